This is an optimization exercise on Yosys and OpenROAD, whose aim is a short achievable clock period and few clock cycles, not a production implementation.
At most, simulation tests tie the RTL to the original design; equivalence was not proved.
The runs stand in the order in which they began. Some may have run side by side, so a run need not build on the results above it, and the first need not be the original design.
The series may have gaps, and a smaller design here may also do less where the tests do not look.
Function not checked in run 2: the RTL went through the layout flow alone.
Power figures rest on the tool's default switching activity, not on a simulated workload.

==> design.v <==
`timescale 1ns/1ns
package corePkg;
	typedef logic [32-1:0] wordT;
	typedef logic [4:0] regIdxT;
	typedef enum logic [5:0] {
		opSpecial = 6'd0,
		opJ       = 6'd2,
		opBeq     = 6'd4,
		opBne     = 6'd5,
		opAddiu   = 6'd9,
		opSlti    = 6'd10,
		opAndi    = 6'd12,
		opOri     = 6'd13,
		opXori    = 6'd14,
		opLui     = 6'd15,
		opLw      = 6'd35,
		opSw      = 6'd43
	} opcodeT;
	typedef enum logic [5:0] {
		fnSll  = 6'd0,
		fnSrl  = 6'd2,
		fnSra  = 6'd3,
		fnAdd  = 6'd32,  
		fnAddu = 6'd33,
		fnSub  = 6'd34,  
		fnSubu = 6'd35,
		fnAnd  = 6'd36,
		fnOr   = 6'd37,
		fnXor  = 6'd38,
		fnNor  = 6'd39,
		fnSlt  = 6'd42,
		fnSltu = 6'd43
	} functT;
	typedef enum logic [3:0] {
		aluAdd, aluSub, aluAnd, aluOr, aluXor, aluNor,
		aluSlt, aluSltu, aluSll, aluSrl, aluSra, aluLui
	} aluOpT;
	typedef struct packed {
		wordT pc;
		wordT instr;
	} fetchPayloadT;
	typedef struct packed {
		wordT pc;
		aluOpT aluOp;
		wordT opA;
		wordT opB;
		wordT storeData;
		wordT branchTarget;  
		regIdxT destReg;
		logic writes;
		logic isLoad;
		logic isStore;
		logic isBeq;
		logic isBne;
		logic isJump;
	} decodePayloadT;
	typedef struct packed {
		wordT result;  
		wordT storeData;
		regIdxT destReg;
		logic writes;
		logic isLoad;
		logic isStore;
	} execPayloadT;
endpackage
`timescale 1ns/1ns
module fetchStage (
	input logic Clk,
	input logic rstN,
	input logic redirect,
	input corePkg::wordT redirectPc,
	output logic instCyc,
	output logic instStb,
	output corePkg::wordT instAdr,
	input corePkg::wordT instDatIn,
	input logic instAck,
	output logic outValid,
	input logic outHold,
	output corePkg::fetchPayloadT outPayload
);
	corePkg::wordT pc;  
	logic discard;  
	logic outFree;
	logic outFire;
	logic acceptWord;
	assign outFire = outValid && !outHold;
	assign outFree = !outValid || !outHold;
	assign acceptWord = instCyc && instAck && !discard && !redirect;
	always_ff @(posedge Clk or negedge rstN) begin
		if (!rstN) begin
			pc <= 32'h0000_0000;
			instAdr <= 32'h0000_0000;
			instCyc <= 1'b0;
			instStb <= 1'b0;
			discard <= 1'b0;
			outValid <= 1'b0;
		end else begin
			if (outFire)
				outValid <= 1'b0;
			if (instCyc) begin
				if (instAck) begin
					instCyc <= 1'b0;
					instStb <= 1'b0;
					discard <= 1'b0;
					if (acceptWord) begin
						outValid <= 1'b1;
						pc <= instAdr + 4;
					end
				end else if (redirect) begin
					discard <= 1'b1;  
				end
			end else if (outFree && !redirect) begin
				instCyc <= 1'b1;
				instStb <= 1'b1;
				instAdr <= pc;
			end
			if (redirect)
				pc <= redirectPc;
		end
	end
	always_ff @(posedge Clk) begin
		if (acceptWord) begin
			outPayload.pc <= instAdr;
			outPayload.instr <= instDatIn;
		end
	end
endmodule
`timescale 1ns/1ns
module decodeStage (
	input logic Clk,
	input logic rstN,
	input logic inValid,
	output logic inHold,
	input corePkg::fetchPayloadT inPayload,
	output logic outValid,
	input logic outHold,
	output corePkg::decodePayloadT outPayload,
	input logic redirect,
	input logic wbEn,
	input corePkg::regIdxT wbReg,
	input corePkg::wordT wbData
);
	corePkg::wordT regs [32];
	corePkg::wordT instr, rsVal, rtVal, simm, zimm;
	corePkg::regIdxT rs, rt, rd;
	corePkg::opcodeT opcode;
	corePkg::functT funct;
	corePkg::decodePayloadT dec;
	logic [32-1:0] pending, pendNow, clrMask, setMask;
	logic useRs, useRt, stall, outFree, issue, inFire;
	assign instr = inPayload.instr;
	assign opcode = corePkg::opcodeT'(instr[31:26]);
	assign funct = corePkg::functT'(instr[5:0]);
	assign rs = instr[25:21];
	assign rt = instr[20:16];
	assign rd = instr[15:11];
	assign simm = {{(32-16){instr[15]}}, instr[15:0]};
	assign zimm = {{(32-16){1'b0}}, instr[15:0]};
	assign rsVal = (rs == '0) ? '0 : (wbEn && wbReg == rs) ? wbData : regs[rs];
	assign rtVal = (rt == '0) ? '0 : (wbEn && wbReg == rt) ? wbData : regs[rt];
	always_ff @(posedge Clk) begin
		if (wbEn && wbReg != '0)
			regs[wbReg] <= wbData;
	end
	always_comb begin
		dec = '0;
		dec.pc = inPayload.pc;
		dec.aluOp = corePkg::aluAdd;
		dec.opA = rsVal;
		dec.opB = rtVal;
		dec.storeData = rtVal;
		dec.destReg = rt;
		useRs = 1'b0;
		useRt = 1'b0;
		if (instr != '0) begin  
			case (opcode)
				corePkg::opSpecial: begin
					dec.destReg = rd;
					dec.writes = 1'b1;
					useRs = 1'b1;
					useRt = 1'b1;
					case (funct)
						corePkg::fnSll, corePkg::fnSrl, corePkg::fnSra: begin
							dec.aluOp = (funct == corePkg::fnSll) ? corePkg::aluSll :
								(funct == corePkg::fnSrl) ? corePkg::aluSrl : corePkg::aluSra;
							dec.opA = rtVal;
							dec.opB = corePkg::wordT'(instr[10:6]);  
							useRs = 1'b0;
						end
						corePkg::fnAdd, corePkg::fnAddu: dec.aluOp = corePkg::aluAdd;
						corePkg::fnSub, corePkg::fnSubu: dec.aluOp = corePkg::aluSub;
						corePkg::fnAnd: dec.aluOp = corePkg::aluAnd;
						corePkg::fnOr: dec.aluOp = corePkg::aluOr;
						corePkg::fnXor: dec.aluOp = corePkg::aluXor;
						corePkg::fnNor: dec.aluOp = corePkg::aluNor;
						corePkg::fnSlt: dec.aluOp = corePkg::aluSlt;
						corePkg::fnSltu: dec.aluOp = corePkg::aluSltu;
						default: dec.writes = 1'b0;
					endcase
				end
				corePkg::opAddiu, corePkg::opSlti, corePkg::opLw, corePkg::opSw: begin
					dec.aluOp = (opcode == corePkg::opSlti) ? corePkg::aluSlt : corePkg::aluAdd;
					dec.opB = simm;
					dec.writes = (opcode != corePkg::opSw);
					dec.isLoad = (opcode == corePkg::opLw);
					dec.isStore = (opcode == corePkg::opSw);
					useRs = 1'b1;
					useRt = (opcode == corePkg::opSw);  
				end
				corePkg::opAndi, corePkg::opOri, corePkg::opXori, corePkg::opLui: begin
					dec.aluOp = (opcode == corePkg::opAndi) ? corePkg::aluAnd :
						(opcode == corePkg::opOri) ? corePkg::aluOr :
						(opcode == corePkg::opXori) ? corePkg::aluXor : corePkg::aluLui;
					dec.opB = zimm;
					dec.writes = 1'b1;
					useRs = (opcode != corePkg::opLui);
				end
				corePkg::opBeq, corePkg::opBne: begin
					dec.isBeq = (opcode == corePkg::opBeq);
					dec.isBne = (opcode == corePkg::opBne);
					dec.branchTarget = {simm[32-3:0], 2'b00};
					useRs = 1'b1;
					useRt = 1'b1;
				end
				corePkg::opJ: begin
					dec.isJump = 1'b1;
					dec.branchTarget = corePkg::wordT'({instr[25:0], 2'b00});
				end
				default: ;
			endcase
		end
		if (dec.destReg == '0)
			dec.writes = 1'b0;
	end
	assign clrMask = wbEn ? (32'(1) << wbReg) : '0;
	assign pendNow = pending & ~clrMask;
	assign setMask = (issue && dec.writes) ? (32'(1) << dec.destReg) : '0;
	assign stall = (useRs && pendNow[rs]) || (useRt && pendNow[rt]) ||
		(dec.writes && pendNow[dec.destReg]);
	assign outFree = !outValid || !outHold;
	assign inHold = !redirect && (stall || !outFree);
	assign inFire = inValid && !inHold;
	assign issue = inFire && !redirect;  
	always_ff @(posedge Clk or negedge rstN) begin
		if (!rstN) begin
			pending <= '0;
			outValid <= 1'b0;
		end else begin
			pending <= pendNow | setMask;
			if (redirect)
				outValid <= 1'b0;
			else if (outFree)
				outValid <= issue;
		end
	end
	always_ff @(posedge Clk) begin
		if (issue)
			outPayload <= dec;
	end
endmodule
`timescale 1ns/1ns
module executeStage (
	input logic Clk,
	input logic rstN,
	input logic inValid,
	output logic inHold,
	input corePkg::decodePayloadT inPayload,
	output logic outValid,
	input logic outHold,
	output corePkg::execPayloadT outPayload,
	output logic redirect,
	output corePkg::wordT redirectPc
);
	localparam int W = 32;
	corePkg::wordT a, b, result, pcPlus4;
	logic taken, isCtl, inFire;
	assign a = inPayload.opA;
	assign b = inPayload.opB;
	assign pcPlus4 = inPayload.pc + 4;
	always_comb begin
		case (inPayload.aluOp)
			corePkg::aluAdd: result = a + b;
			corePkg::aluSub: result = a - b;
			corePkg::aluAnd: result = a & b;
			corePkg::aluOr: result = a | b;
			corePkg::aluXor: result = a ^ b;
			corePkg::aluNor: result = ~(a | b);
			corePkg::aluSlt: result = corePkg::wordT'($signed(a) < $signed(b));
			corePkg::aluSltu: result = corePkg::wordT'(a < b);
			corePkg::aluSll: result = a << b[4:0];
			corePkg::aluSrl: result = a >> b[4:0];
			corePkg::aluSra: result = $signed(a) >>> b[4:0];
			corePkg::aluLui: result = {b[15:0], 16'h0000};
			default: result = a + b;
		endcase
	end
	assign isCtl = inPayload.isBeq || inPayload.isBne || inPayload.isJump;
	assign taken = inPayload.isJump || (inPayload.isBeq && a == b) ||
		(inPayload.isBne && a != b);
	assign inFire = inValid && !inHold;
	assign redirect = inFire && taken;
	assign redirectPc = inPayload.isJump ?
		{pcPlus4[W-1:W-4], inPayload.branchTarget[W-5:0]} :
		pcPlus4 + inPayload.branchTarget;
	assign inHold = outValid && outHold;
	always_ff @(posedge Clk or negedge rstN) begin
		if (!rstN)
			outValid <= 1'b0;
		else if (!inHold)
			outValid <= inValid && !isCtl;  
	end
	always_ff @(posedge Clk) begin
		if (inFire) begin
			outPayload.result <= result;
			outPayload.storeData <= inPayload.storeData;
			outPayload.destReg <= inPayload.destReg;
			outPayload.writes <= inPayload.writes;
			outPayload.isLoad <= inPayload.isLoad;
			outPayload.isStore <= inPayload.isStore;
		end
	end
endmodule
`timescale 1ns/1ns
module memoryStage (
	input logic Clk,
	input logic rstN,
	input logic inValid,
	output logic inHold,
	input corePkg::execPayloadT inPayload,
	output logic dataCyc,
	output logic dataStb,
	output logic dataWe,
	output corePkg::wordT dataAdr,
	output corePkg::wordT dataWrDat,
	input corePkg::wordT dataRdDat,
	input logic dataAck,
	output logic wbEn,
	output corePkg::regIdxT wbReg,
	output corePkg::wordT wbData
);
	logic isMem;
	logic busDone;
	logic inFire;
	assign isMem = inPayload.isLoad || inPayload.isStore;
	assign busDone = dataCyc && dataAck;
	assign inHold = inValid && isMem && !busDone;
	assign inFire = inValid && !inHold;
	assign dataAdr = inPayload.result;
	assign dataWrDat = inPayload.storeData;
	always_ff @(posedge Clk or negedge rstN) begin
		if (!rstN) begin
			dataCyc <= 1'b0;
			dataStb <= 1'b0;
			dataWe <= 1'b0;
		end else if (dataCyc) begin
			if (dataAck) begin
				dataCyc <= 1'b0;
				dataStb <= 1'b0;
				dataWe <= 1'b0;
			end
		end else if (inValid && isMem) begin
			dataCyc <= 1'b1;
			dataStb <= 1'b1;
			dataWe <= inPayload.isStore;
		end
	end
	assign wbEn = inFire && inPayload.writes;
	assign wbReg = inPayload.destReg;
	assign wbData = inPayload.isLoad ? dataRdDat : inPayload.result;  
endmodule
`timescale 1ns/1ns
module mipsCore (
	input logic Clk,
	input logic rstN,
	output logic instCyc,
	output logic instStb,
	output corePkg::wordT instAdr,
	input corePkg::wordT instDatIn,
	input logic instAck,
	output logic dataCyc,
	output logic dataStb,
	output logic dataWe,
	output corePkg::wordT dataAdr,
	output corePkg::wordT dataWrDat,
	input corePkg::wordT dataRdDat,
	input logic dataAck
);
	logic redirect;
	corePkg::wordT redirectPc;
	logic wbEn;
	corePkg::regIdxT wbReg;
	corePkg::wordT wbData;
	logic fdValid, fdHold;
	corePkg::fetchPayloadT fdPayload;
	logic deValid, deHold;
	corePkg::decodePayloadT dePayload;
	logic emValid, emHold;
	corePkg::execPayloadT emPayload;
	fetchStage fetchStage_inst (
		.Clk(Clk),
		.rstN(rstN),
		.redirect(redirect),
		.redirectPc(redirectPc),
		.instCyc(instCyc),
		.instStb(instStb),
		.instAdr(instAdr),
		.instDatIn(instDatIn),
		.instAck(instAck),
		.outValid(fdValid),
		.outHold(fdHold),
		.outPayload(fdPayload)
	);
	decodeStage decodeStage_inst (
		.Clk(Clk),
		.rstN(rstN),
		.inValid(fdValid),
		.inHold(fdHold),
		.inPayload(fdPayload),
		.outValid(deValid),
		.outHold(deHold),
		.outPayload(dePayload),
		.redirect(redirect),
		.wbEn(wbEn),
		.wbReg(wbReg),
		.wbData(wbData)
	);
	executeStage executeStage_inst (
		.Clk(Clk),
		.rstN(rstN),
		.inValid(deValid),
		.inHold(deHold),
		.inPayload(dePayload),
		.outValid(emValid),
		.outHold(emHold),
		.outPayload(emPayload),
		.redirect(redirect),
		.redirectPc(redirectPc)
	);
	memoryStage memoryStage_inst (
		.Clk(Clk),
		.rstN(rstN),
		.inValid(emValid),
		.inHold(emHold),
		.inPayload(emPayload),
		.dataCyc(dataCyc),
		.dataStb(dataStb),
		.dataWe(dataWe),
		.dataAdr(dataAdr),
		.dataWrDat(dataWrDat),
		.dataRdDat(dataRdDat),
		.dataAck(dataAck),
		.wbEn(wbEn),
		.wbReg(wbReg),
		.wbData(wbData)
	);
endmodule
==> run.sh <==
#!/bin/bash
# synth_recipe.tcl (not shown) runs the flow's synth.tcl, then flattens the netlist and writes it again
# the make line also repeats each setting of config.mk as NAME=value (left out here)
make -C /OpenROAD-flow-scripts/flow DESIGN_CONFIG=/design/flow/config.mk WORK_HOME=/design/flow/orfs CLKGATE_MAP_FILE= SYNTH_SCRIPT=/design/flow/synth_recipe.tcl finish
==> config.mk <==
export PLATFORM = sky130hd
export DESIGN_NAME = mipsCore
export DESIGN_NICKNAME = mipsCore
export VERILOG_FILES = /design/flow/design.v
export SDC_FILE = /design/flow/constraint.sdc
export NUM_CORES = 4
export LEC_CHECK = 0
export CAP_MARGIN = 20
export CORE_MARGIN = 2
export CORE_UTILIZATION = 40
export SLEW_MARGIN = 20
==> constraint.sdc <==
create_clock -name core_clock -period 7.0 [get_ports {Clk}]
set_input_delay 1.4000 -clock core_clock [delete_from_list [all_inputs] [get_ports {Clk}]]
set_output_delay 1.4000 -clock core_clock [all_outputs]
set_load 0.01 [all_outputs]
==> results by group, run 1 <==
Status
  – Status: timing/DRC/antenna clean

Clock tree
  – Clk Latency, worst-skew pair: ~0.83 ns
  – Clock buffer depth: 3
  – Clock slew at reported path FFs: ~0.060 ns
  – Hold-fix buffers, CTS: 0
  – Clk root buf: clkbuf_16
  – CTS tree: built
  – CTS sink count: approximately 1400
  – Clock H-tree levels: 4
  – TritonCTS buffer count: 158
  – Resized cells post-CTS: 0
  – Post-CTS Setup Inserts: 0

Synth
  – Top_reg_cell synth: edfxtp_1
  – Flops & latches, synth: between 1000 and 1500
  – Cells after synthesis: roughly 5000
  – Post-synthesis compound-gate area fraction: about 8.0%
  – Ys async rst share: 7.266%
  – Combinational family with the most area after synthesis: multiplexers
  – Mapped Avg Cell Area: 15.30 µm²
  – Adder-cell share of the synthesized area: under 10%
  – Xor and xnor area share after synthesis: roughly 1.1%
  – Netlist cell types: 98
  – Post-synthesis simple-gate area fraction: approximately 5.5%
  – Mux share of post-synthesis cell area: 24.04%
  – Post-synth EDFFs: 1330
  – Ys Warns: 4
  – Mapped Area: around 76000 µm²
  – Sequential share of the synthesized area: between 50 and 60%

STA
  – Worst-Margin Slew: 1.047 ns
  – Final setup vio count: 0
  – Fin worst setup slack: roughly 1.6 ns
  – RSZ-0062 raised after global routing: false
  – F_max: between 0.15 and 0.2 GHz
  – Setup_tns: 0 ns
  – Final Hold Fails: 0
  – Fin crit share: about 77%
  – Tmin final: 5.382 ns
  – Final Slew Violations: 0
  – Layout Skew: slightly below 0.04 ns
  – Worst slew margin: between 30% and 40%

Die
  – # IOs: 169
  – Die footprint: between 150000 and 200000 µm²
  – Initial Utilization: 40.23%
  – Die height: 441.1 µm
  – Die width: ~440 µm
  – Core Region: roughly 190000 µm²
  – Site Rows: 160

Layout
  – Final Net Count: between 5000 and 6000
  – Fraction of layout cells with a size suffix above 1: a little under a quarter
  – Synthesis-to-layout area growth: 12.74%
  – Area of the multi-input gates: about 32000 µm²
  – Register area: 42800 µm²
  – # fillers: 16384
  – ANT cells: 0
  – Final instance count without filler cells: 7696

Placed design
  – I/O Buffers: around 170
  – Placed Cells incl. Taps: 7406
  – Pre-CTS setup slack: 0.9127 ns
  – Dpl hpwl: 155.0 mm
  – GP Congestion: approximately 0.95

Routing
  – Pre-antenna DRT Iters: 7
  – DRC viols: 0
  – Final wirelength: about 240 mm
  – Antenna Nets Post-Route: 0
  – Initial drt markers: ~6000
  – Via Count: between 40000 and 50000
  – Wirelength per Cell: between 30 and 40 µm
  – Via density: around 6.3

Power
  – Peak supply drop: 277.5 µV
  – Pwr Density: approximately 440 nW/µm²
  – P_leak: approximately 0.029 µW

Setup path
  – Cell family with most CP delay: simple AND/OR/NAND/NOR gates
  – Crit path arrival time: 5.86 ns
  – Worst path cell trace: or4_1 -> nor3_1 -> o31a_2 -> mux2i_2 -> o22ai_1 -> a22oi_1 -> a221oi_2 -> nor3_4 -> nand3_2 -> clkinvlp_4 -> buf_12
  – Slowest stage delay, CP: approximately 0.86 ns
  – Critical setup path kind: reg2reg
  – Startpoint types: flip-flop
  – Crit path buf inv count: 2
  – Peak fanout along the critical path: 50
  – CP endpoint kind: flip-flop
  – Crit path max-delay cell type: mux2i_2
  – CP required: 7.48 ns

GRT
  – Largest net degree at the start of global routing: 114
  – Vias in the first global route: ~48000
  – Global-route wire length before repair: 349.0 mm
  – Initial antenna violation count: 12
  – Gr usage total: 24.95%
  – Total gr overflow: 0

Run
  – Max cap viols: 0

Worst hold path
  – Worst hold path class: reg2reg
==> cell usage after synthesis (8+ instances only) <==
library cell	instances	area (µm²)
nor3_1	58	290.3
nand2b_1	24	150.1
a21oi_1	192	960.9
buf_2	19	95.09
mux2_2	54	608.1
o31ai_1	42	315.3
nor4_1	21	131.4
buf_4	64	480.5
nand3b_1	8	60.06
dfxtp_1	10	200.2
o21ai_0	221	1106
or4_1	9	67.56
mux2_4	28	420.4
ha_1	128	1602
and2_1	25	156.4
o22ai_1	52	325.3
inv_1	165	619.3
xnor2_1	52	455.4
a222oi_1	12	120.1
o21bai_1	16	120.1
o211ai_1	64	480.5
buf_1	79	296.5
a21o_1	36	270.3
and3_1	30	187.7
o41ai_1	32	280.3
clkbuf_1	260	975.9
a211oi_1	48	360.4
edfxtp_1	1330	39940
nand2_1	256	960.9
nand3_1	65	325.3
a221o_1	12	120.1
a31oi_1	16	100.1
nor2_1	288	1081
or3_1	24	150.1
o21a_1	17	127.6
mux2i_1	117	1171
xor2_1	43	376.6
nor2b_1	18	112.6
a22oi_1	33	247.7
a221oi_1	29	254.0
mux4_2	714	16080
nand4_1	29	181.4
dfrtp_1	105	2628
==> cell type report <==
cell class	count	share of cell area [%]
multi-input cells	2986	36.62
inverters	169	0.7435
clock inverters	92	1.079
clock buffers	197	4.879
well taps	2511	3.646
flip-flops and latches	1445	49.68
repair buffers	296	3.353
==> sequential cells by signal, summed over array words and instances, names as in the netlist, named ones only <==
name                          count
fetchStage_inst.discard           1
fetchStage_inst.instAdr          32
decodeStage_inst.outPayload     170
executeStage_inst.outPayload     72
fetchStage_inst.pc               32
fetchStage_inst.instCyc           1
decodeStage_inst.outValid         1
fetchStage_inst.outValid          1
executeStage_inst.outValid        1
memoryStage_inst.dataWe           1
fetchStage_inst.outPayload       64
memoryStage_inst.dataStb          1
memoryStage_inst.dataCyc          1
decodeStage_inst.regs          1024
fetchStage_inst.instStb           1
decodeStage_inst.pending         32
==> where the power goes <==
part / internal, µW / switching (µW)
sequential: 11500 / 1680
clock: 4800 / 3550
combinational: 6880 / 9360
==> through the flow <==
step | total power (µW) | instance area, µm² | util [%] | hold slack, ns
floorplan | 23750 | 76550 | - | 0.4003
finish | 37780 | 86170 | 45.35 | 0.4171
detailed placement | 29360 | 80990 | 42.63 | 0.4045
global route | 39470 | 86170 | 45.35 | 0.4214
global placement | 29280 | 80990 | 42.63 | 0.4005
CTS | 37750 | 86120 | 45.33 | 0.4181
==> final timing paths <==
check,from,endpoint,slack (ns),cells after the start
setup / recovery,fetchStage_inst.outPayload[29]$_DFFE_PP_,decodeStage_inst.outPayload[80]$_DFFE_PN_,1.62,11
hold / removal,decodeStage_inst.outPayload[61]$_DFFE_PN_,executeStage_inst.outPayload[26]$_DFFE_PP_,0.42,0
setup reg to reg,fetchStage_inst.outPayload[29]$_DFFE_PP_,decodeStage_inst.outPayload[80]$_DFFE_PN_,1.62,11
hold reg to reg,decodeStage_inst.outPayload[61]$_DFFE_PN_,executeStage_inst.outPayload[26]$_DFFE_PP_,0.42,0
max in group asynchronous,rstN,fetchStage_inst.instAdr[10]$_DFFE_PN0P_,5.30,2
min in group asynchronous,rstN,decodeStage_inst.pending[21]$_DFF_PN0_,0.61,1
==> logic make-up after synthesis <==
| kind of cell | count (synthesis) |
|---|---|
| flip-flops | 1445 |
| multiplexers | 920 |
| AO/OA/AOI/OAI | 916 |
| AND/OR/NAND/NOR | 892 |
| buffers and inverters | 594 |
| adder cells (fa/ha/maj) | 131 |
| XOR/XNOR | 95 |
| other | 1 |
==> cells in the final DEF (no fill, tap or decap), types with 64 or more instances in the layout <==
cell             instances
dfrtp_1                105
o21ai_0                221
mux2i_1                117
nor2_1                 256
ha_1                   128
mux4_2                 714
a21oi_1                191
edfxtp_1              1330
o211ai_1                64
nand3_1                 64
buf_4                  109
inv_1                  162
clkdlybuf4s50_1        167
clkbuf_16              161
nand2_1                255
==> routing by layer <==
layer / global-route usage [%] / part of all wire (%) / up-vias
met3: 4.782 / 8.6 / 451
met4: 10.66 / 4.4 / 4
met5: 0 / 0.010 / -
met2: 39.78 / 48 / 2372
li1: - / - / 20354
met1: 33.48 / 39 / 25550
Testbench counts, summed over its fixed seeds: cycles 48,587.
==> run 2: changes to the inputs <==
==> design.v (replaced) <==
`timescale 1ns/1ns
package corePkg;
	typedef logic [32-1:0] wordT;
	typedef logic [4:0] regIdxT;
	typedef enum logic [5:0] {
		opSpecial = 6'd0,
		opJ       = 6'd2,
		opBeq     = 6'd4,
		opBne     = 6'd5,
		opAddiu   = 6'd9,
		opSlti    = 6'd10,
		opAndi    = 6'd12,
		opOri     = 6'd13,
		opXori    = 6'd14,
		opLui     = 6'd15,
		opLw      = 6'd35,
		opSw      = 6'd43
	} opcodeT;
	typedef enum logic [5:0] {
		fnSll  = 6'd0,
		fnSrl  = 6'd2,
		fnSra  = 6'd3,
		fnAdd  = 6'd32,  
		fnAddu = 6'd33,
		fnSub  = 6'd34,  
		fnSubu = 6'd35,
		fnAnd  = 6'd36,
		fnOr   = 6'd37,
		fnXor  = 6'd38,
		fnNor  = 6'd39,
		fnSlt  = 6'd42,
		fnSltu = 6'd43
	} functT;
	typedef enum logic [3:0] {
		aluAdd, aluSub, aluAnd, aluOr, aluXor, aluNor,
		aluSlt, aluSltu, aluSll, aluSrl, aluSra, aluLui
	} aluOpT;
	typedef struct packed {
		wordT pc;
		wordT instr;
	} fetchPayloadT;
	typedef struct packed {
		wordT pc;
		aluOpT aluOp;
		wordT opA;
		wordT opB;
		wordT storeData;
		wordT branchTarget;  
		regIdxT destReg;
		logic writes;
		logic isLoad;
		logic isStore;
		logic isBeq;
		logic isBne;
		logic isJump;
	} decodePayloadT;
	typedef struct packed {
		wordT result;  
		wordT storeData;
		regIdxT destReg;
		logic writes;
		logic isLoad;
		logic isStore;
	} execPayloadT;
	typedef struct packed {
		logic uA, uB;        
		logic bRt;           
		logic wr;            
		logic ldW;           
		logic load, store, br, bne;
		logic add, sub, slt, sltu, andOp, orOp, xorOp, norOp, sll, srl, sra;
		logic sRt;           
		logic sZero;         
		logic dRd;           
		logic iZ;            
		logic iLui;          
	} ctlT;
	typedef struct packed {
		ctlT c;
		logic [4:0] srcA;    
		logic [4:0] rt;
		logic [4:0] dst;
		logic [4:0] shamt;
		logic [31:0] imm;
	} decT;
endpackage
`timescale 1ns/1ns
module ksAdd32 (
	input logic [31:0] x,
	input logic [31:0] y,
	input logic cin,
	output logic [31:0] s,
	output logic cout
);
	logic [32:0] g0, p0, g1, p1, g2, p2, g3, p3, g4, p4, g5, p5, g6;
	assign g0 = {x & y, cin};
	assign p0 = {x ^ y, 1'b0};
	assign g1 = g0 | (p0 & {g0[31:0], 1'b0});
	assign p1 = p0 & {p0[31:0], 1'b0};
	assign g2 = g1 | (p1 & {g1[30:0], 2'b0});
	assign p2 = p1 & {p1[30:0], 2'b0};
	assign g3 = g2 | (p2 & {g2[28:0], 4'b0});
	assign p3 = p2 & {p2[28:0], 4'b0};
	assign g4 = g3 | (p3 & {g3[24:0], 8'b0});
	assign p4 = p3 & {p3[24:0], 8'b0};
	assign g5 = g4 | (p4 & {g4[16:0], 16'b0});
	assign p5 = p4 & {p4[16:0], 16'b0};
	assign g6 = g5 | (p5 & {g5[0:0], 32'b0});
	assign s = p0[32:1] ^ g6[31:0];
	assign cout = g6[32];
endmodule
`timescale 1ns/1ns
module mipsCore (
	input logic Clk,
	input logic rstN,
	output logic instCyc,
	output logic instStb,
	output logic [31:0] instAdr,
	input logic [31:0] instDatIn,
	input logic instAck,
	output logic dataCyc,
	output logic dataStb,
	output logic dataWe,
	output logic [31:0] dataAdr,
	output logic [31:0] dataWrDat,
	input logic [31:0] dataRdDat,
	input logic dataAck
);
	localparam int CSIZE = 64;      
	localparam int LIMIT = 32;    
	localparam int IB = $clog2(CSIZE);
	localparam int TW = 12 - IB;               
	logic [11:0] pc;
	logic fHitQ;
	logic exV, exStall, exRedir, idStall, idFire;
	logic [11:0] fptr;
	logic [11:0] instW;
	logic fillV;
	logic [11:0] fillWa;   
	logic [31:0] fillIns;
	logic [31:0] cIns [CSIZE];
	logic [11:0] cTgt [CSIZE];
	localparam int CTLW = 25;            
	logic [CTLW-1:0] cCtl [CSIZE];
	logic [TW-1:0] cTag [CSIZE];
	logic cPred [CSIZE];
	logic [CSIZE-1:0] cValid;
	assign instAdr = {18'd0, instW, 2'b00};
	logic [5:0] fOp;
	logic fIsJ, fIsBr, fSame, fPred;
	logic [11:0] fTgt;
	corePkg::ctlT fCtl;
	assign fCtl = predecode(fillIns);
	assign fOp = fillIns[31:26];
	assign fIsJ = (fOp == 6'd2);
	assign fIsBr = (fOp == 6'd4 || fOp == 6'd5) && (fillIns[15:0] != 16'd0);
	assign fSame = (fillIns[25:21] == fillIns[20:16]);
	assign fPred = fIsJ || (fIsBr && ((fOp == 6'd5) ? !fSame : (fSame || fillIns[15])));
	assign fTgt = fIsJ ? fillIns[11:0] : fillWa + 12'd1 + fillIns[11:0];
	logic [TW-1:0] pTag;
	logic cHit, fHit, hit;
	logic [31:0] hIns;
	corePkg::ctlT hCtl;
	logic hPred;
	logic [11:0] hTgt;
	logic [11:0] pc1;
	logic [11:0] exAlt, alt1;
	assign pTag = pc[11:IB];
	localparam int NLO = 8;
	localparam int NHI = CSIZE / NLO;
	localparam int EW = 32 + CTLW + 1 + 12;
	logic [CSIZE-1:0] pMatch, aMatch;
	logic [NLO-1:0] pLo, aLo;
	logic [NHI-1:0] pHi, aHi;
	logic [EW-1:0] pRd, aRd;
	logic pRdM, aRdM;
	always_comb begin
		pRd = '0;
		aRd = '0;
		pRdM = 1'b0;
		aRdM = 1'b0;
		for (int i = 0; i < CSIZE; i++) begin
			pMatch[i] = cValid[i] && (cTag[i] == pTag);
			aMatch[i] = cValid[i] && (cTag[i] == exAlt[11:IB]);
			pRd = pRd | ({EW{pHi[i / NLO] & pLo[i % NLO]}} &
				{cIns[i], cCtl[i], cPred[i], cTgt[i]});
			aRd = aRd | ({EW{aHi[i / NLO] & aLo[i % NLO]}} &
				{cIns[i], cCtl[i], cPred[i], cTgt[i]});
			pRdM = pRdM | (pHi[i / NLO] & pLo[i % NLO] & pMatch[i]);
			aRdM = aRdM | (aHi[i / NLO] & aLo[i % NLO] & aMatch[i]);
		end
	end
	function automatic logic [NLO-1:0] ohLo(input logic [11:0] w);
		ohLo = NLO'(1) << w[2:0];
	endfunction
	function automatic logic [NHI-1:0] ohHi(input logic [11:0] w);
		ohHi = NHI'(1) << w[IB-1:3];
	endfunction
	assign cHit = pRdM;
	assign fHit = fHitQ;
	assign hit = cHit || fHit;
	assign hIns = fHit ? fillIns : pRd[EW-1 -: 32];
	assign hCtl = fHit ? fCtl : pRd[12+1 +: CTLW];
	assign hPred = fHit ? fPred : pRd[12];
	assign hTgt = fHit ? fTgt : pRd[11:0];
	assign pc1 = pc + 12'd1;
	logic aHit, aFHit, aPred;
	logic [31:0] aIns;
	corePkg::ctlT aCtl;
	logic [11:0] aTgt;
	assign aFHit = fillV && (fillWa == exAlt);
	assign aHit = aFHit || aRdM;
	assign aIns = aFHit ? fillIns : aRd[EW-1 -: 32];
	assign aCtl = aFHit ? fCtl : aRd[12+1 +: CTLW];
	assign aPred = aFHit ? fPred : aRd[12];
	assign aTgt = aFHit ? fTgt : aRd[11:0];
	assign alt1 = exAlt + 12'd1;
	logic busFreeI, inFlight, miss, okReq;
	logic [11:0] fDist;
	assign busFreeI = !instCyc || instAck;
	assign inFlight = instCyc && (instW == pc);
	assign miss = !hit && !inFlight && !(fillV && fillWa == pc);
	assign fDist = fptr - pc;
	assign okReq = miss || (fDist < 12'(LIMIT));
	assign instStb = instCyc;
	always_ff @(posedge Clk or negedge rstN) begin
		if (!rstN) begin
			instCyc <= 1'b0;
			instW <= 12'd0;
			fptr <= 12'd0;
			fillV <= 1'b0;
			fHitQ <= 1'b0;
			cValid <= '0;
		end else begin
			if (busFreeI && okReq) begin
				instCyc <= 1'b1;
				instW <= miss ? pc : fptr;
				fptr <= miss ? pc1 : fptr + 12'd1;
			end else begin
				if (instAck)
					instCyc <= 1'b0;
				if (miss)
					fptr <= pc;
			end
			fillV <= instCyc && instAck;
			fHitQ <= instCyc && instAck && !exRedir &&
				((idStall || !hit) ? (instW == pc) : (hPred ? (instW == hTgt) : (instW == pc1)));
			if (fillV)
				cValid[fillWa[IB-1:0]] <= 1'b1;
		end
	end
	always_ff @(posedge Clk) begin
		if (instCyc && instAck) begin
			fillWa <= instW;
			fillIns <= instDatIn;
		end
		if (fillV) begin
			cIns[fillWa[IB-1:0]] <= fillIns;
			cTgt[fillWa[IB-1:0]] <= fTgt;
			cTag[fillWa[IB-1:0]] <= fillWa[11:IB];
			cPred[fillWa[IB-1:0]] <= fPred;
			cCtl[fillWa[IB-1:0]] <= fCtl;
		end
	end
	function automatic corePkg::ctlT predecode(input logic [31:0] w);
		corePkg::ctlT d;
		logic [5:0] o, f;
		logic [4:0] dst;
		o = w[31:26];
		f = w[5:0];
		d = '0;
		case (o)
			6'd0: begin
				d.dRd = 1'b1;
				d.bRt = 1'b1;
				d.uA = 1'b1;
				d.uB = 1'b1;
				d.wr = 1'b1;
				case (f)
					6'd0: begin d.sll = 1'b1; d.sRt = 1'b1; d.uA = 1'b0; end
					6'd2: begin d.srl = 1'b1; d.sRt = 1'b1; d.uA = 1'b0; end
					6'd3: begin d.sra = 1'b1; d.sRt = 1'b1; d.uA = 1'b0; end
					6'd32, 6'd33: d.add = 1'b1;
					6'd34, 6'd35: d.sub = 1'b1;
					6'd36: d.andOp = 1'b1;
					6'd37: d.orOp = 1'b1;
					6'd38: d.xorOp = 1'b1;
					6'd39: d.norOp = 1'b1;
					6'd42: begin d.slt = 1'b1; d.sub = 1'b1; end
					6'd43: begin d.sltu = 1'b1; d.sub = 1'b1; end
					default: d.wr = 1'b0;
				endcase
			end
			6'd9: begin d.add = 1'b1; d.wr = 1'b1; d.uA = 1'b1; end
			6'd10: begin d.slt = 1'b1; d.sub = 1'b1; d.wr = 1'b1; d.uA = 1'b1; end
			6'd12: begin d.andOp = 1'b1; d.wr = 1'b1; d.uA = 1'b1; d.iZ = 1'b1; end
			6'd13: begin d.orOp = 1'b1; d.wr = 1'b1; d.uA = 1'b1; d.iZ = 1'b1; end
			6'd14: begin d.xorOp = 1'b1; d.wr = 1'b1; d.uA = 1'b1; d.iZ = 1'b1; end
			6'd15: begin d.orOp = 1'b1; d.wr = 1'b1; d.sZero = 1'b1; d.iLui = 1'b1; end
			6'd35: begin d.add = 1'b1; d.load = 1'b1; d.uA = 1'b1; end
			6'd43: begin d.add = 1'b1; d.store = 1'b1; d.uA = 1'b1; d.uB = 1'b1; end
			6'd4, 6'd5: begin
				d.br = (w[15:0] != 16'd0);
				d.bne = o[0];
				d.bRt = 1'b1;
				d.uA = 1'b1;
				d.uB = 1'b1;
			end
			default: ;
		endcase
		dst = d.dRd ? w[15:11] : w[20:16];
		if (dst == 5'd0)
			d.wr = 1'b0;
		d.ldW = d.load && (dst != 5'd0);
		predecode = d;
	endfunction
	function automatic corePkg::decT decode(input logic [31:0] w, input corePkg::ctlT c);
		corePkg::decT d;
		d.c = c;
		d.srcA = c.sZero ? 5'd0 : c.sRt ? w[20:16] : w[25:21];
		d.rt = w[20:16];
		d.dst = c.dRd ? w[15:11] : w[20:16];
		d.shamt = w[10:6];
		d.imm = c.iLui ? {w[15:0], 16'd0} : c.iZ ? {16'd0, w[15:0]} : {{16{w[15]}}, w[15:0]};
		decode = d;
	endfunction
	logic idV;
	corePkg::decT id, hDec, aDec;
	logic idPred;
	logic [11:0] idAlt;
	logic [31:0] regs [32];
	logic ldDone;
	logic [4:0] busDst;
	logic busLdW;
	logic wbV;
	logic [4:0] wbDst;
	logic [31:0] lastRes;
	logic [31:0] res;
	logic [4:0] exDst;
	logic exWr, exLdW;
	logic skV, skLdW;
	logic [4:0] skDst;
	assign hDec = decode(hIns, hCtl);
	assign aDec = decode(aIns, aCtl);
	logic hzEx, hzSk, hzBus, hazard;
	function automatic logic hzOn(input corePkg::decT d, input logic [4:0] r);
		hzOn = (d.c.uA && d.srcA == r) || (d.c.uB && d.rt == r) ||
			((d.c.wr || d.c.load) && d.dst == r);
	endfunction
	assign hzEx = exV && exLdW && hzOn(id, exDst);
	assign hzSk = skV && skLdW && hzOn(id, skDst);
	assign hzBus = dataCyc && busLdW && hzOn(id, busDst);
	assign hazard = hzEx || hzSk || (hzBus && !dataAck);
	assign idStall = idV && (hazard || exStall);
	assign idFire = idV && !idStall && !exRedir;
	logic [31:0] rAVal, rtVal;
	assign rAVal = (id.srcA == 5'd0) ? 32'd0 :
		(ldDone && busDst == id.srcA) ? dataRdDat :
		(wbV && wbDst == id.srcA) ? lastRes : regs[id.srcA];
	assign rtVal = (id.rt == 5'd0) ? 32'd0 :
		(ldDone && busDst == id.rt) ? dataRdDat :
		(wbV && wbDst == id.rt) ? lastRes : regs[id.rt];
	logic [31:0] bVal;
	assign bVal = id.c.bRt ? rtVal : id.imm;
	logic fwdA, fwdB, fwdSt;
	assign fwdA = exV && exWr && (exDst == id.srcA);
	assign fwdB = exV && exWr && id.c.bRt && (exDst == id.rt);
	assign fwdSt = exV && exWr && (exDst == id.rt);
	logic [11:0] pcN;
	assign pcN = exRedir ? (aHit ? (aPred ? aTgt : alt1) : exAlt) :
		(!idStall && hit) ? (hPred ? hTgt : pc1) : pc;
	always_ff @(posedge Clk or negedge rstN) begin
		if (!rstN) begin
			pc <= 12'd0;
			pLo <= ohLo(12'd0);
			pHi <= ohHi(12'd0);
			idV <= 1'b0;
		end else begin
			pc <= pcN;
			pLo <= ohLo(pcN);
			pHi <= ohHi(pcN);
			if (exRedir)
				idV <= aHit;
			else if (!idStall)
				idV <= hit;
		end
	end
	always_ff @(posedge Clk) begin
		if (exRedir) begin
			id <= aDec;
			idPred <= aPred;
			idAlt <= aPred ? alt1 : aTgt;
		end else if (!idStall) begin
			id <= hDec;
			idPred <= hPred;
			idAlt <= hPred ? pc1 : hTgt;
		end
	end
	logic [31:0] exA, exB, exBx, exSt;
	logic [4:0] exSh;
	logic exLoad, exStore, exBr, exBne, exPred;
	logic exAdd, exSub, exSlt, exSltu, exAnd, exOr, exXor, exNor, exSll, exSrl, exSra;
	always_ff @(posedge Clk or negedge rstN) begin
		if (!rstN)
			exV <= 1'b0;
		else if (!exStall)
			exV <= idFire;
	end
	always_ff @(posedge Clk) begin
		if (!exStall) begin
			exA <= fwdA ? res : rAVal;
			exB <= fwdB ? res : bVal;
			exBx <= fwdB ? (res ^ {32{id.c.sub}}) : (bVal ^ {32{id.c.sub}});
			exSt <= fwdSt ? res : rtVal;
			exSh <= id.shamt;
			exDst <= id.dst;
			exWr <= id.c.wr;
			exLdW <= id.c.ldW;
			exLoad <= id.c.load;
			exStore <= id.c.store;
			exBr <= id.c.br;
			exBne <= id.c.bne;
			exPred <= idPred;
			exAlt <= idAlt;
			aLo <= ohLo(idAlt);
			aHi <= ohHi(idAlt);
			exAdd <= id.c.add; exSub <= id.c.sub; exSlt <= id.c.slt; exSltu <= id.c.sltu;
			exAnd <= id.c.andOp; exOr <= id.c.orOp; exXor <= id.c.xorOp; exNor <= id.c.norOp;
			exSll <= id.c.sll; exSrl <= id.c.srl; exSra <= id.c.sra;
		end
	end
	logic [31:0] sum;
	logic cout, lt, ltu, eq, taken;
	ksAdd32 adder (
		.x(exA),
		.y(exBx),
		.cin(exSub),
		.s(sum),
		.cout(cout)
	);
	assign ltu = !cout;
	assign lt = (exA[31] ^ exB[31]) ? exA[31] : sum[31];
	assign eq = (exA == exB);
	always_comb begin
		res = 32'd0;
		if (exAdd || (exSub && !exSlt && !exSltu)) res = res | sum;
		if (exSlt) res = res | {31'd0, lt};
		if (exSltu) res = res | {31'd0, ltu};
		if (exAnd) res = res | (exA & exB);
		if (exOr) res = res | (exA | exB);
		if (exXor) res = res | (exA ^ exB);
		if (exNor) res = res | ~(exA | exB);
		if (exSll) res = res | (exA << exSh);
		if (exSrl) res = res | (exA >> exSh);
		if (exSra) res = res | 32'($signed(exA) >>> exSh);
	end
	assign taken = exBne ? !eq : eq;
	assign exRedir = exV && exBr && (taken != exPred);
	logic skWe;
	logic [31:0] skAdr, skDat;
	logic busFreeD, exMem, exMemGo;
	assign exMem = exLoad || exStore;
	assign exStall = exV && exMem && skV;
	assign exMemGo = exV && exMem && !skV;
	assign busFreeD = !dataCyc || dataAck;
	assign ldDone = dataCyc && dataAck && !dataWe;
	assign dataStb = dataCyc;
	always_ff @(posedge Clk or negedge rstN) begin
		if (!rstN) begin
			dataCyc <= 1'b0;
			skV <= 1'b0;
		end else begin
			if (busFreeD) begin
				dataCyc <= skV || exMemGo;
				skV <= 1'b0;
			end else if (exMemGo) begin
				skV <= 1'b1;
			end
		end
	end
	always_ff @(posedge Clk) begin
		if (busFreeD) begin
			if (skV) begin
				dataWe <= skWe;
				dataAdr <= skAdr;
				dataWrDat <= skDat;
				busDst <= skDst;
				busLdW <= skLdW;
			end else begin
				dataWe <= exStore;
				dataAdr <= sum;
				dataWrDat <= exSt;
				busDst <= exDst;
				busLdW <= exLdW;
			end
		end
		if (!skV) begin
			skWe <= exStore;
			skAdr <= sum;
			skDat <= exSt;
			skDst <= exDst;
			skLdW <= exLdW;
		end
	end
	always_ff @(posedge Clk or negedge rstN) begin
		if (!rstN)
			wbV <= 1'b0;
		else
			wbV <= exV && exWr;
	end
	always_ff @(posedge Clk) begin
		lastRes <= res;
		wbDst <= exDst;
		for (int i = 1; i < 32; i++) begin
			if (wbV && wbDst == 5'(i))
				regs[i] <= lastRes;
			else if (ldDone && busDst == 5'(i))
				regs[i] <= dataRdDat;
		end
	end
endmodule
--- a/config.mk
+++ b/config.mk
@@ -7,5 +7,8 @@
 export LEC_CHECK = 0
+export ABC_CLOCK_PERIOD_IN_PS = 2500
 export CAP_MARGIN = 20
 export CORE_MARGIN = 2
-export CORE_UTILIZATION = 40
+export CORE_UTILIZATION = 55
+export SETUP_SLACK_MARGIN = 4.5
 export SLEW_MARGIN = 20
+export TNS_END_PERCENT = 10
==> run 2 against run 1 <==
  * The flow now stops in global routing
  * Area after synthesis increased to 3.6 times the previous value
  * Synthesized cell count rose to 4.0 times the previous value
==> results by group, run 2 <==
Clock tree
  – Clock H-tree levels: 6 (was 4)
  – Clk root buf: clkbuf_16 (unchanged)
  – TritonCTS buffer count: 633 (was 158)
  – Clock buffer depth: 4 (was 3)
  – Hold-fix buffers, CTS: 0 (unchanged)
  – CTS sink count: 6038 (was 1445)

Synth
  – Top_reg_cell synth: edfxtp_1 (unchanged)
  – Top post-synthesis cells by area: edfxtp_1 (62%), a22oi_1 (6.7%), mux2_2 (4.4%) (was edfxtp_1 (52%), mux4_2 (21%), dfrtp_1 (3.4%))
  – Top cell type by total area after synthesis: edfxtp_1 (unchanged)
  – Most instantiated library cell after synthesis: edfxtp_1 (unchanged)
  – Ys async rst share: 2.054% (was 7.266%)
  – Ys Warns: 34 (was 4)
  – Mapped Avg Cell Area: 13.98 µm² (was 15.30 µm²)
  – Cells after synthesis: 19934 (was 4994)
  – Mapped Area: 278800 µm² (was 76430 µm²)
  – Flops & latches, synth: 6038 (was 1445)
  – Synth top area share: 62.40% (was 52.26%)
  – Post-synth EDFFs: 5792 (was 1330)
  – Sequential share of the synthesized area: 64.39% (was 55.96%)
  – Post-synth top cells: edfxtp_1 (5792), a22oi_1 (2484), clkbuf_1 (1210) (was edfxtp_1 (1330), mux4_2 (714), nor2_1 (288))
  – Netlist cell types: 112 (was 98)

GRT
  – Largest net degree at the start of global routing: 87
  – Total gr overflow: 11
  – Gr usage total: 80.19%

Status
  – Run Error: [ERROR GRT-0232] Routing congestion too high. Check the congestion heatmap in the GUI.
  – Status: aborted with a tool error (was timing/DRC/antenna clean)
  – Stage reached: global routing

Die
  – Die width: 715.9 µm (was 441.1 µm)
  – Initial Utilization: 55.21% (was 40.23%)
  – Die height: 715.9 µm (was 441.1 µm)
  – # IOs: 169 (unchanged)
  – Site Rows: 261 (was 160)

Placed design
  – I/O Buffers: 148 (was 168)
  – Dpl hpwl: 1063 mm (was 155.0 mm)
  – GP Congestion: 1.101 (was 0.9495)
run 2: cell count changes after synthesis, sizes merged, moves of 352 or more:
cell and delta:
a22o +1189, clkbuf +951, mux4 -653, xnor2 +535
a221oi +1015, buf +454, nand3 +565, xor2 +352
nand4 +636, edfxtp +4462, mux2 +1011, a22oi +2453
run 2: logic make-up after synthesis:
logic type	count (synthesis)	synth area share, %
and+or+nand+nor	3313	6.293
adders and majority gates	126	0.5710
other	1	0.001345
buffers and inverters	2011	2.900
xor gates and xnor gates	982	3.085
muxes	1270	5.328
AOI/OAI and AO/OA	6193	17.44
DFF	6038	64.39
run 2: how the worst max path moves through the flow:
| stage | from | endpoint | slack (ns) | cells after the start |
|---|---|---|---|---|
| CTS | id[45]$_DFFE_PP_ | exBx[6]$_DFFE_PN_ | 3.17 | 13 |
| detailed placement | exA[9]$_DFFE_PN_ | id[70]$_DFFE_PP_ | 1.60 | 10 |
| floorplan | dataAck | idAlt[0]$_DFFE_PP_ | 1.69 | 4 |
| global placement | exA[9]$_DFFE_PN_ | id[48]$_DFFE_PP_ | 1.10 | 9 |
run 2: what timing repair did:
item,4_1_cts
resized for setup,2612
endpoints found under the setup margin,8913
gates cloned,135
setup buffers,1568
pin swaps,626
endpoints found under the hold margin,0
run 2: layer usage:
| metal | overflow | global-route usage, % |
|---|---|---|
| met3 | 2 | 70.69 |
| met2 | 7 | 89.57 |
| met1 | 0 | 81.23 |
| met4 | 2 | 78.58 |
| met5 | 0 | 55.13 |
run 2: power by group through the flow:
| stage | logic [µW] | clock network (µW) | registers, µW |
|---|---|---|---|
| after floorplan | 22800 | 0 | 45700 |
| after global placement | 45200 | 0 | 47800 |
| after detailed placement | 45300 | 0 | 47900 |
| after CTS | 59400 | 34600 | 46200 |
run 2: metrics by stage:
step           cells  setup slack (ns)  area (µm²)  hold slack (ns)
4_1_cts        28973             3.172      346500           0.2392
3_3_place_gp   26107             1.097      294600           0.4099
3_5_place_dp   26122             1.599      295000           0.4068
2_1_floorplan  19953             1.686      279500           0.4003
==> run 3: changes to the inputs <==
--- a/design.v
+++ b/design.v
@@ -129,4 +129,4 @@
 	localparam int CSIZE = 64;      
-	localparam int LIMIT = 32;    
-	localparam int IB = $clog2(CSIZE);
+	localparam int LIMIT = 40;    
+	localparam int IB = 6;
 	localparam int TW = 12 - IB;               
@@ -139,2 +139,3 @@
 	logic [11:0] fillWa;   
+	logic [CSIZE-1:0] fillOh;  
 	logic [31:0] fillIns;
@@ -166,3 +167,6 @@
 	logic [11:0] pc1;
-	logic [11:0] exAlt, alt1;
+	logic [11:0] idTgt, tgt1;
+	logic xaHit, xaPred;
+	corePkg::decT xaDec;
+	logic [11:0] xaTgt, xaAddr, xaNext;
 	assign pTag = pc[11:IB];
@@ -172,7 +176,28 @@
 	logic [CSIZE-1:0] pMatch, aMatch;
-	logic [NLO-1:0] pLo, aLo;
-	logic [NHI-1:0] pHi, aHi;
+	logic [NLO-1:0] pLo, aLo, pLoB;
+	logic [NHI-1:0] pHi, aHi, pHiB;
 	logic [EW-1:0] pRd, aRd;
 	logic pRdM, aRdM;
+	logic [EW-1:0] pGrp [NHI];
+	logic [EW-1:0] aGrp [NHI];
+	logic [NHI-1:0] pGrpM, aGrpM;
 	always_comb begin
+		for (int i = 0; i < CSIZE; i++) begin
+			pMatch[i] = cValid[i] && (cTag[i] == pTag);
+			aMatch[i] = cValid[i] && (cTag[i] == idTgt[11:IB]);
+		end
+		for (int j = 0; j < NHI; j++) begin
+			pGrp[j] = '0;
+			aGrp[j] = '0;
+			pGrpM[j] = 1'b0;
+			aGrpM[j] = 1'b0;
+			for (int l = 0; l < NLO; l++) begin
+				pGrp[j] = pGrp[j] | ({EW{!pLoB[l]}} &
+					{cIns[j*NLO+l], cCtl[j*NLO+l], cPred[j*NLO+l], cTgt[j*NLO+l]});
+				aGrp[j] = aGrp[j] | ({EW{aLo[l]}} &
+					{cIns[j*NLO+l], cCtl[j*NLO+l], cPred[j*NLO+l], cTgt[j*NLO+l]});
+				pGrpM[j] = pGrpM[j] | (pLo[l] & pMatch[j*NLO+l]);
+				aGrpM[j] = aGrpM[j] | (aLo[l] & aMatch[j*NLO+l]);
+			end
+		end
 		pRd = '0;
@@ -181,11 +206,7 @@
 		aRdM = 1'b0;
-		for (int i = 0; i < CSIZE; i++) begin
-			pMatch[i] = cValid[i] && (cTag[i] == pTag);
-			aMatch[i] = cValid[i] && (cTag[i] == exAlt[11:IB]);
-			pRd = pRd | ({EW{pHi[i / NLO] & pLo[i % NLO]}} &
-				{cIns[i], cCtl[i], cPred[i], cTgt[i]});
-			aRd = aRd | ({EW{aHi[i / NLO] & aLo[i % NLO]}} &
-				{cIns[i], cCtl[i], cPred[i], cTgt[i]});
-			pRdM = pRdM | (pHi[i / NLO] & pLo[i % NLO] & pMatch[i]);
-			aRdM = aRdM | (aHi[i / NLO] & aLo[i % NLO] & aMatch[i]);
+		for (int j = 0; j < NHI; j++) begin
+			pRd = pRd | ({EW{!pHiB[j]}} & pGrp[j]);
+			aRd = aRd | ({EW{aHi[j]}} & aGrp[j]);
+			pRdM = pRdM | (pHi[j] & pGrpM[j]);
+			aRdM = aRdM | (aHi[j] & aGrpM[j]);
 		end
@@ -210,3 +231,3 @@
 	logic [11:0] aTgt;
-	assign aFHit = fillV && (fillWa == exAlt);
+	assign aFHit = fillV && (fillWa == idTgt);
 	assign aHit = aFHit || aRdM;
@@ -216,3 +237,3 @@
 	assign aTgt = aFHit ? fTgt : aRd[11:0];
-	assign alt1 = exAlt + 12'd1;
+	assign tgt1 = idTgt + 12'd1;
 	logic busFreeI, inFlight, miss, okReq;
@@ -245,6 +266,7 @@
 			fillV <= instCyc && instAck;
-			fHitQ <= instCyc && instAck && !exRedir &&
-				((idStall || !hit) ? (instW == pc) : (hPred ? (instW == hTgt) : (instW == pc1)));
-			if (fillV)
-				cValid[fillWa[IB-1:0]] <= 1'b1;
+			fHitQ <= instCyc && instAck && !exRedir && !takeRedir &&
+				((idStall || !hit) ? (instW == pc) : (instW == pc1));
+			for (int i = 0; i < CSIZE; i++)
+				if (fillV && fillOh[i])
+					cValid[i] <= 1'b1;
 		end
@@ -254,10 +276,13 @@
 			fillWa <= instW;
+			fillOh <= CSIZE'(1) << instW[IB-1:0];
 			fillIns <= instDatIn;
 		end
-		if (fillV) begin
-			cIns[fillWa[IB-1:0]] <= fillIns;
-			cTgt[fillWa[IB-1:0]] <= fTgt;
-			cTag[fillWa[IB-1:0]] <= fillWa[11:IB];
-			cPred[fillWa[IB-1:0]] <= fPred;
-			cCtl[fillWa[IB-1:0]] <= fCtl;
+		for (int i = 0; i < CSIZE; i++) begin
+			if (fillV && fillOh[i]) begin
+				cIns[i] <= fillIns;
+				cTgt[i] <= fTgt;
+				cTag[i] <= fillWa[11:IB];
+				cPred[i] <= fPred;
+				cCtl[i] <= fCtl;
+			end
 		end
@@ -329,3 +354,3 @@
 	logic idPred;
-	logic [11:0] idAlt;
+	logic [31:0] idOhA, idOhT;
 	logic [31:0] regs [32];
@@ -336,2 +361,3 @@
 	logic [4:0] wbDst;
+	logic [31:0] wbOh, busOh;    
 	logic [31:0] lastRes;
@@ -356,8 +382,15 @@
 	logic [31:0] rAVal, rtVal;
-	assign rAVal = (id.srcA == 5'd0) ? 32'd0 :
-		(ldDone && busDst == id.srcA) ? dataRdDat :
-		(wbV && wbDst == id.srcA) ? lastRes : regs[id.srcA];
-	assign rtVal = (id.rt == 5'd0) ? 32'd0 :
-		(ldDone && busDst == id.rt) ? dataRdDat :
-		(wbV && wbDst == id.rt) ? lastRes : regs[id.rt];
+	logic [31:0] rfA, rfT;
+	always_comb begin
+		rfA = 32'd0;
+		rfT = 32'd0;
+		for (int i = 1; i < 32; i++) begin
+			rfA = rfA | ({32{idOhA[i]}} & regs[i]);
+			rfT = rfT | ({32{idOhT[i]}} & regs[i]);
+		end
+	end
+	assign rAVal = (ldDone && busDst == id.srcA && id.srcA != 5'd0) ? dataRdDat :
+		(wbV && wbDst == id.srcA) ? lastRes : rfA;
+	assign rtVal = (ldDone && busDst == id.rt && id.rt != 5'd0) ? dataRdDat :
+		(wbV && wbDst == id.rt) ? lastRes : rfT;
 	logic [31:0] bVal;
@@ -368,5 +401,30 @@
 	assign fwdSt = exV && exWr && (exDst == id.rt);
+	logic exAddI;
+	logic [31:0] exNegImm;
+	logic fuse, zeroNew, earlyTaken, idTaken, takeRedir;
+	assign fuse = exV && exAddI && (exDst == id.srcA) && id.c.br && (id.rt == 5'd0);
+	assign zeroNew = (exA == exNegImm);
+	assign earlyTaken = id.c.bne ? !zeroNew : zeroNew;
+	assign idTaken = fuse ? earlyTaken : idPred;
+	assign takeRedir = idFire && idTaken;
+	function automatic logic [NLO-1:0] rotLo(input logic [NLO-1:0] lo);
+		rotLo = {lo[NLO-2:0], lo[NLO-1]};
+	endfunction
+	function automatic logic [NHI-1:0] rotHi(input logic [NLO-1:0] lo, input logic [NHI-1:0] hi);
+		rotHi = lo[NLO-1] ? {hi[NHI-2:0], hi[NHI-1]} : hi;
+	endfunction
+	logic advance;
+	assign advance = !idStall && hit;
 	logic [11:0] pcN;
-	assign pcN = exRedir ? (aHit ? (aPred ? aTgt : alt1) : exAlt) :
-		(!idStall && hit) ? (hPred ? hTgt : pc1) : pc;
+	logic [NLO-1:0] pLoN;
+	logic [NHI-1:0] pHiN;
+	assign pcN = exRedir ? (xaHit ? xaNext : xaAddr) :
+		takeRedir ? (aHit ? tgt1 : idTgt) :
+		advance ? pc1 : pc;
+	assign pLoN = exRedir ? ohLo(xaHit ? xaNext : xaAddr) :
+		takeRedir ? (aHit ? rotLo(aLo) : aLo) :
+		advance ? rotLo(pLo) : pLo;
+	assign pHiN = exRedir ? ohHi(xaHit ? xaNext : xaAddr) :
+		takeRedir ? (aHit ? rotHi(aLo, aHi) : aHi) :
+		advance ? rotHi(pLo, pHi) : pHi;
 	always_ff @(posedge Clk or negedge rstN) begin
@@ -376,2 +434,4 @@
 			pHi <= ohHi(12'd0);
+			pLoB <= ~ohLo(12'd0);
+			pHiB <= ~ohHi(12'd0);
 			idV <= 1'b0;
@@ -379,5 +439,9 @@
 			pc <= pcN;
-			pLo <= ohLo(pcN);
-			pHi <= ohHi(pcN);
+			pLo <= pLoN;
+			pHi <= pHiN;
+			pLoB <= ~pLoN;
+			pHiB <= ~pHiN;
 			if (exRedir)
+				idV <= xaHit;
+			else if (takeRedir)
 				idV <= aHit;
@@ -389,9 +453,25 @@
 		if (exRedir) begin
+			id <= xaDec;
+			idOhA <= 32'd1 << xaDec.srcA;
+			idOhT <= 32'd1 << xaDec.rt;
+			idPred <= xaPred;
+			idTgt <= xaTgt;
+			aLo <= ohLo(xaTgt);
+			aHi <= ohHi(xaTgt);
+		end else if (takeRedir) begin
 			id <= aDec;
+			idOhA <= 32'd1 << aDec.srcA;
+			idOhT <= 32'd1 << aDec.rt;
 			idPred <= aPred;
-			idAlt <= aPred ? alt1 : aTgt;
+			idTgt <= aTgt;
+			aLo <= ohLo(aTgt);
+			aHi <= ohHi(aTgt);
 		end else if (!idStall) begin
 			id <= hDec;
+			idOhA <= 32'd1 << hDec.srcA;
+			idOhT <= 32'd1 << hDec.rt;
 			idPred <= hPred;
-			idAlt <= hPred ? pc1 : hTgt;
+			idTgt <= hTgt;
+			aLo <= ohLo(hTgt);
+			aHi <= ohHi(hTgt);
 		end
@@ -422,6 +502,11 @@
 			exBne <= id.c.bne;
-			exPred <= idPred;
-			exAlt <= idAlt;
-			aLo <= ohLo(idAlt);
-			aHi <= ohHi(idAlt);
+			exPred <= idTaken;
+			exAddI <= id.c.add && !id.c.bRt && id.c.wr;
+			exNegImm <= 32'd0 - id.imm;
+			xaHit <= idTaken ? hit : aHit;
+			xaDec <= idTaken ? hDec : aDec;
+			xaPred <= idTaken ? hPred : aPred;
+			xaTgt <= idTaken ? hTgt : aTgt;
+			xaAddr <= idTaken ? pc : idTgt;
+			xaNext <= idTaken ? pc1 : tgt1;
 			exAdd <= id.c.add; exSub <= id.c.sub; exSlt <= id.c.slt; exSltu <= id.c.sltu;
@@ -488,2 +573,3 @@
 				busLdW <= skLdW;
+				busOh <= skLdW ? (32'd1 << skDst) : 32'd0;
 			end else begin
@@ -494,2 +580,3 @@
 				busLdW <= exLdW;
+				busOh <= exLdW ? (32'd1 << exDst) : 32'd0;
 			end
@@ -513,6 +600,7 @@
 		wbDst <= exDst;
+		wbOh <= (exV && exWr) ? (32'd1 << exDst) : 32'd0;
 		for (int i = 1; i < 32; i++) begin
-			if (wbV && wbDst == 5'(i))
+			if (wbOh[i])
 				regs[i] <= lastRes;
-			else if (ldDone && busDst == 5'(i))
+			else if (ldDone && busOh[i])
 				regs[i] <= dataRdDat;
--- a/config.mk
+++ b/config.mk
@@ -7,8 +7,8 @@
 export LEC_CHECK = 0
-export ABC_CLOCK_PERIOD_IN_PS = 2500
+export ABC_CLOCK_PERIOD_IN_PS = 1500
 export CAP_MARGIN = 20
 export CORE_MARGIN = 2
-export CORE_UTILIZATION = 55
-export SETUP_SLACK_MARGIN = 4.5
+export CORE_UTILIZATION = 35
+export SETUP_SLACK_MARGIN = 4.0
 export SLEW_MARGIN = 20
-export TNS_END_PERCENT = 10
+export TNS_END_PERCENT = 20
==> run 3 against run 2 <==
  * The layout now fails its checks (max-slew violations)
  * Area after synthesis up 5.5%
  * Synthesized cell count increased by 5.0%
==> results by group, run 3 <==
Routing
  – Antenna Nets Post-Route: 0
  – Via density: between 7 and 8
  – DRC viols: 0
  – Pre-antenna DRT Iters: 16
  – Wirelength per Cell: between 40 and 50 µm
  – Initial drt markers: ~57000
  – Via Count: between 200k and 300k
  – Final wirelength: 1544 mm

Synth
  – Top cell type by total area after synthesis: edfxtp_1 (unchanged)
  – Ys async rst share: 2.197% (was 2.054%)
  – Flops & latches, synth: 6373 (was 6038)
  – Mapped Avg Cell Area: 14.05 µm² (was 13.98 µm²)
  – Mapped Area: 294100 µm² (was 278800 µm²)
  – Sequential share of the synthesized area: 64.32% (was 64.39%)
  – Synth top area share: 62.08% (was 62.40%)
  – Top post-synthesis cells by area: edfxtp_1 (62%), a22oi_1 (11%), mux2_2 (4.4%) (was edfxtp_1 (62%), a22oi_1 (6.7%), mux2_2 (4.4%))
  – Netlist cell types: 107 (was 112)
  – Most instantiated library cell after synthesis: edfxtp_1 (unchanged)
  – Ys Warns: 9 (was 34)
  – Top_reg_cell synth: edfxtp_1 (unchanged)
  – Post-synth top cells: edfxtp_1 (6080), a22oi_1 (4420), mux2_2 (1159) (was edfxtp_1 (5792), a22oi_1 (2484), clkbuf_1 (1210))
  – Cells after synthesis: 20936 (was 19934)
  – Post-synth EDFFs: 6080 (was 5792)

STA
  – Final Slew Violations: 17
  – Layout Skew: roughly 0.22 ns
  – Worst slew margin: -4.349%
  – Fin crit share: approximately three fifths
  – Final Hold Fails: 0
  – RSZ-0062 raised after global routing: true
  – Fin worst setup slack: between 2 and 3 ns
  – Setup_tns: 0 ns
  – Worst-Margin Slew: ~1.6 ns
  – Tmin final: between 4 and 5 ns
  – F_max: between 0.2 and 0.25 GHz
  – Final setup vio count: 0

GRT
  – Total gr overflow: 0
  – Initial antenna violation count: around 120
  – Gr usage total: approximately a third
  – Vias in the first global route: about 230k
  – Largest net degree at the start of global routing: 113
  – Global-route wire length before repair: 2003 mm

Power
  – Peak supply drop: roughly 380 µV
  – Total power: roughly 180000 µW
  – P_leak: 0.1181 µW
  – Pwr Density: approximately 500 nW/µm²

Layout
  – Fraction of layout cells with a size suffix above 1: between 20% and 30%
  – Most frequent cells in the layout: edfxtp_1 (6080), a22oi_1 (4168), mux2_2 (1091)
  – # fillers: around 73000
  – Largest regs: cIns x1664, cCtl x1536, regs x992
  – Max reg flops: about 1700
  – Synthesis-to-layout area growth: 24.05%
  – Most common cell after layout, fill and taps aside: edfxtp_1
  – Final Net Count: about 22000
  – Top reg by flops: cIns

Die
  – Die footprint: about 850000 µm²
  – Site Rows: 336 (was 261)
  – Die width: 920.6 µm (was 715.9 µm)
  – Die height: 920.6 µm (was 715.9 µm)
  – Core Region: around 840000 µm²
  – Initial Utilization: 35.12% (was 55.21%)
  – # IOs: 169 (unchanged)

Setup path
  – Reg2Reg Depth: 10
  – CP endpoint kind: flip-flop
  – CP required: ~8 ns
  – Startpoint types: flip-flop
  – Critical setup path kind: reg2reg
  – Worst path most repeated cell: buf_12
  – FF-to-FF Start: pHiB[6]$_DFF_PN1_
  – Reg-to-reg slack, setup: between 2 and 3 ns
  – Peak fanout along the critical path: 44
  – Worst path cell trace: buf_12 -> o22ai_1 -> o41a_4 -> mux2i_4 -> nor3_4 -> a221oi_4 -> buf_12 -> clkinv_8 -> or3_4 -> nor2_2
  – Reg-to-Reg End: idOhA[19]$_SDFFCE_PN0P_
  – Crit path max-delay cell type: dfstp_4
  – Slowest stage delay, CP: between 1 and 1.5 ns
  – Crit path arrival time: ~5.2 ns

Placed design
  – Dpl hpwl: 752.5 mm (was 1063 mm)
  – I/O Buffers: 148 (unchanged)
  – Pre-CTS setup slack: 1.331 ns (was 1.599 ns)
  – GP Congestion: 0.9662 (was 1.101)

Status
  – Status: complete, but fails checks (was aborted with a tool error)
  – SO Viols: max-slew violations

Clock tree
  – Clock buffer depth: 4 (unchanged)
  – Clk root buf: clkbuf_16 (unchanged)
  – Clock slew at reported path FFs: ~0.060 ns
  – Clock H-tree levels: 6 (unchanged)
  – TritonCTS buffer count: 681 (was 633)
  – Hold-fix buffers, CTS: 0 (unchanged)
  – CTS tree: built
  – Clk Latency, worst-skew pair: 1.30 ns
  – CTS sink count: 6373 (was 6038)

Run
  – Max cap viols: 0

Worst hold path
  – Worst hold path class: in2async
[run 3: changes by cell type after synthesis, moves of 119 or more]
cell	delta
o22ai_1	+183
buf_1	-119
nand4_1	-184
buf_2	+363
a22o_1	-906
a222oi_1	-135
nand3_1	-393
edfxtp_1	+288
clkbuf_1	-182
a221oi_1	-739
and4_1	+450
a41oi_1	+354
a22oi_1	+1936
[run 3: layout make-up]
class,count,area (µm²),area share (%)
diodes,202,505.5,0.1386
clock buffers,862,18250,5.004
clock inverters,394,4402,1.207
inverters,229,1172,0.3214
multi-input cells,12397,105200,28.83
flip-flops and latches,6373,189300,51.90
well taps,11154,13960,3.826
repair buffers,2272,31770,8.708
repair inverters,21,249.0,0.06825
[run 3: worst max path at each step]
stage / start / to / cells past startpoint
after detailed placement: dataAck / idOhA[18]$_SDFFCE_PN0P_ / 9
final: pHiB[6]$_DFF_PN1_ / idOhA[19]$_SDFFCE_PN0P_ / 10
after floorplan: dataAck / aHi[0]$_SDFFCE_PP0P_ / 3
after global placement: exA[9]$_DFFE_PN_ / idOhA[18]$_SDFFCE_PN0P_ / 13
after CTS: exBx[0]$_DFFE_PN_ / exBx[23]$_DFFE_PN_ / 11
after global routing: pLoB[4]$_DFF_PN1_ / idOhA[19]$_SDFFCE_PN0P_ / 13
[run 3: worst max-delay path, delay by kind of cell (launching register included)]
kind	cells	cell delay, ns
AOI/OAI and AO/OA	3	1.12
buffers and inverters	3	0.70
DFF	1	1.03
muxes	1	0.31
and+or+nand+nor	3	0.54
[run 3: stage by stage]
step | std cells | instance area [µm²] | util (%) | hold slack, ns
finish | 33904 | 364800 | 43.56 | 0.2024
global route | 33780 | 364500 | 43.52 | 0.2130
CTS | 33360 | 356200 | 42.54 | 0.1810
detailed placement | 31104 | 309300 | 36.94 | 0.4135
global placement | 31103 | 309300 | 36.93 | 0.4171
floorplan | 20955 | 294300 | - | 0.3427
[run 3: logic make-up (layout without fill, tap and decap cells)]
family                   Yosys count  count (layout)  share of synthesized area, %
AND/OR/NAND/NOR                 2949            2963                         5.764
XOR/XNOR                        1045            1045                         3.112
adder cells (fa/ha/maj)          123             123                        0.5284
AO/OA/AOI/OAI                   6861            6866                         17.50
flip-flops                      6373            6373                         64.32
buffers and inverters           2204            3778                         3.311
multiplexers                    1380            1380                         5.458
other                              1             222                      0.001275
[run 3: power breakdown]
part           leakage [µW]  switching (µW)  total [µW]  internal, µW
clock network        0.0110           16600       37700         21100
logic                0.0470           59400       91800         32400
registers            0.0601            4140       53000         48900
total                 0.118           80100      183000        102000
[run 3: per-layer routing]
| layer | wire length (µm) | GRT usage (%) | up-vias | part of all wire, % |
|---|---|---|---|---|
| li1 | - | - | 89027 | - |
| met1 | 481400 | 39.66 | 123359 | 31 |
| met2 | 601500 | 46.22 | 31024 | 39 |
| met3 | 290300 | 17.50 | 9824 | 19 |
| met4 | 168100 | 27.64 | 94 | 11 |
| met5 | 2885 | 1.184 | - | 0.19 |
[run 3: what timing repair did]
action                     4_1_cts  5_1_grt
gates cloned                   266       63
resized for setup             2170     1034
pin swaps                      398      439
setup buffers                  734      275
setup endpoints to repair     2980     2285
Testbench counts for the RTL of run 3, summed over its fixed seeds: cycles 15,944.
==> run 4: changes to the inputs <==
--- a/design.v
+++ b/design.v
@@ -70,6 +70,3 @@
 		logic load, store, br, bne;
-		logic add, sub, slt, sltu, andOp, orOp, xorOp, norOp, sll, srl, sra;
-		logic sRt;           
-		logic sZero;         
-		logic dRd;           
+		logic [3:0] aluOp;   
 		logic iZ;            
@@ -134,3 +131,3 @@
 	logic fHitQ;
-	logic exV, exStall, exRedir, idStall, idFire;
+	logic exV, exStall, redirQ, idStall, idFire;
 	logic [11:0] fptr;
@@ -141,5 +138,5 @@
 	logic [31:0] fillIns;
-	logic [31:0] cIns [CSIZE];
+	logic [30:0] cIns [CSIZE];
 	logic [11:0] cTgt [CSIZE];
-	localparam int CTLW = 25;            
+	localparam int CTLW = 15;            
 	logic [CTLW-1:0] cCtl [CSIZE];
@@ -153,3 +150,5 @@
 	corePkg::ctlT fCtl;
+	logic [30:0] fPw;
 	assign fCtl = predecode(fillIns);
+	assign fPw = preword(fillIns);
 	assign fOp = fillIns[31:26];
@@ -162,3 +161,3 @@
 	logic cHit, fHit, hit;
-	logic [31:0] hIns;
+	logic [30:0] hIns;
 	corePkg::ctlT hCtl;
@@ -171,2 +170,5 @@
 	logic [11:0] xaTgt, xaAddr, xaNext;
+	logic xqHit, xqPred;
+	corePkg::decT xqDec;
+	logic [11:0] xqTgt, xqAddr, xqNext;
 	assign pTag = pc[11:IB];
@@ -174,6 +176,6 @@
 	localparam int NHI = CSIZE / NLO;
-	localparam int EW = 32 + CTLW + 1 + 12;
+	localparam int EW = 31 + CTLW + 1 + 12;
 	logic [CSIZE-1:0] pMatch, aMatch;
-	logic [NLO-1:0] pLo, aLo, pLoB;
-	logic [NHI-1:0] pHi, aHi, pHiB;
+	logic [NLO-1:0] pLo, aLo, pLoB, aLoB;
+	logic [NHI-1:0] pHi, aHi, pHiB, aHiB;
 	logic [EW-1:0] pRd, aRd;
@@ -196,3 +198,3 @@
 					{cIns[j*NLO+l], cCtl[j*NLO+l], cPred[j*NLO+l], cTgt[j*NLO+l]});
-				aGrp[j] = aGrp[j] | ({EW{aLo[l]}} &
+				aGrp[j] = aGrp[j] | ({EW{!aLoB[l]}} &
 					{cIns[j*NLO+l], cCtl[j*NLO+l], cPred[j*NLO+l], cTgt[j*NLO+l]});
@@ -208,3 +210,3 @@
 			pRd = pRd | ({EW{!pHiB[j]}} & pGrp[j]);
-			aRd = aRd | ({EW{aHi[j]}} & aGrp[j]);
+			aRd = aRd | ({EW{!aHiB[j]}} & aGrp[j]);
 			pRdM = pRdM | (pHi[j] & pGrpM[j]);
@@ -222,3 +224,3 @@
 	assign hit = cHit || fHit;
-	assign hIns = fHit ? fillIns : pRd[EW-1 -: 32];
+	assign hIns = fHit ? fPw : pRd[EW-1 -: 31];
 	assign hCtl = fHit ? fCtl : pRd[12+1 +: CTLW];
@@ -228,3 +230,3 @@
 	logic aHit, aFHit, aPred;
-	logic [31:0] aIns;
+	logic [30:0] aIns;
 	corePkg::ctlT aCtl;
@@ -233,3 +235,3 @@
 	assign aHit = aFHit || aRdM;
-	assign aIns = aFHit ? fillIns : aRd[EW-1 -: 32];
+	assign aIns = aFHit ? fPw : aRd[EW-1 -: 31];
 	assign aCtl = aFHit ? fCtl : aRd[12+1 +: CTLW];
@@ -266,3 +268,3 @@
 			fillV <= instCyc && instAck;
-			fHitQ <= instCyc && instAck && !exRedir && !takeRedir &&
+			fHitQ <= instCyc && instAck && !redirQ && !takeRedir &&
 				((idStall || !hit) ? (instW == pc) : (instW == pc1));
@@ -274,10 +276,8 @@
 	always_ff @(posedge Clk) begin
-		if (instCyc && instAck) begin
-			fillWa <= instW;
-			fillOh <= CSIZE'(1) << instW[IB-1:0];
-			fillIns <= instDatIn;
-		end
+		fillWa <= instW;
+		fillOh <= CSIZE'(1) << instW[IB-1:0];
+		fillIns <= instDatIn;
 		for (int i = 0; i < CSIZE; i++) begin
 			if (fillV && fillOh[i]) begin
-				cIns[i] <= fillIns;
+				cIns[i] <= fPw;
 				cTgt[i] <= fTgt;
@@ -298,3 +298,2 @@
 			6'd0: begin
-				d.dRd = 1'b1;
 				d.bRt = 1'b1;
@@ -304,13 +303,13 @@
 				case (f)
-					6'd0: begin d.sll = 1'b1; d.sRt = 1'b1; d.uA = 1'b0; end
-					6'd2: begin d.srl = 1'b1; d.sRt = 1'b1; d.uA = 1'b0; end
-					6'd3: begin d.sra = 1'b1; d.sRt = 1'b1; d.uA = 1'b0; end
-					6'd32, 6'd33: d.add = 1'b1;
-					6'd34, 6'd35: d.sub = 1'b1;
-					6'd36: d.andOp = 1'b1;
-					6'd37: d.orOp = 1'b1;
-					6'd38: d.xorOp = 1'b1;
-					6'd39: d.norOp = 1'b1;
-					6'd42: begin d.slt = 1'b1; d.sub = 1'b1; end
-					6'd43: begin d.sltu = 1'b1; d.sub = 1'b1; end
+					6'd0: begin d.aluOp = corePkg::aluSll; d.uA = 1'b0; end
+					6'd2: begin d.aluOp = corePkg::aluSrl; d.uA = 1'b0; end
+					6'd3: begin d.aluOp = corePkg::aluSra; d.uA = 1'b0; end
+					6'd32, 6'd33: d.aluOp = corePkg::aluAdd;
+					6'd34, 6'd35: d.aluOp = corePkg::aluSub;
+					6'd36: d.aluOp = corePkg::aluAnd;
+					6'd37: d.aluOp = corePkg::aluOr;
+					6'd38: d.aluOp = corePkg::aluXor;
+					6'd39: d.aluOp = corePkg::aluNor;
+					6'd42: d.aluOp = corePkg::aluSlt;
+					6'd43: d.aluOp = corePkg::aluSltu;
 					default: d.wr = 1'b0;
@@ -318,10 +317,10 @@
 			end
-			6'd9: begin d.add = 1'b1; d.wr = 1'b1; d.uA = 1'b1; end
-			6'd10: begin d.slt = 1'b1; d.sub = 1'b1; d.wr = 1'b1; d.uA = 1'b1; end
-			6'd12: begin d.andOp = 1'b1; d.wr = 1'b1; d.uA = 1'b1; d.iZ = 1'b1; end
-			6'd13: begin d.orOp = 1'b1; d.wr = 1'b1; d.uA = 1'b1; d.iZ = 1'b1; end
-			6'd14: begin d.xorOp = 1'b1; d.wr = 1'b1; d.uA = 1'b1; d.iZ = 1'b1; end
-			6'd15: begin d.orOp = 1'b1; d.wr = 1'b1; d.sZero = 1'b1; d.iLui = 1'b1; end
-			6'd35: begin d.add = 1'b1; d.load = 1'b1; d.uA = 1'b1; end
-			6'd43: begin d.add = 1'b1; d.store = 1'b1; d.uA = 1'b1; d.uB = 1'b1; end
+			6'd9: begin d.aluOp = corePkg::aluAdd; d.wr = 1'b1; d.uA = 1'b1; end
+			6'd10: begin d.aluOp = corePkg::aluSlt; d.wr = 1'b1; d.uA = 1'b1; end
+			6'd12: begin d.aluOp = corePkg::aluAnd; d.wr = 1'b1; d.uA = 1'b1; d.iZ = 1'b1; end
+			6'd13: begin d.aluOp = corePkg::aluOr; d.wr = 1'b1; d.uA = 1'b1; d.iZ = 1'b1; end
+			6'd14: begin d.aluOp = corePkg::aluXor; d.wr = 1'b1; d.uA = 1'b1; d.iZ = 1'b1; end
+			6'd15: begin d.aluOp = corePkg::aluOr; d.wr = 1'b1; d.iLui = 1'b1; end
+			6'd35: begin d.aluOp = corePkg::aluAdd; d.load = 1'b1; d.uA = 1'b1; end
+			6'd43: begin d.aluOp = corePkg::aluAdd; d.store = 1'b1; d.uA = 1'b1; d.uB = 1'b1; end
 			6'd4, 6'd5: begin
@@ -335,3 +334,3 @@
 		endcase
-		dst = d.dRd ? w[15:11] : w[20:16];
+		dst = (o == 6'd0) ? w[15:11] : w[20:16];
 		if (dst == 5'd0)
@@ -341,8 +340,21 @@
 	endfunction
-	function automatic corePkg::decT decode(input logic [31:0] w, input corePkg::ctlT c);
+	function automatic logic [30:0] preword(input logic [31:0] w);
+		logic [5:0] o, f;
+		logic [4:0] srcA, dst;
+		o = w[31:26];
+		f = w[5:0];
+		srcA = w[25:21];
+		if (o == 6'd15)
+			srcA = 5'd0;             
+		else if (o == 6'd0 && (f == 6'd0 || f == 6'd2 || f == 6'd3))
+			srcA = w[20:16];         
+		dst = (o == 6'd0) ? w[15:11] : w[20:16];
+		preword = {srcA, w[20:16], dst, w[15:0]};
+	endfunction
+	function automatic corePkg::decT decode(input logic [30:0] w, input corePkg::ctlT c);
 		corePkg::decT d;
 		d.c = c;
-		d.srcA = c.sZero ? 5'd0 : c.sRt ? w[20:16] : w[25:21];
-		d.rt = w[20:16];
-		d.dst = c.dRd ? w[15:11] : w[20:16];
+		d.srcA = w[30:26];
+		d.rt = w[25:21];
+		d.dst = w[20:16];
 		d.shamt = w[10:6];
@@ -366,4 +378,4 @@
 	logic exWr, exLdW;
-	logic skV, skLdW;
-	logic [4:0] skDst;
+	logic skV, skLdW, s1V, s1LdW;
+	logic [4:0] skDst, s1Dst;
 	assign hDec = decode(hIns, hCtl);
@@ -376,3 +388,3 @@
 	assign hzEx = exV && exLdW && hzOn(id, exDst);
-	assign hzSk = skV && skLdW && hzOn(id, skDst);
+	assign hzSk = (skV && skLdW && hzOn(id, skDst)) || (s1V && s1LdW && hzOn(id, s1Dst));
 	assign hzBus = dataCyc && busLdW && hzOn(id, busDst);
@@ -380,3 +392,3 @@
 	assign idStall = idV && (hazard || exStall);
-	assign idFire = idV && !idStall && !exRedir;
+	assign idFire = idV && !idStall && !redirQ;
 	logic [31:0] rAVal, rtVal;
@@ -391,4 +403,6 @@
 	end
-	assign rAVal = (ldDone && busDst == id.srcA && id.srcA != 5'd0) ? dataRdDat :
-		(wbV && wbDst == id.srcA) ? lastRes : rfA;
+	logic ldHitA, wbHitA;
+	assign ldHitA = ldDone && busDst == id.srcA && id.srcA != 5'd0;
+	assign wbHitA = wbV && wbDst == id.srcA;
+	assign rAVal = ldHitA ? dataRdDat : wbHitA ? lastRes : rfA;
 	assign rtVal = (ldDone && busDst == id.rt && id.rt != 5'd0) ? dataRdDat :
@@ -396,2 +410,5 @@
 	logic [31:0] bVal;
+	logic idSub;    
+	assign idSub = (id.c.aluOp == corePkg::aluSub) || (id.c.aluOp == corePkg::aluSlt) ||
+		(id.c.aluOp == corePkg::aluSltu);
 	assign bVal = id.c.bRt ? rtVal : id.imm;
@@ -402,7 +419,8 @@
 	logic exAddI;
-	logic [31:0] exNegImm;
-	logic fuse, zeroNew, earlyTaken, idTaken, takeRedir;
-	assign fuse = exV && exAddI && (exDst == id.srcA) && id.c.br && (id.rt == 5'd0);
-	assign zeroNew = (exA == exNegImm);
-	assign earlyTaken = id.c.bne ? !zeroNew : zeroNew;
+	logic exZq, exFz;
+	logic [31:0] idNegImm;
+	logic fuse, earlyTaken, idTaken, takeRedir;
+	assign idNegImm = 32'd0 - id.imm;
+	assign fuse = exV && exAddI && exFz && (exDst == id.srcA) && id.c.br && (id.rt == 5'd0);
+	assign earlyTaken = id.c.bne ? !exZq : exZq;
 	assign idTaken = fuse ? earlyTaken : idPred;
@@ -420,9 +438,9 @@
 	logic [NHI-1:0] pHiN;
-	assign pcN = exRedir ? (xaHit ? xaNext : xaAddr) :
+	assign pcN = redirQ ? (xqHit ? xqNext : xqAddr) :
 		takeRedir ? (aHit ? tgt1 : idTgt) :
 		advance ? pc1 : pc;
-	assign pLoN = exRedir ? ohLo(xaHit ? xaNext : xaAddr) :
+	assign pLoN = redirQ ? ohLo(xqHit ? xqNext : xqAddr) :
 		takeRedir ? (aHit ? rotLo(aLo) : aLo) :
 		advance ? rotLo(pLo) : pLo;
-	assign pHiN = exRedir ? ohHi(xaHit ? xaNext : xaAddr) :
+	assign pHiN = redirQ ? ohHi(xqHit ? xqNext : xqAddr) :
 		takeRedir ? (aHit ? rotHi(aLo, aHi) : aHi) :
@@ -443,4 +461,4 @@
 			pHiB <= ~pHiN;
-			if (exRedir)
-				idV <= xaHit;
+			if (redirQ)
+				idV <= xqHit;
 			else if (takeRedir)
@@ -452,10 +470,12 @@
 	always_ff @(posedge Clk) begin
-		if (exRedir) begin
-			id <= xaDec;
-			idOhA <= 32'd1 << xaDec.srcA;
-			idOhT <= 32'd1 << xaDec.rt;
-			idPred <= xaPred;
-			idTgt <= xaTgt;
-			aLo <= ohLo(xaTgt);
-			aHi <= ohHi(xaTgt);
+		if (redirQ) begin
+			id <= xqDec;
+			idOhA <= 32'd1 << xqDec.srcA;
+			idOhT <= 32'd1 << xqDec.rt;
+			idPred <= xqPred;
+			idTgt <= xqTgt;
+			aLo <= ohLo(xqTgt);
+			aHi <= ohHi(xqTgt);
+			aLoB <= ~ohLo(xqTgt);
+			aHiB <= ~ohHi(xqTgt);
 		end else if (takeRedir) begin
@@ -468,2 +488,4 @@
 			aHi <= ohHi(aTgt);
+			aLoB <= ~ohLo(aTgt);
+			aHiB <= ~ohHi(aTgt);
 		end else if (!idStall) begin
@@ -476,2 +498,4 @@
 			aHi <= ohHi(hTgt);
+			aLoB <= ~ohLo(hTgt);
+			aHiB <= ~ohHi(hTgt);
 		end
@@ -479,3 +503,4 @@
 	logic [31:0] exA, exB, exBx, exSt;
-	logic [4:0] exSh;
+	logic [3:0] exShL;   
+	logic [7:0] exShH;   
 	logic exLoad, exStore, exBr, exBne, exPred;
@@ -492,5 +517,6 @@
 			exB <= fwdB ? res : bVal;
-			exBx <= fwdB ? (res ^ {32{id.c.sub}}) : (bVal ^ {32{id.c.sub}});
+			exBx <= fwdB ? (res ^ {32{idSub}}) : (bVal ^ {32{idSub}});
 			exSt <= fwdSt ? res : rtVal;
-			exSh <= id.shamt;
+			exShL <= 4'd1 << id.shamt[1:0];
+			exShH <= 8'd1 << id.shamt[4:2];
 			exDst <= id.dst;
@@ -503,4 +529,5 @@
 			exPred <= idTaken;
-			exAddI <= id.c.add && !id.c.bRt && id.c.wr;
-			exNegImm <= 32'd0 - id.imm;
+			exAddI <= (id.c.aluOp == corePkg::aluAdd) && !id.c.bRt && id.c.wr;
+			exZq <= (rfA == idNegImm);
+			exFz <= !fwdA && !ldHitA && !wbHitA;
 			xaHit <= idTaken ? hit : aHit;
@@ -511,5 +538,13 @@
 			xaNext <= idTaken ? pc1 : tgt1;
-			exAdd <= id.c.add; exSub <= id.c.sub; exSlt <= id.c.slt; exSltu <= id.c.sltu;
-			exAnd <= id.c.andOp; exOr <= id.c.orOp; exXor <= id.c.xorOp; exNor <= id.c.norOp;
-			exSll <= id.c.sll; exSrl <= id.c.srl; exSra <= id.c.sra;
+			exAdd <= (id.c.aluOp == corePkg::aluAdd);
+			exSub <= idSub;
+			exSlt <= (id.c.aluOp == corePkg::aluSlt);
+			exSltu <= (id.c.aluOp == corePkg::aluSltu);
+			exAnd <= (id.c.aluOp == corePkg::aluAnd);
+			exOr <= (id.c.aluOp == corePkg::aluOr);
+			exXor <= (id.c.aluOp == corePkg::aluXor);
+			exNor <= (id.c.aluOp == corePkg::aluNor);
+			exSll <= (id.c.aluOp == corePkg::aluSll);
+			exSrl <= (id.c.aluOp == corePkg::aluSrl);
+			exSra <= (id.c.aluOp == corePkg::aluSra);
 		end
@@ -528,2 +563,23 @@
 	assign eq = (exA == exB);
+	logic [31:0] shl1, shl, shr1, shr;
+	logic shFill;
+	assign shFill = exSra && exA[31];
+	always_comb begin
+		for (int i = 0; i < 32; i++) begin
+			shl1[i] = 1'b0;
+			shr1[i] = 1'b0;
+			for (int k = 0; k < 4; k++) begin
+				shl1[i] = shl1[i] | (exShL[k] & ((i >= k) ? exA[(i - k) % 32] : 1'b0));
+				shr1[i] = shr1[i] | (exShL[k] & ((i + k < 32) ? exA[(i + k) % 32] : shFill));
+			end
+		end
+		for (int i = 0; i < 32; i++) begin
+			shl[i] = 1'b0;
+			shr[i] = 1'b0;
+			for (int m = 0; m < 8; m++) begin
+				shl[i] = shl[i] | (exShH[m] & ((i >= 4 * m) ? shl1[(i - 4 * m) % 32] : 1'b0));
+				shr[i] = shr[i] | (exShH[m] & ((i + 4 * m < 32) ? shr1[(i + 4 * m) % 32] : shFill));
+			end
+		end
+	end
 	always_comb begin
@@ -537,14 +593,29 @@
 		if (exNor) res = res | ~(exA | exB);
-		if (exSll) res = res | (exA << exSh);
-		if (exSrl) res = res | (exA >> exSh);
-		if (exSra) res = res | 32'($signed(exA) >>> exSh);
+		if (exSll) res = res | shl;
+		if (exSrl || exSra) res = res | shr;
 	end
 	assign taken = exBne ? !eq : eq;
-	assign exRedir = exV && exBr && (taken != exPred);
-	logic skWe;
-	logic [31:0] skAdr, skDat;
+	logic exLive, misp;
+	assign exLive = exV && !redirQ;
+	assign misp = exLive && exBr && (taken != exPred);
+	always_ff @(posedge Clk or negedge rstN) begin
+		if (!rstN)
+			redirQ <= 1'b0;
+		else
+			redirQ <= misp;
+	end
+	always_ff @(posedge Clk) begin
+		xqHit <= xaHit;
+		xqPred <= xaPred;
+		xqDec <= xaDec;
+		xqTgt <= xaTgt;
+		xqAddr <= xaAddr;
+		xqNext <= xaNext;
+	end
+	logic skWe, s1We;
+	logic [31:0] skAdr, skDat, s1Adr, s1Dat;
 	logic busFreeD, exMem, exMemGo;
 	assign exMem = exLoad || exStore;
-	assign exStall = exV && exMem && skV;
-	assign exMemGo = exV && exMem && !skV;
+	assign exStall = exLive && exMem && s1V;
+	assign exMemGo = exLive && exMem && !s1V;
 	assign busFreeD = !dataCyc || dataAck;
@@ -556,2 +627,3 @@
 			skV <= 1'b0;
+			s1V <= 1'b0;
 		end else begin
@@ -559,5 +631,11 @@
 				dataCyc <= skV || exMemGo;
-				skV <= 1'b0;
+				if (skV) begin
+					skV <= s1V || exMemGo;
+					s1V <= 1'b0;
+				end
 			end else if (exMemGo) begin
-				skV <= 1'b1;
+				if (!skV)
+					skV <= 1'b1;
+				else
+					s1V <= 1'b1;
 			end
@@ -583,3 +661,9 @@
 		end
-		if (!skV) begin
+		if (busFreeD && skV && s1V) begin
+			skWe <= s1We;
+			skAdr <= s1Adr;
+			skDat <= s1Dat;
+			skDst <= s1Dst;
+			skLdW <= s1LdW;
+		end else if (!skV || busFreeD) begin
 			skWe <= exStore;
@@ -590,2 +674,9 @@
 		end
+		if (!s1V) begin
+			s1We <= exStore;
+			s1Adr <= sum;
+			s1Dat <= exSt;
+			s1Dst <= exDst;
+			s1LdW <= exLdW;
+		end
 	end
@@ -595,3 +686,3 @@
 		else
-			wbV <= exV && exWr;
+			wbV <= exLive && exWr;
 	end
@@ -600,3 +691,3 @@
 		wbDst <= exDst;
-		wbOh <= (exV && exWr) ? (32'd1 << exDst) : 32'd0;
+		wbOh <= (exLive && exWr) ? (32'd1 << exDst) : 32'd0;
 		for (int i = 1; i < 32; i++) begin
--- a/config.mk
+++ b/config.mk
@@ -11,2 +11,3 @@
 export CORE_UTILIZATION = 35
+export PLACE_DENSITY = 0.5
 export SETUP_SLACK_MARGIN = 4.0
==> run 4 against run 3 <==
  * The run now finishes clean
  * Synthesized cell count rose by 18%
  * Power fell by 2.1%
  * Largest power group unchanged
  * Critical path depth rose by 7
==> results by group, run 4 <==
Power
  – Gate power share: 50.9% (was 50.3%)
  – Switch Pwr: 76090 µW (was 80090 µW)
  – P_leak: 0.1408 µW (was 0.1181 µW)
  – Pwr Density: 471.3 nW/µm² (was 500.3 nW/µm²)
  – Peak supply drop: 457.7 µV (was 379.7 µV)
  – Total power: 178700 µW (was 182500 µW)
  – Switch share: 42.57% (was 43.88%)
  – Share of total power in the clock network: 20.8% (was 20.6%)
  – Internal Power: 102600 µW (was 102400 µW)
  – Sequential power share: 28.3% (was 29.1%)

Synth
  – Netlist cell types: 98 (was 107)
  – Top cell type by total area after synthesis: edfxtp_1 (unchanged)
  – Ys async rst share: 2.267% (was 2.197%)
  – Mapped Area: 294600 µm² (was 294100 µm²)
  – Sequential share of the synthesized area: 62.64% (was 64.32%)
  – Post-synth top cells: edfxtp_1 (5837), o22ai_1 (4263), inv_1 (3997) (was edfxtp_1 (6080), a22oi_1 (4420), mux2_2 (1159))
  – Top post-synthesis cells by area: edfxtp_1 (59%), o22ai_1 (9.1%), inv_1 (5.1%) (was edfxtp_1 (62%), a22oi_1 (11%), mux2_2 (4.4%))
  – Mapped Avg Cell Area: 11.92 µm² (was 14.05 µm²)
  – Most instantiated library cell after synthesis: edfxtp_1 (unchanged)
  – Ys Warns: 9 (unchanged)
  – Post-synth EDFFs: 5837 (was 6080)
  – Flops & latches, synth: 6264 (was 6373)
  – Synth top area share: 59.49% (was 62.08%)
  – Top_reg_cell synth: edfxtp_1 (unchanged)
  – Cells after synthesis: 24724 (was 20936)

Placed design
  – Placed Cells incl. Taps: 35145 (was 31104)
  – Dpl hpwl: 827.4 mm (was 752.5 mm)
  – GP Congestion: 0.9464 (was 0.9662)
  – I/O Buffers: 148 (unchanged)
  – Post-placement cell area: 312900 µm² (was 309300 µm²)

Routing
  – DRC viols: 0 (unchanged)
  – Via Count: 260635 (was 253328)
  – Antenna Nets Post-Route: 0 (unchanged)
  – Final wirelength: 1631 mm (was 1544 mm)
  – Wirelength per Cell: 42.43 µm (was 45.55 µm)
  – Initial drt markers: 52296 (was 57279)
  – Pre-antenna DRT Iters: 14 (was 16)
  – Via density: 6.779 (was 7.472)

GRT
  – Largest net degree at the start of global routing: 133 (was 113)
  – Gr usage total: 36.02% (was 33.97%)
  – Total gr overflow: 0 (unchanged)
  – Vias in the first global route: 236072 (was 229239)
  – Initial antenna violation count: 135 (was 124)
  – Global-route wire length before repair: 2109 mm (was 2003 mm)

STA
  – Setup_tns: 0 ns (unchanged)
  – Tmin final: 3.858 ns (was 4.239 ns)
  – Final Hold Fails: 0 (unchanged)
  – Final Slew Violations: 0 (was 17)
  – RSZ-0062 raised after global routing: true (unchanged)
  – F_max: 0.2592 GHz (was 0.2359 GHz)
  – Worst slew margin: 12.60% (was -4.349%)
  – Final setup vio count: 0 (unchanged)
  – Layout Skew: 0.1090 ns (was 0.2169 ns)
  – Worst-Margin Slew: 1.307 ns (was 1.565 ns)
  – Fin crit share: 55.11% (was 60.56%)

Layout
  – Final Util: 45.13% (was 43.56%)
  – Fin area: 379200 µm² (was 364800 µm²)
  – Fraction of layout cells with a size suffix above 1: 26.22% (was 26.88%)
  – Most frequent cells in the layout: edfxtp_1 (5837), o22ai_1 (3980), inv_1 (3968) (was edfxtp_1 (6080), a22oi_1 (4168), mux2_2 (1091))
  – Final instance count without filler cells: 38449 (was 33904)
  – Most common cell after layout, fill and taps aside: edfxtp_1 (unchanged)
  – Top reg by flops: cIns (unchanged)
  – Synthesis-to-layout area growth: 28.73% (was 24.05%)
  – Largest regs: cIns x1984, regs x992, cCtl x960 (was cIns x1664, cCtl x1536, regs x992)
  – Max reg flops: 1984 (was 1664)
  – Final Net Count: 26702 (was 22166)

Die
  – Die footprint: 849100 µm² (was 847600 µm²)
  – Die height: 921.5 µm (was 920.6 µm)
  – Site Rows: 337 (was 336)
  – # IOs: 169 (unchanged)
  – Core Region: 840400 µm² (was 837400 µm²)
  – Initial Utilization: 35.06% (was 35.12%)
  – Die width: 921.5 µm (was 920.6 µm)

Clock tree
  – Hold-fix buffers, CTS: 0 (unchanged)
  – CTS tree: built (unchanged)
  – Clk Latency, worst-skew pair: 1.21 ns (was 1.30 ns)
  – TritonCTS buffer count: 684 (was 681)
  – Clock H-tree levels: 6 (unchanged)
  – Clk root buf: clkbuf_16 (unchanged)
  – Clock buffer depth: 4 (unchanged)
  – CTS sink count: 6264 (was 6373)
  – Clock slew at reported path FFs: 0.06 ns (about the same)

Setup path
  – Critical setup path kind: reg2reg (unchanged)
  – Reg2Reg Depth: 17 (was 10)
  – Peak fanout along the critical path: 6 (was 44)
  – Reg-to-Reg End: id[23]$_DFFE_PP_ (was idOhA[19]$_SDFFCE_PN0P_)
  – Crit path from: pLoB[3]$_DFF_PN1_ (was pHiB[6]$_DFF_PN1_)
  – CP Capture Point: id[23]$_DFFE_PP_ (was idOhA[19]$_SDFFCE_PN0P_)
  – Crit path arrival time: 4.83 ns (was 5.21 ns)
  – FF-to-FF Start: pLoB[3]$_DFF_PN1_ (was pHiB[6]$_DFF_PN1_)
  – CP endpoint kind: flip-flop (unchanged)
  – Reg-to-reg slack, setup: 3.14 ns (was 2.76 ns)
  – Startpoint types: flip-flop (unchanged)
  – CP required: 7.97 ns (was 7.98 ns)

Run
  – Max cap viols: 0 (unchanged)

Worst hold path
  – Worst hold path class: in2async (unchanged)

Status
  – Status: timing/DRC/antenna clean (was complete, but fails checks)
run 4: area by class of cell:
type / count / area [µm²]
Antenna cell: 179 / 447.9
Multi-Input combinational cell: 12575 / 101700
Sequential cell: 6264 / 184800
Tap cell: 11187 / 14000
Timing Repair Buffer: 2984 / 40860
Clock inverter: 377 / 3885
Fill cell: 75150 / 461100
Timing Repair inverter: 2 / 16.27
Inverter: 4000 / 15090
Clock buffer: 881 / 18410
run 4: routing by layer:
| metal | vias up | wire length, µm | track usage, % |
|---|---|---|---|
| li1 | 97575 | - | - |
| met1 | 128340 | 550900 | 44.50 |
| met2 | 26655 | 651200 | 50.19 |
| met3 | 7985 | 259600 | 13.72 |
| met4 | 80 | 169000 | 28.65 |
| met5 | - | 780 | 0.2525 |
run 4: cell families after synthesis:
kind of cell    Yosys count  synth area share [%]
buf+inv                5927                 7.817
compound gates         6501                 14.74
other cells               1              0.001273
flops                  6264                 62.64
mux                    1220                 4.613
simple gates           3639                 6.537
xor+xnor               1049                 3.119
fa+ha+maj               123                0.5275
run 4: power groups by stage:
stage          clock [µW]  combinational [µW]  sequential [µW]
5_1_grt             38400               90400            50700
3_5_place_dp            0               56000            52700
4_1_cts             37000               77800            50600
6_report            37100               91000            50600
3_3_place_gp            0               55600            52700
2_1_floorplan           0               30300            49800
run 4: critical path, stage by stage (launching register included):
cell and delay, ns:
dfstp_4 0.63, buf_12 0.11, buf_16 0.15, buf_12 0.17, buf_6 0.12, buf_12 0.09
buf_12 0.14, buf_16 0.15, buf_6 0.10, buf_12 0.14, o22ai_4 0.07, nor4_2 0.17
o221ai_2 0.15, o31a_4 0.35, buf_12 0.16, or3b_4 0.47, a21boi_2 0.20, o21ai_0 0.20
run 4: worst min-delay path by stage:
stage / depth (start not counted) / startpoint / slack [ns] / endpoint
4_1_cts: 1 / rstN / 0.30 / cValid[11]$_DFFE_PN0P_
2_1_floorplan: 0 / xaAddr[0]$_DFFE_PN_ / 0.32 / xqAddr[0]$_DFF_P_
6_report: 1 / rstN / 0.30 / cValid[11]$_DFFE_PN0P_
3_3_place_gp: 0 / xaDec[35]$_DFFE_PN_ / 0.32 / xqDec[35]$_DFF_P_
5_1_grt: 0 / xaDec[19]$_DFFE_PN_ / 0.32 / xqDec[19]$_DFF_P_
3_5_place_dp: 0 / xaDec[36]$_DFFE_PN_ / 0.33 / xqDec[36]$_DFF_P_
run 4: stage by stage:
stage | hold WS, ns | setup slack (ns)
after detailed placement | 0.3269 | 1.544
after floorplan | 0.3233 | 1.642
after CTS | 0.2954 | 3.233
after global placement | 0.3238 | 0.5315
after global routing | 0.3174 | 3.216
final | 0.2983 | 3.142
run 4: timing repair:
item                        CTS  global route
resized for setup          2876          1315
pin swaps                   720           699
setup buffers              1039           513
setup endpoints to repair  2652          2220
cloned                      254            57
Testbench counts for the RTL of run 4, summed over its fixed seeds: cycles 15,869.

[afterwards: timing with drivers on the ports]
The results above use ideal ports. As a check the final layouts listed here were re-extracted and re-timed, cells and wires unchanged.
Step 1 (the two cells are an assumption about what drives the block):
set clk [get_ports {Clk}]
set_driving_cell -lib_cell sky130_fd_sc_hd__clkbuf_16 $clk
set_driving_cell -lib_cell sky130_fd_sc_hd__buf_2 [delete_from_list [all_inputs] $clk]
Step 2 adds t to the input delays and takes it off the output delays; t is the mean of the earliest and latest rising clock arrival at the registers after step 1. Input paths then give back, and output paths get back, about the clock's delay inside the block.
Three values: no drivers, after step 1, after step 2; two values: the first two.
| run | shift t [ns] | setup slack, ns | worst slew at a driven data input, ns |
|---|---|---|---|
| run 1 | 0.899 | 1.618 / 1.618 / 0.904 | 0.04 |
| run 3 | 1.342 | 2.761 / 2.761 / 2.013 | 0.45 |
| run 4 | 1.302 | 3.142 / 3.142 / 2.228 | 0.44 |
For run 4, which loses most, drivers alone change the setup slack by 0.000 ns; drivers and shift together by -0.914 ns.
